What follows belongs to an exercise in optimizing a design on an open flow for small area; a production flow would make more cautious choices. Function was checked by simulation only, so behaviour that the tests miss may differ from the original. Runs are listed by start time; runs that overlapped did not see each other's results, and the first one shown may already differ from the original design. The series may have gaps, and a smaller design here may also do less where the tests do not look. Power figures rest on the tool's default switching activity, not on a simulated workload. The flow treats the clock pin as an ideal source, which a real chip does not have.

## flow/config.mk

```make
export PLATFORM = sky130hd
export DESIGN_NAME = ib_queue
export DESIGN_NICKNAME = ib_queue
export VERILOG_FILES = /design/flow/design.v
export SDC_FILE = /design/flow/constraint.sdc
export NUM_CORES = 4
export LEC_CHECK = 0
export CAP_MARGIN = 20
export CORE_MARGIN = 2
export CORE_UTILIZATION = 40
export SLEW_MARGIN = 20
export SYNTH_HIERARCHICAL = 1
export SYNTH_MINIMUM_KEEP_SIZE = 0
```

## flow/constraint.sdc

```tcl
create_clock -name core_clock -period 6.0 [get_ports {clk}]
set_input_delay 1.2000 -clock core_clock [delete_from_list [all_inputs] [get_ports {clk}]]
set_output_delay 1.2000 -clock core_clock [all_outputs]
set_load 0.01 [all_outputs]
```

## flow/design.v

```verilog
module ibq_aoi222 (
    input  logic [2:0] a,
    input  logic [2:0] b,
    output logic       y
);
    assign y = ~|(a & b);
endmodule
module ibq_aoi22 (
    input  logic [1:0] a,
    input  logic [1:0] b,
    output logic       y
);
    assign y = ~|(a & b);
endmodule
module ibq_nand2 (
    input  logic a,
    input  logic b,
    output logic y
);
    assign y = ~(a & b);
endmodule
module ibq_nand3 (
    input  logic a,
    input  logic b,
    input  logic c,
    output logic y
);
    assign y = ~(a & b & c);
endmodule
module ibq_aor4 (
    input  logic [3:0] s,
    input  logic [3:0] d,
    output logic       y
);
    logic t0, t1;
    ibq_aoi222 u_a (.a(s[2:0]), .b(d[2:0]), .y(t0));
    ibq_nand2  u_b (.a(s[3]), .b(d[3]), .y(t1));
    ibq_nand2  u_y (.a(t0), .b(t1), .y(y));
endmodule
module ibq_aon8 (
    input  logic [7:0] s,
    input  logic [7:0] d,
    output logic       ny
);
    logic t0, t1, t2;
    ibq_aoi222 u_a (.a(s[2:0]), .b(d[2:0]), .y(t0));
    ibq_aoi222 u_b (.a(s[5:3]), .b(d[5:3]), .y(t1));
    ibq_aoi22  u_c (.a(s[7:6]), .b(d[7:6]), .y(t2));
    assign ny = t0 & t1 & t2;
endmodule
module ibq_sel2 (
    input  logic na,
    input  logic nsa,
    input  logic nb,
    input  logic nsb,
    output logic y
);
    assign y = ~((na | nsa) & (nb | nsb));
endmodule
module ib_queue #(
    parameter int FETCH_W = 4,
    parameter int ISSUE_W = 2,
    parameter int DEPTH   = 16,
    parameter int PTAB_W  = 5
) (
    input  logic                         clk,
    input  logic                         rst_,
    input  logic                         flush,
    input  logic                         fetch_valid,
    input  logic [31:0]                  fetch_pc,
    input  logic [FETCH_W*32-1:0]        fetch_insn,
    input  logic [FETCH_W-1:0]           fetch_mask,
    input  logic [FETCH_W-1:0]           fetch_delot,
    input  logic [PTAB_W-1:0]            fetch_ptab_addr,
    input  logic [31:0]                  fetch_branch_pc,
    output logic                         ib_allin,
    output logic [ISSUE_W-1:0]           ib_id_valid,
    output logic [ISSUE_W*32-1:0]        ib_id_pc,
    output logic [ISSUE_W*32-1:0]        ib_id_insn,
    output logic [ISSUE_W*PTAB_W-1:0]    ib_id_ptab_addr,
    output logic [ISSUE_W-1:0]           ib_id_delot_flag,
    input  logic [$clog2(ISSUE_W+1)-1:0] id_take,
    output logic [$clog2(DEPTH+1)-1:0]   ib_count
);
    localparam int EW = 68;
    localparam int PT = 37;      
    logic [4:0]    head, tail;
    logic [EW-1:0] mem [16];
    logic          enq;
    logic          unused_pc_lo;
    assign unused_pc_lo = ^fetch_pc[3:0];
    assign ib_count = tail - head;
    assign ib_allin = ib_count <= 5'd12;
    assign enq      = fetch_valid && ib_allin && !flush;
    logic [1:0] cidx [4];
    logic [2:0] nwords;
    always_comb begin
        logic [2:0] n;
        for (int k = 0; k < 4; k++) cidx[k] = 2'd0;
        n = 3'd0;
        for (int i = 0; i < 4; i++)
            if (fetch_mask[i]) begin
                cidx[n[1:0]] = 2'(i);
                n = n + 3'd1;
            end
        nwords = n;
    end
    logic hi_match;
    assign hi_match = (fetch_pc[31:4] == fetch_branch_pc[31:4]) && (fetch_branch_pc[1:0] == 2'b00);
    logic [1:0]    bsel  [4];
    logic [3:0]    boh   [4];
    logic [EW-1:0] wdata [4];
    for (genvar b = 0; b < 4; b++) begin : g_wb
        logic [1:0] k;
        logic       isbr;
        assign k       = 2'(b) - tail[1:0];
        assign bsel[b] = cidx[k];
        assign boh[b]  = 4'b0001 << bsel[b];
        assign isbr    = hi_match && fetch_branch_pc[3:2] == bsel[b];
        for (genvar x = 0; x < 32; x++) begin : g_insn
            ibq_aor4 u_mux (
                .s(boh[b]),
                .d({fetch_insn[96+x], fetch_insn[64+x], fetch_insn[32+x], fetch_insn[x]}),
                .y(wdata[b][x])
            );
        end
        ibq_aor4 u_dl (.s(boh[b]), .d(fetch_delot), .y(wdata[b][32]));
        assign wdata[b][37:33] = isbr ? fetch_ptab_addr : 5'd0;
        assign wdata[b][39:38] = bsel[b];
        assign wdata[b][67:40] = fetch_pc[31:4];
    end
    logic [15:0] wen;
    for (genvar e = 0; e < 16; e++) begin : g_wen
        logic [3:0] d;
        assign d      = 4'(e) - tail[3:0];
        assign wen[e] = ib_allin && d[3:2] == 2'd0;
    end
    always_ff @(posedge clk) begin
        if (!rst_ || flush) begin
            head <= '0;
            tail <= '0;
        end else begin
            head <= head + 5'(id_take);
            if (enq)
                tail <= tail + 5'(nwords);
        end
        for (int e = 0; e < 16; e++)
            if (wen[e])
                mem[e] <= wdata[e % 4];
    end
    logic [4:0]    h1;
    logic [7:0]    oe, oo;
    logic [EW-1:0] nev, nov;
    assign h1 = head + 5'd1;
    assign oe = 8'b1 << h1[3:1];
    assign oo = 8'b1 << head[3:1];
    for (genvar x = 0; x < EW; x++) begin : g_rd
        logic [7:0] de, dd;
        for (genvar j = 0; j < 8; j++) begin : g_j
            assign de[j] = mem[2*j][x];
            assign dd[j] = mem[2*j+1][x];
        end
        ibq_aon8 u_e (.s(oe), .d(de), .ny(nev[x]));
        ibq_aon8 u_o (.s(oo), .d(dd), .ny(nov[x]));
    end
    logic br0, br1, ge1, ge2, v0, v1;
    assign br0 = !(head[0] ? nov[PT] : nev[PT]);
    assign br1 = !(head[0] ? nev[PT] : nov[PT]);
    assign ge1 = ib_count != 5'd0;
    assign ge2 = ib_count >= 5'd2;
    assign v0  = ge1 && !(br0 && !ge2);
    assign v1  = ge2 && !br1;
    logic g0e, g0o, g1e, g1o;
    assign g0e = v0 && !head[0];
    assign g0o = v0 &&  head[0];
    assign g1e = v1 &&  head[0];
    assign g1o = v1 && !head[0];
    logic [EW-1:0] o0, o1;
    for (genvar x = 0; x < EW; x++) begin : g_out
        ibq_sel2 u_0 (.na(nev[x]), .nsa(!g0e), .nb(nov[x]), .nsb(!g0o), .y(o0[x]));
        ibq_sel2 u_1 (.na(nev[x]), .nsa(!g1e), .nb(nov[x]), .nsb(!g1o), .y(o1[x]));
    end
    assign ib_id_valid      = {v1, v0};
    assign ib_id_insn       = {o1[31:0], o0[31:0]};
    assign ib_id_delot_flag = {o1[32], o0[32]};
    assign ib_id_ptab_addr  = {1'b0, o1[36:33], o0[37:33]};
    assign ib_id_pc         = {o1[67:38], 2'b00, o0[67:38], 2'b00};
endmodule
```

## flow/run.sh

```bash
#!/bin/bash
# synth_recipe.tcl (not shown) runs the flow's synth.tcl, then flattens the netlist and writes it again
# the make line also repeats each setting of config.mk as NAME=value (left out here)
make -C /OpenROAD-flow-scripts/flow DESIGN_CONFIG=/design/flow/config.mk WORK_HOME=/design/flow/orfs CLKGATE_MAP_FILE= SYNTH_SCRIPT=/design/flow/synth_recipe.tcl finish
```

==> flow_metrics.tcl, run 1 <==
set metrics [dict create \
    register_area_mm2 0.0329 \
    areaGrowthSynthToFinish_pct 23.3 \
    syn_area_mm2 0.0437 \
    core-area_mm2 0.109 \
    max-cap-violations 0 \
    drtIter0Drc 5869 \
    die_w_um 335 \
    min_period_ns 5.88 \
    netlist_top_cells_area "edfxtp_1, a222oi_1, a22oi_2" \
    worst_slack_ns 0.119 \
    htreeDepth 3 \
    final.setup_skew_ns 0.0278 \
    crit_path_end_kind "output port" \
    synth_cell_types 64 \
    yosysWarnings 17 \
    grt_max_degree 69 \
    fp.dieH_um 335 \
    clkTransAtPathRegs_ns 0.06 \
    place_hpwl_mm 83.6 \
    antenna_found_initial 25 \
    async_flop_share 0 \
    worstPathMaxFanout 36 \
    cp.required_ns 4.80 \
    crit_path_top_delay_cell "buf_4" \
    synthCells 2511 \
    drv_slew 0 \
    ys_ff_latch 1098 \
    finalSetupTns_ns 0 \
    fillers 8880 \
    cts_tree "built" \
    drtAntennaViolNets 0 \
    gp_congestion 0.817 \
    synth_seq_area_share 0.752 \
    crit_path_frequent_cell "buf_4" \
    wl_mm 150 \
    multi_input_area_mm2 0.0112 \
    cpLargestDelayFamily "buffers and inverters" \
    grt_usage 0.259 \
    grt_pass1_wl_mm 209 \
    io-pin-count 359 \
    hold_buffers 0 \
    drive_gt1_frac 0.147 \
    avgViaCountPerCell 6.53 \
    startpoint_type "register" \
    syn_area_per_cell_um2 17.4 \
    cts_buffer_depth 3 \
    synth_top_area_frac 0.748 \
    num_rows 121 \
    worstSetupPathType "register to output port" \
    grt_pass1_vias 30100 \
    gr-total-overflow 0 \
    cp.arrival_ns 4.68 \
    slowest_delay_ns 0.67 \
    clk_latency_ns 0.68 \
    status "complete, no violations" \
    route.vias.total 29800 \
    wl_per_cell_um 33.0 \
    post-route-period-util 0.980 \
    setup_viol 0 \
    die-area_mm2 0.112 \
    cts_buffers 106 \
    critPathBufInv 4 \
    ys.flop_type "edfxtp_1" \
    tightest_slew_ns 0.932 \
    rsz0062_at_grt "false" \
    route.detailed.drc 0 \
    firstDrtPassIters 14 \
    start_util 0.403 \
    ir_drop_v 0.000254 \
    dp_slack_ns 0.542 \
    nets 3286 \
    fmax_ghz 0.170 \
    p_leak_nw 16.9 \
    yosysTopAreaCell "edfxtp_1" \
    root_buffer "clkbuf_16" \
    powerDensity_mw_per_mm2 377 \
    finalHoldViolations 0 \
    relSlewSlack 0.378 \
    worstHoldPathType "register to register" \
    cts.sinks 1098 \
    cp_cell_sequence "nand3_2 -> xnor2_1 -> buf_4 -> nor3_4 -> buf_4 -> buf_4 -> a222oi_1 -> and3_1 -> o22ai_1 -> clkdlybuf4s50_1" \
    port_buffers 349 \
    synth_edf_count 1088 \
]
-- area by class of cell --
class / count / share of cell area
flip-flops and latches: 1098 / 0.610
diodes: 10 / 0.000465
multi-input cells: 1374 / 0.207
well taps: 1414 / 0.0329
clock buffers: 133 / 0.0523
repair buffers: 440 / 0.0843
clock inverters: 60 / 0.0102
inverters: 27 / 0.00197
-- worst paths after layout --
kind / startpoint / end / slack (ns) / cells past startpoint
setup / recovery: head[1] / ib_id_insn[47] / 0.12 / 10
hold / removal: tail[4] / tail[4] / 0.51 / 2
setup reg to reg: tail[1] / mem[4][4] / 1.57 / 8
hold reg to reg: tail[4] / tail[4] / 0.51 / 2
-- report_power, final --
part           leakage [nW]  total (mW)  internal, mW  switching [mW]
clock network          1.63        6.45          3.70            2.75
logic                  5.07        4.18          1.58            2.60
registers              10.2        9.69          9.50           0.184
-- stage by stage --
stage / power, mW / instances / hold WS [ns] / utilization / instance area [um2]
after floorplan: 11.7 / 2515 / 0.464 / - / 43900
after global placement: 13.8 / 4346 / 0.477 / 0.464 / 50300
after detailed placement: 13.9 / 4346 / 0.495 / 0.464 / 50300
after CTS: 20.3 / 4539 / 0.504 / 0.495 / 53700
after global routing: 20.9 / 4550 / 0.545 / 0.496 / 53800
final: 20.3 / 4556 / 0.509 / 0.496 / 53900
-- registers in the layout, indices dropped and copies added (netlist names) --
signal	flops
mem	1088
tail	5
head	5
-- synth_stat cells, types with 19 or more instances --
library cell	count
inv_1	24
edfxtp_1	1088
o22ai_1	135
nor2_1	27
ha_1	24
nand2_1	284
xnor2_1	41
a222oi_1	404
nor3_1	28
and3_1	142
nor2b_1	19
a22oi_2	136
-- per-module statistics from Yosys (local to each module, per instance), a selection --
module      area [um2]  cells inside  times used
ib_queue         35300          1436           1
ibq_aoi22         12.5             1         136
ibq_aoi222        10.0             1         404
ibq_aon8          6.26             1         136
ibq_nand2         3.75             1         264
ibq_sel2          6.26             1         135
-- layer usage --
metal,part of all wire,track usage,vias to the layer above
met5,0.00075,0,-
met4,0.032,0.0904,18
met3,0.12,0.0583,357
met2,0.49,0.431,2147
met1,0.36,0.335,14900
li1,-,-,12300
-- cell families (layout without fill, tap and decap cells) --
group / count (synthesis) / after routing / share of synthesized area
flops: 1098 / 1098 / 0.752
compound gates: 717 / 717 / 0.158
simple gates: 557 / 558 / 0.0616
xor+xnor: 48 / 48 / 0.00962
buf+inv: 44 / 660 / 0.00467
fa+ha+maj: 28 / 28 / 0.00871
mux: 18 / 18 / 0.00495
other cells: 1 / 15 / 0.0000858
-- what timing repair did --
action | in CTS | in global routing
pin swaps | 0 | 0
gates resized for setup | 3 | 9
setup endpoints to repair | 40 | 41
gates cloned | 0 | 1
setup buffers | 0 | 5
-- placed cells by master (no fill, tap or decap), drive strengths merged, types with 28 or more instances in the layout --
cell type | netlist | layout
a222oi | 404 | 404
a22oi | 137 | 137
and3 | 142 | 142
buf | 12 | 91
clkbuf | 5 | 133
clkdlybuf4s50 | 0 | 349
clkinv | 1 | 45
edfxtp | 1088 | 1088
inv | 26 | 28
nand2 | 284 | 284
nor3 | 28 | 28
o22ai | 135 | 135
xnor2 | 41 | 41
-- worst register-to-register path, delay by kind of cell (launching register included) --
family | cells | cell delay [ns]
fa+ha+maj | 1 | 0.66
buf+inv | 2 | 0.94
flops | 1 | 0.93
mux | 1 | 0.19
simple gates | 4 | 1.25
==> inputs of run 2 (changes only) <==
--- a/flow/design.v
+++ b/flow/design.v
@@ -1,13 +1,6 @@
 module ibq_aoi222 (
     input  logic [2:0] a,
     input  logic [2:0] b,
-    output logic       y
-);
-    assign y = ~|(a & b);
-endmodule
-module ibq_aoi22 (
-    input  logic [1:0] a,
-    input  logic [1:0] b,
     output logic       y
 );
     assign y = ~|(a & b);
@@ -42,11 +35,10 @@
     input  logic [7:0] d,
     output logic       ny
 );
-    logic t0, t1, t2;
+    logic t0, t1;
     ibq_aoi222 u_a (.a(s[2:0]), .b(d[2:0]), .y(t0));
     ibq_aoi222 u_b (.a(s[5:3]), .b(d[5:3]), .y(t1));
-    ibq_aoi22  u_c (.a(s[7:6]), .b(d[7:6]), .y(t2));
-    assign ny = t0 & t1 & t2;
+    assign ny = t0 & t1 & ~|(s[7:6] & d[7:6]);
 endmodule
 module ibq_sel2 (
     input  logic na,
@@ -140,7 +132,7 @@
             head <= '0;
             tail <= '0;
         end else begin
-            head <= head + 5'(id_take);
+            head <= hn;
             if (enq)
                 tail <= tail + 5'(nwords);
         end
@@ -148,12 +140,15 @@
             if (wen[e])
                 mem[e] <= wdata[e % 4];
     end
-    logic [4:0]    h1;
+    logic [4:0]    hn, hn1;
     logic [7:0]    oe, oo;
     logic [EW-1:0] nev, nov;
-    assign h1 = head + 5'd1;
-    assign oe = 8'b1 << h1[3:1];
-    assign oo = 8'b1 << head[3:1];
+    assign hn  = (!rst_ || flush) ? 5'd0 : head + 5'(id_take);
+    assign hn1 = hn + 5'd1;
+    always_ff @(posedge clk) begin
+        oe <= 8'b1 << hn1[3:1];
+        oo <= 8'b1 << hn[3:1];
+    end
     for (genvar x = 0; x < EW; x++) begin : g_rd
         logic [7:0] de, dd;
         for (genvar j = 0; j < 8; j++) begin : g_j
--- a/flow/config.mk
+++ b/flow/config.mk
@@ -8,6 +8,7 @@
 export CAP_MARGIN = 20
 export CORE_MARGIN = 2
 export CORE_UTILIZATION = 40
+export CTS_BUF_LIST = sky130_fd_sc_hd__clkbuf_8
 export SLEW_MARGIN = 20
 export SYNTH_HIERARCHICAL = 1
 export SYNTH_MINIMUM_KEEP_SIZE = 0
==> flow_metrics.tcl, run 2 <==
set metrics [dict create \
    status "complete, no violations" \
    power.switching_mw 5.26 \
    syn_area_per_cell_um2 17.3 \
    final.setup_skew_ns 0.0241 \
    final_common_cell "edfxtp_1" \
    ir_drop_v 0.000174 \
    gr-total-overflow 0 \
    synth_cell_types 67 \
    dp_slack_ns 0.594 \
    io-pin-count 359 \
    die_w_um 336 \
    fp.dieH_um 336 \
    yosysTopAreaCell "edfxtp_1" \
    drv_slew 0 \
    antenna_found_initial 16 \
    grt_usage 0.256 \
    avgViaCountPerCell 6.45 \
    fillers 9075 \
    route.vias.total 30200 \
    num_rows 121 \
    synth_edf_count 1088 \
    grt_pass1_wl_mm 208 \
    p_leak_nw 18.0 \
    cts_setup_buffers 0 \
    worstSetupPathType "register to output port" \
    firstDrtPassIters 14 \
    pwr-share-clk 0.307 \
    relSlewSlack 0.271 \
    place_hpwl_mm 86.0 \
    largest_register "mem" \
    ys.flop_type "edfxtp_1" \
    register_area_mm2 0.0333 \
    gp_congestion 0.810 \
    top_regs "mem x1088, oe x8, oo x8" \
    max-cap-violations 0 \
    start_util 0.404 \
    ys_ff_latch 1114 \
    tightest_slew_ns 1.09 \
    setup_viol 0 \
    pwr-share-comb 0.194 \
    powerDensity_mw_per_mm2 354 \
    clk_latency_ns 0.82 \
    synth_most_common_cell "edfxtp_1" \
    cts_buffer_depth 3 \
    p_int_mw 13.7 \
    areaGrowthSynthToFinish_pct 21.6 \
    netlist_top_cells_area "edfxtp_1, a222oi_1, a221oi_2" \
    synthCells 2542 \
    postLayoutCellArea_mm2 0.0536 \
    grt_pass1_vias 30700 \
    post-route-period-util 0.961 \
    wl_per_cell_um 31.5 \
    sw_frac_of_total 0.278 \
    core-area_mm2 0.109 \
    htreeDepth 4 \
    synth_seq_area_share 0.754 \
    place_area_mm2 0.0504 \
    cts_tree "built" \
    drtAntennaViolNets 0 \
    worst_slack_ns 0.236 \
    rsz0062_at_grt "false" \
    route.detailed.drc 0 \
    syn_area_mm2 0.0440 \
    largest_reg_flops 1088 \
    nets 3375 \
    wl_mm 148 \
    worstPathMaxFanout 18 \
    port_buffers 349 \
    finalHoldViolations 0 \
    clkTransAtPathRegs_ns 0.06 \
    drtIter0Drc 5130 \
    pwr-share-seq 0.500 \
    cp.arrival_ns 4.56 \
    cts_buffers 174 \
    drive_gt1_frac 0.152 \
    die-area_mm2 0.113 \
    cts.sinks 1114 \
    final_cell_mix "edfxtp_1, nand2_1, a222oi_1, clkdlybuf4s50_1, clkbuf_8" \
    fmax_ghz 0.173 \
    multi_input_area_mm2 0.0109 \
    synth_top_area_frac 0.742 \
    worstHoldPathType "register to register" \
    crit_path_end_kind "output port" \
    min_period_ns 5.76 \
    netlist_top_cells_count "edfxtp_1, nand2_1, a222oi_1" \
    root_buffer "clkbuf_8" \
    cp.required_ns 4.80 \
    startpoint_type "register" \
    grt_max_degree 69 \
    async_flop_share 0 \
    yosysWarnings 17 \
]
## run 2: stage by stage
stage          utilization  hold slack (ns)  TNS (ns)  power (mW)  instances
5_1_grt              0.491            0.537         0        19.6       4683
3_5_place_dp         0.462            0.497         0        13.2       4374
2_1_floorplan            -            0.464   -418.17        11.3       2546
3_3_place_gp         0.462            0.477         0        13.1       4371
4_1_cts              0.491            0.508         0        19.0       4677
6_report             0.492            0.513         0        19.0       4690
## run 2: worst paths after layout
path	start	end	slack, ns	depth (start not counted)
setup / recovery	head[0]	ib_id_pc[57]	0.24	12
hold / removal	tail[4]	tail[4]	0.51	2
setup reg to reg	head[0]	mem[12][48]	2.29	10
hold reg to reg	tail[4]	tail[4]	0.51	2
## run 2: kinds of logic after synthesis
kind of cell | after synthesis | share of synthesized area
compound gates | 738 | 0.168
flops | 1114 | 0.754
buf+inv | 54 | 0.00560
other cells | 1 | 0.0000851
xor+xnor | 49 | 0.00991
simple gates | 555 | 0.0535
mux | 5 | 0.00116
fa+ha+maj | 26 | 0.00807
## run 2: cell type report
class | instances | share of cell area
Timing Repair Buffer | 438 | 0.0826
Tap cell | 1414 | 0.0330
Clock buffer | 176 | 0.0452
Multi-Input combinational cell | 1378 | 0.203
Inverter | 32 | 0.00224
Antenna cell | 11 | 0.000514
Clock inverter | 127 | 0.0130
Sequential cell | 1114 | 0.621
## run 2: power groups by stage
| stage | Clock [mW] | Combinational, mW | Sequential [mW] |
|---|---|---|---|
| after global routing | 6.25 | 3.87 | 9.51 |
| final | 5.81 | 3.67 | 9.47 |
| after global placement | 0 | 3.53 | 9.59 |
| after CTS | 5.92 | 3.63 | 9.47 |
| after floorplan | 0 | 1.71 | 9.63 |
| after detailed placement | 0 | 3.61 | 9.63 |
## run 2: modules after synthesis (local to each module, per instance), a selection
module,flip-flops and latches,cell area [um2],times used,cells
ibq_sel2,0,6.26,135,1
ib_queue,1114,35600,1,1467
ibq_aoi222,0,10.0,404,1
ibq_aon8,0,18.8,136,2
ibq_nand2,0,3.75,264,1
## run 2: worst max-delay path, cell delays in order, from the launching register on
cell             delay [ns]
dfxtp_2                0.49
ha_1                   0.21
inv_1                  0.06
fa_1                   0.40
a21o_1                 0.17
a21oi_1                0.19
xnor2_1                0.21
inv_2                  0.17
o41a_1                 0.46
nand2_4                0.33
buf_4                  0.33
o22ai_1                0.16
clkdlybuf4s50_1        0.53
## run 2: per-layer routing
layer / global-route usage / wire length, um / vias to the layer above
li1: - / - / 12600
met1: 0.334 / 56600 / 15200
met2: 0.418 / 70100 / 2067
met3: 0.0575 / 16000 / 335
met4: 0.0951 / 4770 / 6
met5: 0 / 31 / -
## run 2: repair_timing
item / CTS / global route
setup endpoints to repair: 70 / 0
gates resized for setup: 2 / 0
hold buffers: 0 / 0
==> inputs of run 3 (changes only) <==
==> flow/flow/run.sh (new file) <==
#!/bin/bash
# Layout flow: the standard ORFS flow (standard.sh) with three settings changed:
#  - abc maps for a 0.5 (instead of 5) output load, so cells at module outputs of the
#    hierarchical synthesis are not upsized (registers are unchanged);
#  - the input and output port buffers are sky130_fd_sc_hd__buf_1;
#  - clock tree synthesis inserts no dummy loads and clusters up to 25 sinks
#    within 100 um per leaf buffer.
# The full make output is in standard.log in the work folder.
set -euo pipefail
bash standard.sh \
  ABC_LOAD_IN_FF=0.5 \
  "BUFFER_PORTS_ARGS=-buffer_cell sky130_fd_sc_hd__buf_1" \
  "CTS_ARGS=-sink_clustering_enable -repair_clock_nets -dont_use_dummy_load -sink_clustering_size 25 -sink_clustering_max_diameter 100" \
  finish > standard.log 2>&1
==> flow/standard.sh (new file) <==
#!/bin/bash
# synth_recipe.tcl (not shown) runs the flow's synth.tcl, then flattens the netlist and writes it again
# the make line also repeats each setting of config.mk as NAME=value (left out here)
make -C /OpenROAD-flow-scripts/flow DESIGN_CONFIG=/design/flow/config.mk WORK_HOME=/design/flow/orfs CLKGATE_MAP_FILE= SYNTH_SCRIPT=/design/flow/synth_recipe.tcl "${@:-finish}"
==> flow/config.mk (replaced) <==
export PLATFORM = sky130hd
export DESIGN_NAME = ib_queue
export DESIGN_NICKNAME = ib_queue
export VERILOG_FILES = /design/flow/design.v
export SDC_FILE = /design/flow/constraint.sdc
export NUM_CORES = 4
export LEC_CHECK = 0
export CAP_MARGIN = 10
export CORE_MARGIN = 2
export CORE_UTILIZATION = 55
export SLEW_MARGIN = 10
export SYNTH_HIERARCHICAL = 1
export SYNTH_MINIMUM_KEEP_SIZE = 0
removed: flow/run.sh
==> flow_metrics.tcl, run 3 <==
set metrics [dict create \
    powerDensity_mw_per_mm2 336 \
    finalSetupTns_ns 0 \
    route.vias.total 29800 \
    r2r_cells 10 \
    gp_congestion 0.840 \
    crit_path_end_kind "output port" \
    yosysTopAreaCell "edfxtp_1" \
    cts_buffer_depth 3 \
    clk_latency_ns 0.64 \
    status "complete, no violations" \
    place_hpwl_mm 77.6 \
    gr-total-overflow 0 \
    grt_pass1_vias 29300 \
    startpoint_type "register" \
    synth_seq_area_share 0.768 \
    layout.cells.non_filler 4061 \
    setup_viol 0 \
    grt_pass1_wl_mm 199 \
    root_buffer "clkbuf_16" \
    core-area_mm2 0.0776 \
    wl_mm 140 \
    firstDrtPassIters 17 \
    cp.arrival_ns 4.45 \
    avgViaCountPerCell 7.34 \
    largest_reg_flops 1088 \
    p_total_mw 16.2 \
    drive_gt1_frac 0.0648 \
    top_regs "mem x1088, oe x8, oo x8" \
    post_cts_resized 0 \
    p_leak_nw 15.4 \
    tightest_slew_ns 1.23 \
    num_rows 102 \
    ir_drop_v 0.000259 \
    register_area_mm2 0.0332 \
    synth_most_common_cell "edfxtp_1" \
    max-cap-violations 0 \
    drv_slew 0 \
    finalHoldViolations 0 \
    io-pin-count 359 \
    synthCells 2542 \
    netlist_top_cells_count "edfxtp_1, nand2_1, a222oi_1" \
    dpl.cell_count 4001 \
    grt_usage 0.339 \
    r2r_end "mem[5][66]" \
    ys_ff_latch 1114 \
    min_period_ns 5.65 \
    fp.dieH_um 284 \
    post-route-period-util 0.942 \
    final_cell_mix "edfxtp_1, nand2_1, a222oi_1, buf_1, a221oi_1" \
    worstPathMaxFanout 35 \
    drtAntennaViolNets 0 \
    cts_buffers 50 \
    final_common_cell "edfxtp_1" \
    clkTransAtPathRegs_ns 0.09 \
    yosysWarnings 17 \
    async_flop_share 0 \
    final.setup_skew_ns 0.0488 \
    areaGrowthSynthToFinish_pct 11.5 \
    rsz0062_at_grt "false" \
    port_buffers 349 \
    cts_tree "built" \
    fillers 5842 \
    synth_edf_count 1088 \
    rrSetupSlack_ns 1.61 \
    cp.required_ns 4.80 \
    crit_path_start "head[0]" \
    netlist_top_cells_area "edfxtp_1, a222oi_1, nand2_1" \
    drtIter0Drc 5502 \
    syn_area_per_cell_um2 17.0 \
    start_util 0.557 \
    largest_register "mem" \
    r2r-start "head[0]" \
    ys.flop_type "edfxtp_1" \
    hold_buffers 0 \
    route.detailed.drc 0 \
    antenna_found_initial 21 \
    relSlewSlack 0.175 \
    crit_path_end "ib_id_insn[53]" \
    fmax_ghz 0.177 \
    multi_input_area_mm2 0.0100 \
    worstHoldPathType "register to register" \
    cts_setup_buffers 0 \
    synth_cell_types 67 \
    synth_top_area_frac 0.756 \
    wl_per_cell_um 34.4 \
    nets 3250 \
    htreeDepth 2 \
    die-area_mm2 0.0808 \
    syn_area_mm2 0.0432 \
    grt_max_degree 69 \
    cts.sinks 1114 \
    worstSetupPathType "register to output port" \
    final_util 0.621 \
    die_w_um 284 \
]
## run 3: worst min-delay path by stage
stage | startpoint | end | depth (start not counted)
after floorplan | tail[4] | tail[4] | 2
after global placement | tail[4] | tail[4] | 2
after detailed placement | tail[4] | tail[4] | 2
after CTS | tail[4] | tail[4] | 2
after global routing | tail[4] | tail[4] | 2
final | tail[4] | tail[4] | 2
## run 3: critical path: stages (launching register included)
cell and delay [ns]:
dfxtp_1 0.66, ha_1 0.28, inv_1 0.06, fa_1 0.40, a21o_1 0.18, a21oi_1 0.17, xnor2_1 0.18, inv_1 0.20
o41a_1 0.50, nand2_4 0.46, buf_12 0.28, o22ai_1 0.17, buf_1 0.17
## run 3: per-layer routing
metal  track usage  wire, um  vias to the layer above
met5             0       150                        -
met4         0.118      4570                       24
met2         0.537     65100                     2240
li1              -         -                    12200
met3        0.0750     18200                      332
met1         0.468     51700                    15000
## run 3: Yosys stat by module, one instance, submodules excluded, a selection
module / cell area [um2] / times used / cells inside / flip-flops and latches
ib_queue: 35600 / 1 / 1467 / 1114
ibq_aon8: 12.5 / 136 / 2 / 0
ibq_aoi222: 10.0 / 404 / 1 / 0
ibq_sel2: 6.26 / 135 / 1 / 0
ibq_nand2: 3.75 / 264 / 1 / 0
## run 3: logic make-up (layout without fill, tap and decap cells)
group / after synthesis / in the layout / synth area share
adders and majority gates: 26 / 26 / 0.00823
other: 1 / 15 / 0.0000868
buffers and inverters: 54 / 519 / 0.00565
DFF: 1114 / 1114 / 0.768
muxes: 5 / 5 / 0.00119
xor gates and xnor gates: 49 / 49 / 0.00994
AOI/OAI and AO/OA: 738 / 738 / 0.152
and+or+nand+nor: 555 / 555 / 0.0548
## run 3: final cells by class
cell class                 instances  area share
inverter                          32     0.00249
clock buffer                      50      0.0260
sequential                      1114       0.690
tap                             1040      0.0270
antenna                           10    0.000520
timing repair buffer             437      0.0461
multi-input combinational       1378       0.208
## run 3: stage by stage
step                      hold WS (ns)  instance area [um2]  setup slack, ns
final                            0.503                48200            0.348
after global routing             0.531                48200            0.180
after CTS                        0.502                48100            0.410
after detailed placement         0.485                46900            0.971
after global placement           0.485                46900             1.06
after floorplan                  0.464                43200            -1.60
## run 3: report_power, final
| part | switching (mW) | leakage [nW] | internal (mW) | total [mW] |
|---|---|---|---|---|
| combinational | 2.12 | 4.35 | 0.925 | 3.05 |
| clock | 2.21 | 0.616 | 1.49 | 3.70 |
| sequential | 0.149 | 10.5 | 9.30 | 9.44 |
| total | 4.48 | 15.4 | 11.7 | 16.2 |
==> inputs of run 4 (changes only) <==
==> flow/config.mk (replaced) <==
export PLATFORM = sky130hd
export DESIGN_NAME = ib_queue
export DESIGN_NICKNAME = ib_queue
export VERILOG_FILES = /design/flow/design.v
export SDC_FILE = /design/flow/constraint.sdc
export NUM_CORES = 4
export LEC_CHECK = 0
export CAP_MARGIN = 20
export CORE_MARGIN = 2
export CORE_UTILIZATION = 40
export SLEW_MARGIN = 20
export SYNTH_HIERARCHICAL = 1
export SYNTH_MINIMUM_KEEP_SIZE = 0
==> flow_metrics.tcl, run 4 <==
set metrics [dict create \
    r2r_cells 11 \
    yosysTopAreaCell "edfxtp_1" \
    cp.required_ns 4.80 \
    ir_drop_v 0.000223 \
    clk_latency_ns 0.65 \
    min_period_ns 5.62 \
    pwr-share-clk 0.228 \
    synth_cell_types 67 \
    hp-start "tail[4]" \
    die_w_um 333 \
    antenna_found_initial 37 \
    crit_path_frequent_cell "inv_1" \
    r2r-start "head[0]" \
    wl_mm 144 \
    place_hpwl_mm 84.7 \
    crit_path_top_delay_cell "dfxtp_1" \
    synthXorXnorAreaFrac 0.00994 \
    route.vias.total 29500 \
    die-area_mm2 0.111 \
    slowest_delay_ns 0.58 \
    fillers 9235 \
    start_util 0.403 \
    postLayoutCellArea_mm2 0.0486 \
    finalHoldViolations 0 \
    crit_path_end_kind "output port" \
    finalSetupTns_ns 0 \
    route.detailed.drc 0 \
    cts.sinks 1114 \
    clkTransAtPathRegs_ns 0.07 \
    gr-total-overflow 0 \
    syn_area_mm2 0.0432 \
    io-pin-count 359 \
    nets 3245 \
    setup_viol 0 \
    firstDrtPassIters 14 \
    cts_setup_buffers 0 \
    ys_ff_latch 1114 \
    ys.flop_type "edfxtp_1" \
    worstHoldPathType "register to register" \
    core-area_mm2 0.107 \
    netlist_top_cells_area "edfxtp_1, a222oi_1, nand2_1" \
    pwr-share-comb 0.191 \
    synth_most_common_cell "edfxtp_1" \
    pwr-share-seq 0.581 \
    dp_slack_ns 0.774 \
    drtIter0Drc 6074 \
    relSlewSlack 0.213 \
    tightest_slew_ns 1.18 \
    num_rows 120 \
    grt_pass1_vias 29000 \
    place_area_mm2 0.0473 \
    syn_area_per_cell_um2 17.0 \
    synth-compound-area-share 0.152 \
    hold_path_end "tail[4]" \
    synth_comb_area_leader "compound AO/OA/AOI/OAI gates" \
    wl_per_cell_um 32.6 \
    yosys.area_share.adder 0.00823 \
    status "complete, no violations" \
    final_common_cell "edfxtp_1" \
    post-route-period-util 0.936 \
    max-cap-violations 0 \
    synthCells 2542 \
    p_leak_nw 15.4 \
    cts_buffer_depth 3 \
    port_buffers 349 \
    netlist_top_cells_count "edfxtp_1, nand2_1, a222oi_1" \
    worstPathMaxFanout 48 \
    grt_pass1_wl_mm 203 \
    synthMuxAreaShare 0.00119 \
    avgViaCountPerCell 6.68 \
    gp_congestion 0.813 \
    final_cell_mix "edfxtp_1, nand2_1, a222oi_1, buf_1, a221oi_1" \
    drv_slew 0 \
    largest_reg_flops 1088 \
    fp.dieH_um 333 \
    holdPathStages 2 \
    areaGrowthSynthToFinish_pct 12.5 \
    synth_edf_count 1088 \
    async_flop_share 0 \
    startpoint_type "register" \
    rrSetupSlack_ns 2.07 \
    fmax_ghz 0.178 \
    p_total_mw 16.3 \
    root_buffer "clkbuf_16" \
    worst_slack_ns 0.383 \
    final.setup_skew_ns 0.0897 \
    cp.arrival_ns 4.42 \
    cts_tree "built" \
    synth_top_area_frac 0.756 \
    p_int_mw 11.7 \
    worstSetupPathType "register to output port" \
    grt_max_degree 69 \
    cts_buffers 51 \
    yosys.area_share.simple 0.0548 \
    final_util 0.454 \
    synth_seq_area_share 0.768 \
    largest_register "mem" \
    cp_cell_sequence "ha_1 -> inv_1 -> fa_1 -> a21o_1 -> a21oi_1 -> xnor2_1 -> inv_1 -> o41a_1 -> nand2_4 -> buf_4 -> o22ai_1 -> buf_1" \
    grt_usage 0.251 \
    drive_gt1_frac 0.0655 \
    yosysWarnings 17 \
    drtAntennaViolNets 0 \
    rsz0062_at_grt "false" \
    htreeDepth 2 \
    powerDensity_mw_per_mm2 335 \
    r2r_end "mem[2][0]" \
    top_regs "mem x1088, oe x8, oo x8" \
    sw_frac_of_total 0.279 \
    power.switching_mw 4.54 \
]
run 4: area by class of cell:
| type | count | area (um2) | share of cell area |
|---|---|---|---|
| inverter | 32 | 120 | 0.00247 |
| tap | 1403 | 1760 | 0.0361 |
| antenna | 9 | 22.5 | 0.000463 |
| timing repair buffer | 431 | 2160 | 0.0445 |
| clock buffer | 51 | 1280 | 0.0263 |
| multi-input combinational | 1378 | 10000 | 0.206 |
| sequential | 1114 | 33300 | 0.684 |
run 4: worst max-delay path by stage:
stage	endpoint	cells past startpoint	startpoint
2_1_floorplan	mem[14][0]	10	tail[0]
3_3_place_gp	ib_id_ptab_addr[4]	13	tail[0]
3_5_place_dp	mem[2][12]	13	fetch_mask[1]
4_1_cts	ib_id_ptab_addr[4]	12	head[0]
5_1_grt	ib_id_pc[60]	13	tail[0]
6_report	ib_id_pc[60]	12	head[0]
run 4: worst max-delay path: cells and delay by family, from the launching register on:
kind | cells | cell delay [ns]
xor+xnor | 1 | 0.18
fa+ha+maj | 2 | 0.65
compound gates | 4 | 0.96
buf+inv | 4 | 0.84
flops | 1 | 0.58
simple gates | 1 | 0.56
run 4: power by group through the flow:
| stage | combinational [mW] | clock, mW | sequential (mW) |
|---|---|---|---|
| 2_1_floorplan | 1.61 | 0 | 9.63 |
| 3_5_place_dp | 3.06 | 0 | 9.64 |
| 6_report | 3.12 | 3.71 | 9.46 |
| 3_3_place_gp | 2.99 | 0 | 9.60 |
| 4_1_cts | 3.07 | 3.77 | 9.46 |
| 5_1_grt | 3.30 | 4.01 | 9.50 |
run 4: modules after synthesis, one instance, submodules excluded, excerpt:
module	flip-flops and latches	cells	cell area, um2	copies in the design
ib_queue	1114	1467	35600	1
ibq_aoi222	0	1	10.0	404
ibq_nand2	0	1	3.75	264
ibq_sel2	0	1	6.26	135
ibq_aon8	0	2	12.5	136
run 4: routing by layer:
| metal | track usage | routed length [um] |
|---|---|---|
| met1 | 0.324 | 51800 |
| met2 | 0.424 | 69400 |
| met3 | 0.0598 | 18500 |
| met4 | 0.0695 | 4170 |
| met5 | 0 | 220 |
run 4: metrics by stage:
| stage | hold WS, ns | instances |
|---|---|---|
| after floorplan | 0.464 | 2546 |
| after global placement | 0.488 | 4357 |
| after detailed placement | 0.502 | 4357 |
| after CTS | 0.508 | 4408 |
| after global routing | 0.532 | 4409 |
| final | 0.503 | 4418 |
run 4: logic make-up (layout without fill, tap and decap cells):
| family | after synthesis | count (layout) |
|---|---|---|
| flops | 1114 | 1114 |
| compound gates | 738 | 738 |
| simple gates | 555 | 555 |
| buf+inv | 54 | 514 |
| xor+xnor | 49 | 49 |
| fa+ha+maj | 26 | 26 |
| mux | 5 | 5 |
| other cells | 1 | 14 |
run 4: timing repair:
action,CTS,global route
hold buffers,0,0
setup endpoints to repair,0,49
resized for setup,0,1
==> inputs of run 5 (changes only) <==
--- a/flow/design.v
+++ b/flow/design.v
@@ -39,6 +39,16 @@
     ibq_aoi222 u_a (.a(s[2:0]), .b(d[2:0]), .y(t0));
     ibq_aoi222 u_b (.a(s[5:3]), .b(d[5:3]), .y(t1));
     assign ny = t0 & t1 & ~|(s[7:6] & d[7:6]);
+endmodule
+module ibq_aon7 (
+    input  logic [6:0] s,
+    input  logic [6:0] d,
+    output logic       ny
+);
+    logic t0, t1;
+    ibq_aoi222 u_a (.a(s[2:0]), .b(d[2:0]), .y(t0));
+    ibq_aoi222 u_b (.a(s[5:3]), .b(d[5:3]), .y(t1));
+    assign ny = t0 & t1 & ~(s[6] & d[6]);
 endmodule
 module ibq_sel2 (
     input  logic na,
@@ -74,10 +84,14 @@
     input  logic [$clog2(ISSUE_W+1)-1:0] id_take,
     output logic [$clog2(DEPTH+1)-1:0]   ib_count
 );
-    localparam int EW = 68;
+    localparam int EW = 41;
     localparam int PT = 37;      
+    localparam int LP = 40;      
+    localparam int NL = 14;      
     logic [4:0]    head, tail;
+    logic [3:0]    lhead, ltail;
     logic [EW-1:0] mem [16];
+    logic [27:0]   lpc [NL];
     logic          enq;
     logic          unused_pc_lo;
     assign unused_pc_lo = ^fetch_pc[3:0];
@@ -119,7 +133,7 @@
         ibq_aor4 u_dl (.s(boh[b]), .d(fetch_delot), .y(wdata[b][32]));
         assign wdata[b][37:33] = isbr ? fetch_ptab_addr : 5'd0;
         assign wdata[b][39:38] = bsel[b];
-        assign wdata[b][67:40] = fetch_pc[31:4];
+        assign wdata[b][LP]    = ltail[0];
     end
     logic [15:0] wen;
     for (genvar e = 0; e < 16; e++) begin : g_wen
@@ -127,24 +141,47 @@
         assign d      = 4'(e) - tail[3:0];
         assign wen[e] = ib_allin && d[3:2] == 2'd0;
     end
+    logic       lp0, lp1, lp2;
+    logic [4:0] hn, hn1, h2;
+    logic [1:0] nl;
+    logic [3:0] lh_add, lt_inc;
+    assign hn  = (!rst_ || flush) ? 5'd0 : head + 5'(id_take);
+    assign hn1 = hn + 5'd1;
+    assign h2  = head + 5'd2;
+    assign lp2 = mem[h2[3:0]][LP];
+    always_comb begin
+        case (id_take)
+            2'd1:    nl = {1'b0, lp0 ^ lp1};
+            2'd2:    nl = 2'(lp0 ^ lp1) + 2'(lp1 ^ lp2);
+            default: nl = 2'd0;
+        endcase
+    end
+    assign lh_add = lhead + 4'(nl);
+    assign lt_inc = ltail + 4'd1;
     always_ff @(posedge clk) begin
+        head <= hn;
         if (!rst_ || flush) begin
-            head <= '0;
-            tail <= '0;
+            tail  <= '0;
+            ltail <= '0;
+            lhead <= '0;
         end else begin
-            head <= hn;
-            if (enq)
+            if (enq) begin
                 tail <= tail + 5'(nwords);
+                if (nwords != 3'd0)
+                    ltail <= (lt_inc == 4'(NL)) ? 4'd0 : lt_inc;
+            end
+            if (hn == tail)
+                lhead <= ltail;
+            else
+                lhead <= (lh_add >= 4'(NL)) ? lh_add - 4'(NL) : lh_add;
         end
         for (int e = 0; e < 16; e++)
             if (wen[e])
                 mem[e] <= wdata[e % 4];
-    end
-    logic [4:0]    hn, hn1;
+        lpc[ltail] <= fetch_pc[31:4];
+    end
     logic [7:0]    oe, oo;
     logic [EW-1:0] nev, nov;
-    assign hn  = (!rst_ || flush) ? 5'd0 : head + 5'(id_take);
-    assign hn1 = hn + 5'd1;
     always_ff @(posedge clk) begin
         oe <= 8'b1 << hn1[3:1];
         oo <= 8'b1 << hn[3:1];
@@ -158,9 +195,27 @@
         ibq_aon8 u_e (.s(oe), .d(de), .ny(nev[x]));
         ibq_aon8 u_o (.s(oo), .d(dd), .ny(nov[x]));
     end
+    logic [2:0]  lre, lro;
+    logic [6:0]  loe, loo;
+    logic [27:0] nlev, nlov;
+    assign lro = lhead[3:1];
+    assign lre = (lhead == 4'(NL - 1)) ? 3'd0 : 3'(lhead[3:1] + 3'(lhead[0]));
+    assign loe = 7'b1 << lre;
+    assign loo = 7'b1 << lro;
+    for (genvar x = 0; x < 28; x++) begin : g_lrd
+        logic [6:0] de, dd;
+        for (genvar j = 0; j < 7; j++) begin : g_j
+            assign de[j] = lpc[2*j][x];
+            assign dd[j] = lpc[2*j+1][x];
+        end
+        ibq_aon7 u_e (.s(loe), .d(de), .ny(nlev[x]));
+        ibq_aon7 u_o (.s(loo), .d(dd), .ny(nlov[x]));
+    end
     logic br0, br1, ge1, ge2, v0, v1;
     assign br0 = !(head[0] ? nov[PT] : nev[PT]);
     assign br1 = !(head[0] ? nev[PT] : nov[PT]);
+    assign lp0 = !(head[0] ? nov[LP] : nev[LP]);
+    assign lp1 = !(head[0] ? nev[LP] : nov[LP]);
     assign ge1 = ib_count != 5'd0;
     assign ge2 = ib_count >= 5'd2;
     assign v0  = ge1 && !(br0 && !ge2);
@@ -170,14 +225,24 @@
     assign g0o = v0 &&  head[0];
     assign g1e = v1 &&  head[0];
     assign g1o = v1 && !head[0];
-    logic [EW-1:0] o0, o1;
-    for (genvar x = 0; x < EW; x++) begin : g_out
+    logic l0e, l0o, l1e, l1o;
+    assign l0e = v0 && !lhead[0];
+    assign l0o = v0 &&  lhead[0];
+    assign l1e = v1 && !lp1;
+    assign l1o = v1 &&  lp1;
+    logic [39:0] o0, o1;
+    logic [27:0] p0, p1;
+    for (genvar x = 0; x < 40; x++) begin : g_out
         ibq_sel2 u_0 (.na(nev[x]), .nsa(!g0e), .nb(nov[x]), .nsb(!g0o), .y(o0[x]));
         ibq_sel2 u_1 (.na(nev[x]), .nsa(!g1e), .nb(nov[x]), .nsb(!g1o), .y(o1[x]));
+    end
+    for (genvar x = 0; x < 28; x++) begin : g_lout
+        ibq_sel2 u_0 (.na(nlev[x]), .nsa(!l0e), .nb(nlov[x]), .nsb(!l0o), .y(p0[x]));
+        ibq_sel2 u_1 (.na(nlev[x]), .nsa(!l1e), .nb(nlov[x]), .nsb(!l1o), .y(p1[x]));
     end
     assign ib_id_valid      = {v1, v0};
     assign ib_id_insn       = {o1[31:0], o0[31:0]};
     assign ib_id_delot_flag = {o1[32], o0[32]};
     assign ib_id_ptab_addr  = {1'b0, o1[36:33], o0[37:33]};
-    assign ib_id_pc         = {o1[67:38], 2'b00, o0[67:38], 2'b00};
-endmodule
+    assign ib_id_pc         = {p1, o1[39:38], 2'b00, p0, o0[39:38], 2'b00};
+endmodule
==> flow_metrics.tcl, run 5 <==
set metrics [dict create \
    pwr-share-comb 0.196 \
    synth_seq_area_share 0.750 \
    final.setup_skew_ns 0.0707 \
    p_leak_nw 15.6 \
    final_util 0.453 \
    clk_latency_ns 0.68 \
    drtIter0Drc 5430 \
    r2r-start "head[0]" \
    power.switching_mw 4.55 \
    p_int_mw 11.4 \
    syn_area_per_cell_um2 16.3 \
    holdPathStages 2 \
    syn_area_mm2 0.0429 \
    drv_slew 0 \
    worstHoldPathType "register to register" \
    startpoint_type "register" \
    synth_edf_count 1048 \
    grt_max_degree 41 \
    crit_path_start "head[0]" \
    powerDensity_mw_per_mm2 330 \
    grt_usage 0.247 \
    finalSetupTns_ns 0 \
    netlist_top_cells_area "edfxtp_1, a222oi_1, nand2_1" \
    clkTransAtPathRegs_ns 0.09 \
    avgViaCountPerCell 6.58 \
    rsz0062_at_grt "false" \
    antenna_found_initial 22 \
    r2r_cells 11 \
    drtAntennaViolNets 0 \
    fmax_ghz 0.171 \
    root_buffer "clkbuf_16" \
    worstSetupPathType "register to output port" \
    async_flop_share 0 \
    synthCells 2636 \
    largest_register "mem" \
    met1_usage 0.351 \
    drive_gt1_frac 0.0779 \
    num_rows 120 \
    final_common_cell "edfxtp_1" \
    status "complete, no violations" \
    max-cap-violations 0 \
    post-route-period-util 0.975 \
    start_util 0.402 \
    route.vias.total 29800 \
    die_w_um 331 \
    largest_reg_flops 656 \
    cp.required_ns 4.80 \
    cp.arrival_ns 4.65 \
    tightest_slew_ns 1.24 \
    cts_buffers 50 \
    hp-start "ltail[1]" \
    nets 3376 \
    pwr-share-clk 0.231 \
    crit_path_end_kind "output port" \
    cts_setup_buffers 0 \
    grt_pass1_wl_mm 199 \
    synth_most_common_cell "edfxtp_1" \
    ys.flop_type "edfxtp_1" \
    busiest_layer "met2" \
    cts_buffer_depth 3 \
    sw_frac_of_total 0.285 \
    cts_tree "built" \
    min_period_ns 5.85 \
    gr-total-overflow 0 \
    yosysTopAreaCell "edfxtp_1" \
    gp_congestion 0.845 \
    pwr-share-seq 0.572 \
    ir_drop_v 0.000239 \
    fillers 9394 \
    setup_viol 0 \
    grt_util_met2 0.375 \
    core-area_mm2 0.107 \
    multi_input_area_mm2 0.0107 \
    relSlewSlack 0.175 \
    wl_mm 141 \
    register_area_mm2 0.0322 \
    port_buffers 349 \
    worstPathMaxFanout 40 \
    place_hpwl_mm 84.9 \
    synth_top_area_frac 0.734 \
    cts.sinks 1082 \
    areaGrowthSynthToFinish_pct 12.7 \
    io-pin-count 359 \
    wl_per_cell_um 31.1 \
    route.detailed.drc 0 \
    final_cell_mix "edfxtp_1, nand2_1, a222oi_1, buf_1, o22ai_1" \
    firstDrtPassIters 15 \
    yosysWarnings 17 \
    synth_cell_types 64 \
    top_regs "mem x656, lpc x392" \
    finalHoldViolations 0 \
    htreeDepth 2 \
    grt_pass1_vias 28200 \
    netlist_top_cells_count "edfxtp_1, nand2_1, a222oi_1" \
    fp.dieH_um 331 \
    ys_ff_latch 1082 \
    globalRouteMet3Util 0.0570 \
    die-area_mm2 0.110 \
]
==> run 5: changes by cell type after synthesis, sizes merged, moves of 15 or more <==
cell / change
nor2: +23
ha: +15
and3: +26
edfxtp: -40
a21oi: +65
a221oi: -55
xnor2: +22
mux2i: +15
==> run 5: logic make-up (layout without fill, tap and decap cells) <==
logic type      count (synthesis)  after routing  synth area share
flops                        1082           1082             0.750
compound gates                742            742             0.148
simple gates                  609            609            0.0612
buf+inv                        68            549           0.00689
xor+xnor                       66             66            0.0135
fa+ha+maj                      42             42            0.0131
mux                            26             26           0.00767
other cells                     1             15         0.0000875
==> run 5: power groups by stage <==
stage | sequential (mW) | combinational, mW | clock [mW]
after floorplan | 9.28 | 1.63 | 0
after global placement | 9.29 | 3.02 | 0
after detailed placement | 9.30 | 3.04 | 0
after CTS | 9.13 | 3.06 | 3.74
after global routing | 9.17 | 3.31 | 3.95
final | 9.13 | 3.13 | 3.69
==> run 5: cell type report <==
| cell class | instances | share of cell area |
|---|---|---|
| antenna | 10 | 0.000518 |
| multi-input combinational | 1490 | 0.222 |
| inverter | 38 | 0.00295 |
| tap | 1403 | 0.0363 |
| clock buffer | 50 | 0.0259 |
| timing repair buffer | 461 | 0.0466 |
| sequential | 1082 | 0.666 |
==> run 5: critical path: stages (launching register included) <==
cell and delay, ns:
dfxtp_1 0.55, ha_1 0.35, fa_1 0.40, nand2b_1 0.16, a21oi_1 0.16, xnor2_1 0.09
buf_4 0.17, nor4_1 0.41, o21ai_1 0.36, nand2b_2 0.15, buf_4 0.62, o22ai_1 0.34
buf_1 0.20
==> run 5: path summary, 6_finish.rpt <==
path                            slack (ns)           to
worst max register to register        1.65  mem[10][25]
worst min register to register        0.56     ltail[1]
worst min-delay path                  0.56     ltail[1]
worst max-delay path                  0.15  ib_id_pc[3]
==> run 5: per-stage QoR <==
| stage | setup slack [ns] | cell area (um2) | hold slack, ns | power (mW) | instances |
|---|---|---|---|---|---|
| floorplan | 0.0564 | 42900 | 0.496 | 10.9 | 2640 |
| global placement | 0.900 | 47000 | 0.553 | 12.3 | 4474 |
| detailed placement | 0.851 | 47000 | 0.551 | 12.3 | 4474 |
| CTS | 0.153 | 48300 | 0.567 | 15.9 | 4524 |
| global route | 0.000203 | 48300 | 0.595 | 16.4 | 4532 |
| finish | 0.150 | 48300 | 0.563 | 16.0 | 4534 |
==> run 5: what timing repair did <==
action	CTS	global route
endpoints found under the setup margin	0	16
hold buffers	0	0
resized for setup	0	2
endpoints found under the hold margin	0	0
==> run 5: modules after synthesis, one instance, submodules excluded, a selection <==
| module | copies in the design | flip-flops and latches | cells inside | area, um2 |
|---|---|---|---|---|
| ib_queue | 1 | 1082 | 1553 | 35400 |
| ibq_aon8 | 82 | 0 | 2 | 12.5 |
| ibq_aoi222 | 408 | 0 | 1 | 10.0 |
| ibq_aon7 | 56 | 0 | 2 | 8.76 |
| ibq_sel2 | 135 | 0 | 1 | 6.26 |
| ibq_nand2 | 264 | 0 | 1 | 3.75 |
==> run 5: routing by layer <==
metal,up-vias,wire (um)
li1,12400,-
met1,15000,54700
met2,2101,62300
met3,283,19100
met4,20,4530
met5,-,236
==> inputs of run 6 (changes only) <==
--- a/flow/design.v
+++ b/flow/design.v
@@ -88,15 +88,17 @@
     localparam int PT = 37;      
     localparam int LP = 40;      
     localparam int NL = 14;      
-    logic [4:0]    head, tail;
+    logic [4:0]    head, count;
     logic [3:0]    lhead, ltail;
     logic [EW-1:0] mem [16];
     logic [27:0]   lpc [NL];
     logic          enq;
     logic          unused_pc_lo;
     assign unused_pc_lo = ^fetch_pc[3:0];
-    assign ib_count = tail - head;
-    assign ib_allin = ib_count <= 5'd12;
+    logic [4:0] tail;
+    assign tail     = head + count;
+    assign ib_count = count;
+    assign ib_allin = count <= 5'd12;
     assign enq      = fetch_valid && ib_allin && !flush;
     logic [1:0] cidx [4];
     logic [2:0] nwords;
@@ -142,11 +144,10 @@
         assign wen[e] = ib_allin && d[3:2] == 2'd0;
     end
     logic       lp0, lp1, lp2;
-    logic [4:0] hn, hn1, h2;
+    logic [4:0] hn, h2;
     logic [1:0] nl;
     logic [3:0] lh_add, lt_inc;
     assign hn  = (!rst_ || flush) ? 5'd0 : head + 5'(id_take);
-    assign hn1 = hn + 5'd1;
     assign h2  = head + 5'd2;
     assign lp2 = mem[h2[3:0]][LP];
     always_comb begin
@@ -158,19 +159,19 @@
     end
     assign lh_add = lhead + 4'(nl);
     assign lt_inc = ltail + 4'd1;
+    logic [4:0] cnt_left;
+    assign cnt_left = count - 5'(id_take);
     always_ff @(posedge clk) begin
         head <= hn;
         if (!rst_ || flush) begin
-            tail  <= '0;
+            count <= '0;
             ltail <= '0;
             lhead <= '0;
         end else begin
-            if (enq) begin
-                tail <= tail + 5'(nwords);
-                if (nwords != 3'd0)
-                    ltail <= (lt_inc == 4'(NL)) ? 4'd0 : lt_inc;
-            end
-            if (hn == tail)
+            count <= cnt_left + (enq ? 5'(nwords) : 5'd0);
+            if (enq && nwords != 3'd0)
+                ltail <= (lt_inc == 4'(NL)) ? 4'd0 : lt_inc;
+            if (cnt_left == 5'd0)
                 lhead <= ltail;
             else
                 lhead <= (lh_add >= 4'(NL)) ? lh_add - 4'(NL) : lh_add;
@@ -180,12 +181,12 @@
                 mem[e] <= wdata[e % 4];
         lpc[ltail] <= fetch_pc[31:4];
     end
+    logic [4:0]    h1;
     logic [7:0]    oe, oo;
     logic [EW-1:0] nev, nov;
-    always_ff @(posedge clk) begin
-        oe <= 8'b1 << hn1[3:1];
-        oo <= 8'b1 << hn[3:1];
-    end
+    assign h1 = head + 5'd1;
+    assign oe = 8'b1 << h1[3:1];
+    assign oo = 8'b1 << head[3:1];
     for (genvar x = 0; x < EW; x++) begin : g_rd
         logic [7:0] de, dd;
         for (genvar j = 0; j < 8; j++) begin : g_j
@@ -216,8 +217,8 @@
     assign br1 = !(head[0] ? nev[PT] : nov[PT]);
     assign lp0 = !(head[0] ? nov[LP] : nev[LP]);
     assign lp1 = !(head[0] ? nev[LP] : nov[LP]);
-    assign ge1 = ib_count != 5'd0;
-    assign ge2 = ib_count >= 5'd2;
+    assign ge1 = count != 5'd0;
+    assign ge2 = count >= 5'd2;
     assign v0  = ge1 && !(br0 && !ge2);
     assign v1  = ge2 && !br1;
     logic g0e, g0o, g1e, g1o;
==> flow/flow/run.sh (replaced) <==
#!/bin/bash
# Layout flow: the standard ORFS flow (standard.sh) with three settings changed:
#  - abc maps for a 0.5 (instead of 5) output load, so cells at module outputs of the
#    hierarchical synthesis are not upsized (registers are unchanged);
#  - the input and output port buffers are sky130_fd_sc_hd__buf_1;
#  - clock tree synthesis inserts no dummy loads and clusters up to 30 sinks
#    within 100 um per leaf buffer.
# The full make output is in standard.log in the work folder.
set -euo pipefail
bash standard.sh \
  ABC_LOAD_IN_FF=0.5 \
  "BUFFER_PORTS_ARGS=-buffer_cell sky130_fd_sc_hd__buf_1" \
  "CTS_ARGS=-sink_clustering_enable -repair_clock_nets -dont_use_dummy_load -sink_clustering_size 30 -sink_clustering_max_diameter 100" \
  finish > standard.log 2>&1
==> flow_metrics.tcl, run 6 <==
set metrics [dict create \
    status "complete, no violations" \
    final_cell_mix "edfxtp_1, nand2_1, a222oi_1, buf_1, o22ai_1" \
    ys.flop_type "edfxtp_1" \
    drive_gt1_frac 0.0781 \
    die-area_mm2 0.109 \
    min_period_ns 5.74 \
    tightest_slew_ns 1.12 \
    htreeDepth 2 \
    clkTransAtPathRegs_ns 0.12 \
    drtAntennaViolNets 0 \
    final.setup_skew_ns 0.0696 \
    cts_buffer_depth 3 \
    yosysTopAreaCell "edfxtp_1" \
    netlist_top_cells_count "edfxtp_1, nand2_1, a222oi_1" \
    synth_most_common_cell "edfxtp_1" \
    gr-total-overflow 0 \
    cp_cell_sequence "inv_1 -> ha_2 -> buf_4 -> a222oi_1 -> nand2_1 -> a221oi_1 -> mux2i_1 -> or3_1 -> buf_4 -> o22ai_1 -> buf_1" \
    wirelength_met1_mm 53.3 \
    synth_cell_types 70 \
    startpoint_type "register" \
    fillers 9235 \
    cts_tree "built" \
    die_w_um 331 \
    synth_comb_area_leader "compound AO/OA/AOI/OAI gates" \
    core-area_mm2 0.106 \
    areaGrowthSynthToFinish_pct 12.4 \
    ys_ff_latch 1065 \
    gp_congestion 0.836 \
    cp.required_ns 4.80 \
    start_util 0.405 \
    drtIter0Drc 6205 \
    yosysWarnings 17 \
    drv_slew 0 \
    syn_area_mm2 0.0427 \
    post-route-period-util 0.957 \
    crit_path_top_delay_cell "dfxtp_1" \
    route.detailed.drc 0 \
    final_util 0.455 \
    place_area_mm2 0.0469 \
    root_buffer "clkbuf_16" \
    port_buffers 349 \
    grt_pass1_wl_mm 195 \
    powerDensity_mw_per_mm2 379 \
    synth-compound-area-share 0.154 \
    largest_reg_flops 656 \
    cp.arrival_ns 4.54 \
    holdPathStages 2 \
    rsz0062_at_grt "false" \
    crit_path_end_kind "output port" \
    cts_buffers 42 \
    num_rows 119 \
    whs_ns 0.545 \
    fp.dieH_um 331 \
    wl_per_cell_um 30.6 \
    finalHoldViolations 0 \
    grt_max_degree 42 \
    nets 3389 \
    synth_edf_count 1048 \
    antenna_found_initial 26 \
    register_area_mm2 0.0318 \
    cts.sinks 1065 \
    dp_slack_ns 0.424 \
    route.vias.total 29600 \
    synth_top_area_frac 0.736 \
    slowest_delay_ns 0.77 \
    setup_viol 0 \
    fmax_ghz 0.174 \
    layout.cells.non_filler 4527 \
    firstDrtPassIters 15 \
    yosys.area_share.simple 0.0616 \
    io-pin-count 359 \
    top_regs "mem x656, lpc x392, count x5" \
    met3_length_mm 17.5 \
    crit_path_frequent_cell "buf_4" \
    max-cap-violations 0 \
    ir_drop_v 0.000317 \
    clk_latency_ns 0.61 \
    worstSetupPathType "register to output port" \
    synthXorXnorAreaFrac 0.0131 \
    wl_mm 138 \
    r2r_cells 19 \
    worst_slack_ns 0.257 \
    grt_usage 0.244 \
    multi_input_area_mm2 0.0110 \
    p_total_mw 18.2 \
    worstPathMaxFanout 40 \
    top_layer_used "met5" \
    largest_register "mem" \
    synthCells 2646 \
    met2_wirelength_mm 63.3 \
    yosys.area_share.adder 0.0160 \
    avgViaCountPerCell 6.55 \
    relSlewSlack 0.254 \
    hold_buffers 0 \
    worstHoldPathType "register to register" \
    p_leak_nw 15.4 \
    async_flop_share 0 \
    cts_setup_buffers 0 \
    syn_area_per_cell_um2 16.2 \
    synthMuxAreaShare 0.00363 \
    dpl.cell_count 4474 \
    postLayoutCellArea_mm2 0.0480 \
    synth_seq_area_share 0.744 \
    finalSetupTns_ns 0 \
    netlist_top_cells_area "edfxtp_1, a222oi_1, nand2_1" \
    place_hpwl_mm 84.3 \
    final_common_cell "edfxtp_1" \
    grt_pass1_vias 28500 \
]
-- run 6: cell count changes after synthesis, sizes merged, moves of 8 or more --
cell   before  now
and3       30    9
ha         37   45
dfxtp      34   17
nor2       55   46
and3b       0    9
nand2     426  443
xor2       31   10
mux2i      19   11
xnor2      35   53
-- run 6: kinds of logic after synthesis --
group           Yosys count
compound gates          773
fa+ha+maj                51
mux                      15
flops                  1065
xor+xnor                 63
other cells               1
simple gates            611
buf+inv                  67
-- run 6: power breakdown --
| part | leakage [nW] | switching, mW | internal, mW |
|---|---|---|---|
| clock | 0.518 | 2.08 | 1.27 |
| combinational | 4.93 | 3.42 | 1.26 |
| sequential | 9.94 | 0.287 | 9.89 |
| total | 15.4 | 5.78 | 12.4 |
-- run 6: final cells by class --
| type | instances | area share |
|---|---|---|
| sequential | 1065 | 0.662 |
| tap | 1391 | 0.0362 |
| antenna | 11 | 0.000573 |
| inverter | 38 | 0.00297 |
| clock buffer | 42 | 0.0219 |
| multi-input combinational | 1518 | 0.230 |
| timing repair buffer | 462 | 0.0462 |
-- run 6: what timing repair did --
item / 4_1_cts / 5_1_grt
hold endpoints to repair: 0 / 0
pin swaps: 0 / 0
gates resized for setup: 2 / 7
endpoints found under the setup margin: 55 / 99
-- run 6: final timing paths --
check | start | endpoint | slack (ns)
min reg2reg | ltail[1] | lhead[1] | 0.55
max | head[3] | ib_id_pc[46] | 0.26
max reg2reg | head[3] | lhead[2] | 0.94
min | ltail[1] | lhead[1] | 0.55
-- run 6: per-layer routing --
metal	vias to the layer above	track usage
met5	-	0
li1	12500	-
met4	20	0.0699
met1	14900	0.340
met3	263	0.0619
met2	1958	0.380
-- run 6: critical path: cells and delay by family (launching register included) --
kind / cells / cell delay, ns
mux: 1 / 0.19
flops: 1 / 0.77
buf+inv: 4 / 1.03
compound gates: 3 / 1.00
fa+ha+maj: 1 / 0.24
simple gates: 2 / 0.66
-- run 6: Yosys stat by module (local to each module, per instance), excerpt --
module	cells	times used	cell area [um2]	flip-flops and latches
ib_queue	1563	1	35300	1065
ibq_aoi222	1	408	10.0	0
ibq_aon8	2	82	12.5	0
ibq_nand2	1	264	3.75	0
ibq_aon7	2	56	8.76	0
ibq_sel2	1	135	6.26	0
==> inputs of run 7 (changes only) <==
--- a/flow/design.v
+++ b/flow/design.v
@@ -86,7 +86,7 @@
 );
     localparam int EW = 41;
     localparam int PT = 37;      
-    localparam int LP = 40;      
+    localparam int LE = 40;      
     localparam int NL = 14;      
     logic [4:0]    head, count;
     logic [3:0]    lhead, ltail;
@@ -135,7 +135,7 @@
         ibq_aor4 u_dl (.s(boh[b]), .d(fetch_delot), .y(wdata[b][32]));
         assign wdata[b][37:33] = isbr ? fetch_ptab_addr : 5'd0;
         assign wdata[b][39:38] = bsel[b];
-        assign wdata[b][LP]    = ltail[0];
+        assign wdata[b][LE]    = k == 2'(nwords - 3'd1);
     end
     logic [15:0] wen;
     for (genvar e = 0; e < 16; e++) begin : g_wen
@@ -143,17 +143,15 @@
         assign d      = 4'(e) - tail[3:0];
         assign wen[e] = ib_allin && d[3:2] == 2'd0;
     end
-    logic       lp0, lp1, lp2;
-    logic [4:0] hn, h2;
+    logic       le0, le1;
+    logic [4:0] hn;
     logic [1:0] nl;
     logic [3:0] lh_add, lt_inc;
     assign hn  = (!rst_ || flush) ? 5'd0 : head + 5'(id_take);
-    assign h2  = head + 5'd2;
-    assign lp2 = mem[h2[3:0]][LP];
     always_comb begin
         case (id_take)
-            2'd1:    nl = {1'b0, lp0 ^ lp1};
-            2'd2:    nl = 2'(lp0 ^ lp1) + 2'(lp1 ^ lp2);
+            2'd1:    nl = {1'b0, le0};
+            2'd2:    nl = 2'(le0) + 2'(le1);
             default: nl = 2'd0;
         endcase
     end
@@ -215,8 +213,8 @@
     logic br0, br1, ge1, ge2, v0, v1;
     assign br0 = !(head[0] ? nov[PT] : nev[PT]);
     assign br1 = !(head[0] ? nev[PT] : nov[PT]);
-    assign lp0 = !(head[0] ? nov[LP] : nev[LP]);
-    assign lp1 = !(head[0] ? nev[LP] : nov[LP]);
+    assign le0 = !(head[0] ? nov[LE] : nev[LE]);
+    assign le1 = !(head[0] ? nev[LE] : nov[LE]);
     assign ge1 = count != 5'd0;
     assign ge2 = count >= 5'd2;
     assign v0  = ge1 && !(br0 && !ge2);
@@ -229,8 +227,8 @@
     logic l0e, l0o, l1e, l1o;
     assign l0e = v0 && !lhead[0];
     assign l0o = v0 &&  lhead[0];
-    assign l1e = v1 && !lp1;
-    assign l1o = v1 &&  lp1;
+    assign l1e = v1 && !(lhead[0] ^ le0);
+    assign l1o = v1 &&  (lhead[0] ^ le0);
     logic [39:0] o0, o1;
     logic [27:0] p0, p1;
     for (genvar x = 0; x < 40; x++) begin : g_out
==> flow_metrics.tcl, run 7 <==
set metrics [dict create \
    status "complete, no violations" \
    relSlewSlack 0.195 \
    root_buffer "clkbuf_16" \
    areaGrowthSynthToFinish_pct 13.0 \
    syn_area_mm2 0.0425 \
    register_area_mm2 0.0318 \
    fp.dieH_um 330 \
    fmax_ghz 0.174 \
    slowest_delay_ns 0.52 \
    htreeDepth 2 \
    antenna_found_initial 23 \
    cp.arrival_ns 4.55 \
    largest_register "mem" \
    dp_slack_ns 0.662 \
    multi_input_area_mm2 0.0110 \
    netlist_top_cells_count "edfxtp_1, nand2_1, a222oi_1" \
    yosysWarnings 17 \
    sw_frac_of_total 0.326 \
    final_cell_mix "edfxtp_1, nand2_1, a222oi_1, buf_1, o22ai_1" \
    die-area_mm2 0.109 \
    ys.flop_type "edfxtp_1" \
    setup_viol 0 \
    clk_latency_ns 0.65 \
    crit_path_start "head[0]" \
    final_common_cell "edfxtp_1" \
    finalHoldViolations 0 \
    grt_pass1_wl_mm 207 \
    max-cap-violations 0 \
    pwr-share-clk 0.184 \
    powerDensity_mw_per_mm2 388 \
    cp.required_ns 4.80 \
    synth_comb_area_leader "compound AO/OA/AOI/OAI gates" \
    drive_gt1_frac 0.0820 \
    async_flop_share 0 \
    gr-total-overflow 0 \
    worstSetupPathType "register to output port" \
    tightest_slew_ns 1.21 \
    hold_buffers 0 \
    crit_path_top_delay_cell "dfxtp_1" \
    yosysTopAreaCell "edfxtp_1" \
    post-route-period-util 0.958 \
    drtIter0Drc 6017 \
    cts_buffer_depth 3 \
    r2r-start "head[0]" \
    wl_per_cell_um 33.0 \
    avgViaCountPerCell 6.64 \
    firstDrtPassIters 22 \
    drtAntennaViolNets 0 \
    cts_tree "built" \
    cts.sinks 1065 \
    grt_max_degree 42 \
    synth_cell_types 59 \
    rsz0062_at_grt "false" \
    ir_drop_v 0.000269 \
    r2r_cells 13 \
    startpoint_type "register" \
    final.setup_skew_ns 0.0792 \
    r2r_end "mem[3][17]" \
    crit_path_frequent_cell "buf_4" \
    power.switching_mw 6.08 \
    port_buffers 349 \
    worstHoldPathType "register to register" \
    fillers 9325 \
    clkTransAtPathRegs_ns 0.11 \
    synth_edf_count 1048 \
    worstPathMaxFanout 40 \
    yosys.area_share.simple 0.0623 \
    largest_reg_flops 656 \
    pwr-share-comb 0.267 \
    hp-start "ltail[1]" \
    crit_path_end "ib_id_insn[7]" \
    top_regs "mem x656, lpc x392, count x5" \
    synth_top_area_frac 0.740 \
    cp_cell_sequence "ha_1 -> nand2_1 -> nor2_4 -> a222oi_1 -> nand2_1 -> a221oi_1 -> buf_4 -> mux2i_1 -> o21ai_0 -> buf_4 -> nand2_2 -> buf_4 -> o22ai_1 -> buf_1" \
    yosys.area_share.adder 0.0164 \
    route.detailed.drc 0 \
    rrSetupSlack_ns 0.71 \
    worst_slack_ns 0.252 \
    min_period_ns 5.75 \
    io-pin-count 359 \
    synth-compound-area-share 0.153 \
    pwr-share-seq 0.549 \
    place_hpwl_mm 90.9 \
    finalSetupTns_ns 0 \
    ys_ff_latch 1065 \
    syn_area_per_cell_um2 16.3 \
    cts_buffers 43 \
    p_int_mw 12.6 \
    p_leak_nw 15.5 \
    netlist_top_cells_area "edfxtp_1, a222oi_1, nand2_1" \
    layout.cells.non_filler 4507 \
    core-area_mm2 0.105 \
    grt_usage 0.265 \
    dpl.cell_count 4455 \
    synthCells 2610 \
    die_w_um 330 \
    synth_most_common_cell "edfxtp_1" \
    final_util 0.456 \
    route.vias.total 29900 \
    synthXorXnorAreaFrac 0.0135 \
    wl_mm 149 \
    crit_path_end_kind "output port" \
    p_total_mw 18.7 \
    gp_congestion 0.882 \
    synth_seq_area_share 0.748 \
    grt_pass1_vias 28100 \
    synthMuxAreaShare 0.00165 \
    drv_slew 0 \
    start_util 0.403 \
    num_rows 119 \
    nets 3373 \
]
run 7: per-stage QoR:
| stage | cell area [um2] | hold slack [ns] |
|---|---|---|
| floorplan | 42600 | 0.489 |
| global placement | 46900 | 0.525 |
| detailed placement | 46900 | 0.529 |
| CTS | 48000 | 0.548 |
| global route | 48100 | 0.608 |
| finish | 48100 | 0.543 |
run 7: area by class of cell:
cell class,instances,share of cell area
multi-input cells,1501,0.228
clock buffers,43,0.0224
flip-flops and latches,1065,0.662
repair buffers,473,0.0494
diodes,8,0.000416
well taps,1391,0.0362
inverters,26,0.00203
run 7: power groups by stage:
stage / logic, mW / clock network [mW] / registers [mW]
CTS: 4.85 / 3.48 / 10.2
global route: 5.17 / 3.71 / 10.3
finish: 4.99 / 3.42 / 10.2
floorplan: 2.41 / 0 / 10.4
global placement: 4.79 / 0 / 10.4
detailed placement: 4.83 / 0 / 10.4
run 7: modules after synthesis (local to each module, per instance), a selection:
module      flip-flops and latches  copies in the design  area (um2)
ibq_aon7                         0                    56        8.76
ibq_aon8                         0                    82        12.5
ibq_aoi222                       0                   408        10.0
ibq_nand2                        0                   264        3.75
ib_queue                      1065                     1       35100
ibq_sel2                         0                   135        6.26
run 7: cells by family (layout without fill, tap and decap cells):
logic type      Yosys count  after routing
simple gates            607            607
mux                       7              7
buf+inv                  48            542
fa+ha+maj                52             52
other cells               1             13
flops                  1065           1065
xor+xnor                 64             64
compound gates          766            766
run 7: worst max-delay path, delay by kind of cell (launching register included):
| kind | cells | cell delay [ns] |
|---|---|---|
| compound gates | 4 | 1.46 |
| fa+ha+maj | 1 | 0.44 |
| buf+inv | 4 | 0.96 |
| flops | 1 | 0.52 |
| mux | 1 | 0.06 |
| simple gates | 4 | 0.45 |
run 7: worst min path at each step:
stage	endpoint	depth (start not counted)	slack, ns
2_1_floorplan	lhead[1]	2	0.49
3_3_place_gp	ltail[1]	2	0.53
3_5_place_dp	lhead[1]	2	0.53
4_1_cts	ltail[1]	2	0.55
5_1_grt	ltail[1]	2	0.61
6_report	ltail[1]	2	0.54
run 7: metal layers:
metal,vias up,track usage,share of wire
met3,335,0.0736,0.14
met2,2179,0.409,0.44
li1,12400,-,-
met1,15000,0.369,0.39
met5,-,0,0.0016
met4,34,0.0697,0.031
run 7: timing repair:
item	4_1_cts	5_1_grt
endpoints found under the hold margin	0	0
gates resized for setup	0	7
setup buffers	0	0
endpoints found under the setup margin	0	85

==> what the ideal ports hide <==
The results above use ideal ports. As a check the final layouts listed here were re-extracted and re-timed, cells and wires unchanged.
Step 1 (the two cells are an assumption about what drives the block):
set clk [get_ports {clk}]
set_driving_cell -lib_cell sky130_fd_sc_hd__clkbuf_16 $clk
set_driving_cell -lib_cell sky130_fd_sc_hd__buf_2 [delete_from_list [all_inputs] $clk]
Step 2 times the ports against the registers' clock, not the clock port: input delays grow and output delays shrink by t, the midpoint of the rising clock arrivals with the driver on.
Slacks: ideal ports / drivers / drivers and shift; pairs: ideal ports / drivers.
| run | t, ns | setup WS [ns] | worst setup path at the end | clock arrival spread, ns |
|---|---|---|---|---|
| run 1 | 0.730 | 0.119 / 0.049 / 0.554 | input to register | 0.036 / 0.036 |
| run 2 | 0.880 | 0.236 / 0.168 / 0.438 | input to register | 0.032 / 0.032 |
| run 3 | 0.684 | 0.348 / 0.280 / 0.834 | input to register | 0.049 / 0.049 |
| run 4 | 0.677 | 0.383 / 0.311 / 0.617 | input to register | 0.089 / 0.090 |
| run 5 | 0.706 | 0.150 / 0.084 / 0.688 | input to register | 0.090 / 0.089 |
| run 6 | 0.664 | 0.257 / 0.186 / 0.729 | input to register | 0.109 / 0.109 |
| run 7 | 0.670 | 0.252 / 0.188 / 0.430 | input to register | 0.100 / 0.100 |
After both steps setup and hold are still met in every run listed.
